This design comes from an exercise in tuning for small area and a short achievable clock period on the open sky130 flow, not from production work. Where RTL was checked, it was by simulation tests only, not by an equivalence proof against the original. Runs are listed by start time; runs that overlapped did not see each other's results, and the first one shown may already differ from the original design. Not every run is shown, and edits may drop behaviour that the tests do not exercise. For runs 1 to 4 and 11, only the layout was checked, not whether the RTL still works. Power and IR drop assume default switching activity.

## design/flow/run.sh

```bash
#!/bin/bash
# synth_recipe.tcl (not shown) runs the flow's synth.tcl, then flattens the netlist and writes it again
# the make line also repeats each setting of config.mk as NAME=value (left out here)
make -C /OpenROAD-flow-scripts/flow DESIGN_CONFIG=/design/flow/config.mk WORK_HOME=/design/flow/orfs CLKGATE_MAP_FILE= SYNTH_SCRIPT=/design/flow/synth_recipe.tcl finish
```

## design/flow/config.mk

```make
export PLATFORM = sky130hd
export DESIGN_NAME = sram_arb_top
export DESIGN_NICKNAME = sram_arb_top
export VERILOG_FILES = /design/flow/design.v
export SDC_FILE = /design/flow/constraint.sdc
export NUM_CORES = 4
export LEC_CHECK = 0
export CAP_MARGIN = 20
export CORE_MARGIN = 2
export CORE_UTILIZATION = 30
export PLACE_DENSITY = 0.45
export SETUP_SLACK_MARGIN = 0.2
export SLEW_MARGIN = 20
export SYNTH_HIERARCHICAL = 1
export SYNTH_MINIMUM_KEEP_SIZE = 0
```

## design/flow/constraint.sdc

```tcl
create_clock -name core_clock -period 6.3 [get_ports {clk}]
set_input_delay 1.2600 -clock core_clock [delete_from_list [all_inputs] [get_ports {clk}]]
set_output_delay 1.2600 -clock core_clock [all_outputs]
set_load 0.01 [all_outputs]
```

## design/flow/design.v

```verilog
package sram_arb_pkg;
  localparam int DEF_DATA_W = 8;
  localparam int DEF_ADDR_W = 8;
  localparam int DEF_NCH    = 2;
  localparam int DEF_RD_LAT = 1;
  localparam int MAX_NCH    = 8;
  typedef logic [$clog2(MAX_NCH)-1:0] ch_id_t;
endpackage
module rr_arbiter
#(
  parameter int NCH = sram_arb_pkg::DEF_NCH
) (
  input  logic           clk,
  input  logic           rst,
  input  logic [NCH-1:0] req,
  output logic [NCH-1:0] gnt
);
  logic [NCH-1:0] ahead [NCH];
  logic [NCH-1:0] blocked;
  always_comb begin
    for (int i = 0; i < NCH; i++) begin
      blocked[i] = 1'b0;
      for (int j = 0; j < NCH; j++) begin
        if (j < i) blocked[i] = blocked[i] | (req[j] &  ahead[j][i]);
        if (j > i) blocked[i] = blocked[i] | (req[j] & ~ahead[i][j]);
      end
      gnt[i] = req[i] & ~blocked[i] & ~rst;
    end
  end
  always_ff @(posedge clk or posedge rst) begin
    if (rst) begin
      for (int i = 0; i < NCH; i++) ahead[i] <= '1;
    end else if (|gnt) begin
      for (int i = 0; i < NCH; i++) begin
        for (int j = i + 1; j < NCH; j++) begin
          ahead[i][j] <= ~|(gnt & (((NCH)'(1) << j) - ((NCH)'(1) << i)));
        end
      end
    end
  end
endmodule
module sram_arb
#(
  parameter int DATA_W = sram_arb_pkg::DEF_DATA_W,
  parameter int ADDR_W = sram_arb_pkg::DEF_ADDR_W,
  parameter int NCH    = sram_arb_pkg::DEF_NCH,
  parameter int RD_LAT = sram_arb_pkg::DEF_RD_LAT
) (
  input  logic                  clk,
  input  logic                  rst,
  input  logic [NCH-1:0]        en,
  input  logic [NCH-1:0]        wr,
  input  logic [NCH*DATA_W-1:0] wr_data,
  input  logic [NCH*ADDR_W-1:0] addr,
  output logic [NCH-1:0]        gnt,
  output logic [NCH-1:0]        rd_valid,
  output logic [DATA_W-1:0]     rd_data
);
  localparam int DEPTH = 2 ** ADDR_W;
  logic [ADDR_W-1:0] sel_addr;
  logic [DATA_W-1:0] sel_wdata;
  logic [ADDR_W-1:0] req_addr;
  logic [DATA_W-1:0] req_wdata;
  logic              req_we;
  logic [NCH-1:0]    rd_v0;
  logic [NCH-1:0]    rd_v1;
  logic [DATA_W-1:0] mem [DEPTH];
  logic [DEPTH-1:0]  row;
  logic [DATA_W-1:0] rd_word;
  logic [DATA_W-1:0] rd_q;
  rr_arbiter #(.NCH(NCH)) u_arb (
    .clk (clk),
    .rst (rst),
    .req (en),
    .gnt (gnt)
  );
  always_comb begin
    sel_addr  = '0;
    sel_wdata = '0;
    for (int i = 0; i < NCH; i++) begin
      sel_addr  = sel_addr  | ({ADDR_W{gnt[i]}} & addr[i*ADDR_W +: ADDR_W]);
      sel_wdata = sel_wdata | ({DATA_W{gnt[i]}} & wr_data[i*DATA_W +: DATA_W]);
    end
  end
  always_ff @(posedge clk) begin
    req_addr  <= sel_addr;
    req_wdata <= sel_wdata;
    req_we    <= |(gnt & wr);
  end
  always_ff @(posedge clk or posedge rst) begin
    if (rst) begin
      rd_v0 <= '0;
      rd_v1 <= '0;
    end else begin
      rd_v0 <= gnt & ~wr;
      rd_v1 <= rd_v0;
    end
  end
  always_comb begin
    for (int r = 0; r < DEPTH; r++) row[r] = (req_addr == ADDR_W'(r));
  end
  always_ff @(posedge clk) begin
    for (int r = 0; r < DEPTH; r++) begin
      if (req_we && row[r]) mem[r] <= req_wdata;
    end
  end
  for (genvar b = 0; b < DATA_W; b++) begin : g_rd
    logic [DEPTH-1:0] col;
    always_comb begin
      for (int r = 0; r < DEPTH; r++) col[r] = mem[r][b];
    end
    sram_arb_rdmux #(.N(DEPTH)) u_mux (.sel(row), .d(col), .y(rd_word[b]));
  end
  always_ff @(posedge clk) rd_q <= rd_word;
  assign rd_valid = rd_v1;
  assign rd_data  = rd_q;
endmodule
module sram_arb_rdmux
#(
  parameter int N = 2
) (
  input  logic [N-1:0] sel,
  input  logic [N-1:0] d,
  output logic         y
);
  assign y = |(sel & d);
endmodule
module sram_arb_top (
  input  logic         clk,
  input  logic         rst,
  input  logic [3:0]   en,
  input  logic [3:0]   wr,
  input  logic [127:0] wr_data,
  input  logic [27:0]  addr,
  output logic [3:0]   gnt,
  output logic [3:0]   rd_valid,
  output logic [31:0]  rd_data
);
  sram_arb #(.DATA_W(32), .ADDR_W(7), .NCH(4), .RD_LAT(2)) u_sram_arb (
    .clk      (clk),
    .rst      (rst),
    .en       (en),
    .wr       (wr),
    .wr_data  (wr_data),
    .addr     (addr),
    .gnt      (gnt),
    .rd_valid (rd_valid),
    .rd_data  (rd_data)
  );
endmodule
```

==> flow_summary_export.csv, run 1 <==
group,metric,value,unit
run_status,status,"finished clean",
power,seqPwrFrac,52.4,%
placed_design,portBuffers,205,
detailed_routing,vias_per_cell,5.40,
detailed_routing,drt-initial-drc-count,9617,
yosys,synth_flop_cell,"edfxtp_1",
yosys,synth_compound_area_share,13.2,%
timing,tightest_slew,1210,ps
floorplan,ios,206,
setup_path,crit_buf_inv,1,
setup_path,r2r-end,"u_sram_arb.rd_q[10]$_DFF_P_",
finish,syn_to_final_growth,19.4,%
finish,drive_above_1_share,19.5,%
yosys,synth_comb_area_leader,"compound AO/OA/AOI/OAI gates",
setup_path,r2r_start,"u_sram_arb.req_addr[1]$_DFF_P_",
detailed_routing,wl_per_cell,33.2,um
power,ir_drop,0.274,mV
yosys,yosys.area_share.simple,2.93,%
detailed_routing,vias,82400,
floorplan,core_area,0.496,mm^2
cts,post_cts_buffers,0,
setup_path,crit_required,7010,ps
cts,cts_max_level,5,
grt,busiest_layer,"met2",
yosys,yosysMostFrequentCell,"edfxtp_1",
timing,fin_skew,47.5,ps
yosys,yosys.area.top_type_share,82.4,%
finish,stdcell_area,0.178,mm^2
worst_hold_path,hold_end,"u_sram_arb.rd_v1[3]$_DFF_PP0_",
placed_design,gp_congestion,0.839,
grt,grt_use_met2,31.5,%
floorplan,start_util,30.1,%
yosys,synth_top_area_cell,"edfxtp_1",
yosys,synth_nets,7398,
worst_hold_path,min_path_type,"register to register",
yosys,synth-seq-area-share,83.6,%
timing,setup_viol,0,
cts,numCtsBuffers,439,
timing,layout_min_cycle_time,5390,ps
detailed_routing,ant_nets,0,
job,drv_cap,0,
finish,nNetsFinal,8378,
timing,rsz0062_at_grt,"no",
finish,multiInputGateArea,0.0260,mm^2
yosys,synth_area_leaders,"edfxtp_1 82%, a22o_1 4.1%, a22oi_1 3.6%",
detailed_routing,firstDrtPassIters,6,
grt,grt_pass1_wl,686,mm
grt,gr-usage-met1,26.9,%
detailed_routing,drc_errors,0,
timing,timing.setup.tns,0,ps
setup_path,r2r_slack,910,ps
power,p_clk_share,37.6,%
timing,drv_slew,0,
placed_design,dp_cells,14400,
cts,postCtsHoldBufs,0,
grt,met3_usage,3.10,%
worst_hold_path,whs_path_depth,0,
cts,post_cts_resized,0,
setup_path,start_kind,"register",
cts,path_clk_slew,60,ps
timing,hold_viol,0,
yosys,synthCells,7232,
setup_path,crit_path_end_kind,"register",
yosys,ys_ff_latch,4182,
grt,grt_use_total,19.5,%
yosys,synthAdderAreaFrac,0,%
finish,nFillCells,46000,
yosys,ys_warn_count,10,
finish,fin_cells,15300,
setup_path,crit_type,"register to register",
setup_path,critical_path.max_stage_delay,980,ps
setup_path,critPathMaxFanout,31,
floorplan,row_count,259,
timing,fmax,185,MHz
finish,register_area,0.125,mm^2
yosys,synth_edf_count,4096,
worst_hold_path,worstHoldStart,"u_sram_arb.rd_v0[3]$_DFF_PP0_",
yosys,synth_common_cells,"4096 x edfxtp_1, 721 x a22oi_1, 704 x a22o_1, 416 x a221oi_1, 293 x nand4_1",
floorplan,die-area,0.503,mm^2
yosys,syn_area,0.149,mm^2
cts,root_buffer,"clkbuf_16",
cts,clk_latency,1010,ps
grt,grt_pass1_vias,80500,
setup_path,path_cells,"or4_1 -> nor2_2 -> buf_4 -> a22o_1 -> a221oi_1 -> nand4_1 -> nor4_2 -> nand3_1",
yosys,synth.avg_cell_area,20.6,um^2
yosys,muxShareOfSynthArea,0,%
setup_path,path_delay_family,"simple AND/OR/NAND/NOR gates",
power,p_sw_share,26.5,%
power,pwr-share-comb,10.0,%
power,p_int,0.0480,W
yosys,ys_types,39,
setup_path,cp_slowest_cell,"nor4_2",
grt,antenna_found_initial,31,
yosys,synth_xor_area_share,0,%
grt,grt.overflow.total,0,
power,power_density,367,mW/mm^2
timing,period_share,85.6,%
grt,grt_max_degree,108,
cts,cts_buffer_depth,4,
placed_design,place_hpwl,303,mm
power,leakage,54.9,nW
placed_design,place_area,0.165,mm^2
yosys,synth-async-reset-ratio,0.335,%
setup_path,critPathArrivalTime,6110,ps
setup_path,rr_worst_depth,8,
cts,tritoncts,"done",
timing,timing.slew.headroom,19.0,%
detailed_routing,drt_wl_total,506,mm
cts,cts.sinks,4182,
power,p_switching,0.0173,W
floorplan,die_y,709,um
finish,postLayoutCoreUtil,35.9,%
floorplan,die_x,709,um
cell type report:
cell class | count | share of cell area [%]
Antenna cell | 23 | 0.0323
Tap cell | 6655 | 4.67
Multi-Input combinational cell | 2963 | 14.6
Sequential cell | 4182 | 70.1
Timing Repair Buffer | 618 | 2.98
Inverter | 8 | 0.0169
Clock inverter | 272 | 1.09
Clock buffer | 533 | 6.47
through the flow:
stage               total power, W  hold slack, ps  setup slack, ps
global placement            0.0412             335              563
detailed placement          0.0414             336             1160
finish                      0.0654             346              909
floorplan                   0.0361             331             2490
global route                0.0671             353              836
CTS                         0.0659             348             1120
layout by cell type, fill, tap and decap left out, drive strengths merged, types with 2 or more instances in the layout:
cell | Yosys | final
dfrtp | 8 | 8
nor2b | 8 | 8
edfxtp | 4096 | 4096
inv | 8 | 19
clkinv | 0 | 231
bufinv | 0 | 19
a221oi | 704 | 704
clkinvlp | 0 | 11
or3b | 3 | 3
a22o | 704 | 704
or4b | 5 | 5
clkdlybuf4s50 | 0 | 205
nand3 | 97 | 97
nor3 | 32 | 32
nand2b | 4 | 4
dfstp | 6 | 6
nor4 | 64 | 64
diode | 0 | 23
dfxtp | 72 | 72
nand4bb | 9 | 9
clkbuf | 54 | 534
nand4b | 7 | 7
o41a | 2 | 2
a2111oi | 2 | 2
a22oi | 721 | 721
buf | 25 | 412
nor2 | 256 | 256
nand4 | 293 | 293
nand3b | 3 | 3
nand2 | 44 | 44
flip-flops by register name, indices dropped and copies added, names as in the netlist:
name	cells
u_sram_arb.mem	4096
u_sram_arb.rd_q	32
u_sram_arb.req_wdata	32
u_sram_arb.req_addr	7
u_sram_arb.u_arb.ahead	6
u_sram_arb.rd_v0	4
u_sram_arb.rd_v1	4
u_sram_arb.req_we	1
power groups by stage:
stage | registers (W) | clock network [W] | logic, W
after floorplan | 0.0345 | 0 | 0.00153
after global routing | 0.0343 | 0.0260 | 0.00675
final | 0.0343 | 0.0246 | 0.00653
after detailed placement | 0.0349 | 0 | 0.00656
after CTS | 0.0343 | 0.0250 | 0.00657
after global placement | 0.0348 | 0 | 0.00640
routing by layer:
layer  part of all wire (%)  wire [um]
met1                     43     218000
met2                     47     239000
met3                    6.4      32300
met4                    3.3      16600
met5                  0.010         53
how the worst max path moves through the flow:
stage | slack, ps | startpoint | end | cells past startpoint
floorplan | 2490 | u_sram_arb.req_addr[4]$_DFF_P_ | u_sram_arb.rd_q[0]$_DFF_P_ | 9
global placement | 560 | u_sram_arb.req_addr[6]$_DFF_P_ | u_sram_arb.rd_q[17]$_DFF_P_ | 10
detailed placement | 1160 | u_sram_arb.req_addr[0]$_DFF_P_ | u_sram_arb.rd_q[10]$_DFF_P_ | 8
CTS | 1120 | u_sram_arb.req_addr[1]$_DFF_P_ | u_sram_arb.rd_q[10]$_DFF_P_ | 8
global route | 840 | u_sram_arb.req_addr[1]$_DFF_P_ | u_sram_arb.rd_q[10]$_DFF_P_ | 8
finish | 910 | u_sram_arb.req_addr[1]$_DFF_P_ | u_sram_arb.rd_q[10]$_DFF_P_ | 8
worst reg2reg max path, delay by kind of cell, from the launching register on:
family / cells / cell delay, ps
AND/OR/NAND/NOR: 5 / 3170
AO/OA/AOI/OAI: 2 / 970
buffers and inverters: 1 / 320
flip-flops: 1 / 650
cell families (layout without fill, tap and decap cells):
kind of cell,Yosys count,count (layout)
AOI/OAI and AO/OA,2136,2136
and+or+nand+nor,827,827
buffers and inverters,87,1431
other,0,23
DFF,4182,4182
==> run 2: changes to the inputs <==
--- a/design/flow/design.v
+++ b/design/flow/design.v
@@ -117,13 +117,46 @@
 endmodule
 module sram_arb_rdmux
 #(
-  parameter int N = 2
+  parameter int N = 3
 ) (
   input  logic [N-1:0] sel,
   input  logic [N-1:0] d,
   output logic         y
 );
-  assign y = |(sel & d);
+  localparam int NG = (N + 2) / 3;
+  logic [NG-1:0] grp_n;
+  for (genvar g = 0; g < NG; g++) begin : g_grp
+    if (3 * g + 2 < N) begin : g_3
+      sram_arb_aoi222 u_aoi (
+        .a (sel[3*g +: 3]),
+        .b (d[3*g +: 3]),
+        .y (grp_n[g])
+      );
+    end else if (3 * g + 1 < N) begin : g_2
+      sram_arb_aoi22 u_aoi (
+        .a (sel[3*g +: 2]),
+        .b (d[3*g +: 2]),
+        .y (grp_n[g])
+      );
+    end else begin : g_1
+      assign grp_n[g] = ~(sel[3*g] & d[3*g]);
+    end
+  end
+  assign y = ~&grp_n;
+endmodule
+module sram_arb_aoi222 (
+  input  logic [2:0] a,
+  input  logic [2:0] b,
+  output logic       y
+);
+  assign y = ~|(a & b);
+endmodule
+module sram_arb_aoi22 (
+  input  logic [1:0] a,
+  input  logic [1:0] b,
+  output logic       y
+);
+  assign y = ~|(a & b);
 endmodule
 module sram_arb_top (
   input  logic         clk,
--- a/design/flow/config.mk
+++ b/design/flow/config.mk
@@ -7,9 +7,10 @@
 export LEC_CHECK = 0
 export CAP_MARGIN = 20
 export CORE_MARGIN = 2
-export CORE_UTILIZATION = 30
-export PLACE_DENSITY = 0.45
-export SETUP_SLACK_MARGIN = 0.2
+export CORE_UTILIZATION = 65
+export CTS_BUF_LIST = sky130_fd_sc_hd__clkbuf_4 sky130_fd_sc_hd__clkbuf_8
+export PLACE_DENSITY = 0.75
+export SETUP_SLACK_MARGIN = 3.0
 export SLEW_MARGIN = 20
 export SYNTH_HIERARCHICAL = 1
 export SYNTH_MINIMUM_KEEP_SIZE = 0
==> run 2 against run 1 <==
Final area fell by 4.4%; non-clock buffer count rose by 165; critical path type unchanged; die area fell by 55%; routed wire length fell by 12%; global-route usage rose by 19 points; clock power fell by 12%; synthesized cell count fell by 9.3%; still clean on timing, DRC and antenna; largest cell class unchanged; critical endpoint is now u_sram_arb.rd_q[12]$_DFF_P_.
==> flow_summary_export.csv, run 2 <==
group,metric,value,unit
grt,grt_max_degree,102,
timing,drv_slew,0,
yosys,synth-async-reset-ratio,0.335,%
setup_path,path_cells,"buf_6 -> nand4b_1 -> buf_12 -> buf_12 -> buf_16 -> buf_4 -> nor2_4 -> buf_4 -> a222oi_1 -> nand4_1 -> nor3_2 -> nand3_1",
grt,antenna_found_initial,38,
power,ir_drop,0.332,mV
yosys,synth-seq-area-share,86.6,%
cts,numCtsBuffers,634,
finish,largest_reg_flops,4096,
floorplan,start_util,65.5,%
yosys,synthCells,6560,
setup_path,critPathMaxFanout,18,
detailed_routing,wl_per_cell,39.5,um
placed_design,preCtsSetupSlack,1680,ps
detailed_routing,drt-initial-drc-count,23900,
detailed_routing,ant_nets,0,
setup_path,r2r_slack,2520,ps
timing,period_share,60.0,%
floorplan,die_y,475,um
finish,layout_common_cells,"4096 x edfxtp_1, 1344 x a222oi_1, 668 x clkbuf_8, 396 x buf_4, 325 x nand4_1",
cts,cts.sinks,4182,
setup_path,rr_worst_depth,12,
finish,syn_to_final_growth,18.1,%
power,power_density,365,mW/mm^2
setup_path,critPathArrivalTime,4700,ps
timing,tightest_slew,1450,ps
setup_path,critical_path.max_stage_delay,890,ps
setup_path,cp-endpoint,"u_sram_arb.rd_q[12]$_DFF_P_",
timing,hold_slack,245,ps
placed_design,portBuffers,205,
placed_design,place_hpwl,244,mm
floorplan,row_count,172,
yosys,ys_types,38,
finish,layout_commonest_cell,"edfxtp_1",
setup_path,start_kind,"register",
cts,path_clk_slew,80,ps
yosys,synth_top_area_cell,"edfxtp_1",
finish,reg_top3,"u_sram_arb.mem (4096), u_sram_arb.rd_q (32), u_sram_arb.req_wdata (32)",
detailed_routing,firstDrtPassIters,14,
setup_path,cp_slowest_cell,"nor3_2",
yosys,synth_nets,6726,
floorplan,ios,206,
detailed_routing,drt_wl_total,448,mm
yosys,synth_area_leaders,"edfxtp_1 85%, a222oi_1 9.3%, nand4_1 1.4%",
grt,grt_pass1_wl,600,mm
power,leakage,54.0,nW
cts,tritoncts,"done",
detailed_routing,drc_errors,0,
cts,cts_buffer_depth,4,
timing,fmax,265,MHz
run_status,status,"finished clean",
yosys,synth_edf_count,4096,
yosys,yosys.area.top_type_share,85.3,%
cts,root_buffer,"clkbuf_8",
timing,rsz0062_at_grt,"yes",
cts,cts_max_level,6,
setup_path,crit_required,7220,ps
floorplan,core_area,0.220,mm^2
cts,clk_latency,1110,ps
yosys,synth_flop_cell,"edfxtp_1",
timing,setup_viol,0,
timing,fin_skew,87.2,ps
worst_hold_path,min_path_type,"input pin to asynchronous set/reset pin",
yosys,ys_ff_latch,4182,
finish,regMostFlops,"u_sram_arb.mem",
yosys,synth_common_cells,"4096 x edfxtp_1, 1344 x a222oi_1, 325 x nand4_1, 256 x nor2_1, 81 x a22oi_1",
setup_path,r2r-end,"u_sram_arb.rd_q[12]$_DFF_P_",
timing,fin_ws,2520,ps
grt,grt_use_total,38.1,%
placed_design,gp_congestion,0.924,
floorplan,die_x,475,um
finish,nNetsFinal,8069,
timing,hold_viol,0,
yosys,ys_warn_count,10,
grt,grt_pass1_vias,82600,
grt,grt.overflow.total,0,
yosys,synth.avg_cell_area,22.0,um^2
floorplan,die-area,0.226,mm^2
timing,timing.slew.headroom,3.10,%
timing,layout_min_cycle_time,3780,ps
setup_path,crit_type,"register to register",
finish,drive_above_1_share,24.1,%
detailed_routing,vias,87200,
job,drv_cap,0,
setup_path,r2r_start,"u_sram_arb.req_addr[0]$_DFF_P_",
setup_path,crit_path_end_kind,"register",
yosys,yosysMostFrequentCell,"edfxtp_1",
timing,timing.setup.tns,0,ps
finish,postLayoutCoreUtil,77.3,%
yosys,syn_area,0.144,mm^2
detailed_routing,vias_per_cell,7.69,
setup_path,crit_start,"u_sram_arb.req_addr[0]$_DFF_P_",
==> run 2: cell types whose count changed in the layout (fill, tap and decap cells not counted), sizes merged, moves of 82 or more <==
cell and change:
a22oi -608, a222oi +1344, clkinv -82, buf +164, a221oi -704, clkbuf +388
a22o -704
==> run 2: worst max-delay path: cells and delay by family (launching register included) <==
family,cells,cell delay (ps)
compound gates,1,320
buf+inv,6,990
flops,1,380
simple gates,5,1820
==> run 2: metrics by stage <==
step                      cells  total power, W  cell area, um^2
final                     11300          0.0621           170000
after global placement     9974          0.0396           154000
after global routing      11300          0.0631           170000
after CTS                 11200          0.0612           168000
after floorplan            6560          0.0358           144000
after detailed placement  10000          0.0400           155000
==> run 2: logic make-up after synthesis <==
family	share of synthesized area [%]
AND/OR/NAND/NOR	3.06
flip-flops	86.6
AO/OA/AOI/OAI	10.1
buffers and inverters	0.272
==> run 2: layer usage <==
metal | part of all wire, % | vias up | GRT usage [%] | routed length, um
li1 | - | 33600 | - | -
met1 | 31 | 42700 | 50.9 | 139000
met2 | 44 | 9290 | 55.3 | 198000
met3 | 17 | 1542 | 11.9 | 76700
met4 | 7.6 | 30 | 23.7 | 34200
met5 | 0.044 | - | 0 | 195
==> run 2: how the worst min path moves through the flow <==
stage / from / to / slack (ps) / cells after the start
6_report: rst / u_sram_arb.rd_v1[3]$_DFF_PP0_ / 250 / 2
3_3_place_gp: u_sram_arb.rd_v0[1]$_DFF_PP0_ / u_sram_arb.rd_v1[1]$_DFF_PP0_ / 340 / 0
5_1_grt: rst / u_sram_arb.rd_v0[3]$_DFF_PP0_ / 220 / 2
4_1_cts: rst / u_sram_arb.rd_v0[2]$_DFF_PP0_ / 340 / 2
2_1_floorplan: u_sram_arb.rd_v0[0]$_DFF_PP0_ / u_sram_arb.rd_v1[0]$_DFF_PP0_ / 330 / 0
3_5_place_dp: u_sram_arb.rd_v0[3]$_DFF_PP0_ / u_sram_arb.rd_v1[3]$_DFF_PP0_ / 340 / 0
==> run 2: modules after synthesis (local to each module, per instance), a selection <==
module | times used | area, um^2
sram_arb_aoi22 | 32 | 12.5
sram_arb_aoi222 | 1344 | 10.0
==> run 2: area by class of cell <==
cell class,instances,area [um^2]
Clock inverter,180,971
Fill cell,10700,49900
Clock buffer,915,11000
Antenna cell,22,55.1
Tap cell,2958,3700
Sequential cell,4182,125000
Inverter,8,32.5
Timing Repair Buffer,783,8060
Multi-Input combinational cell,2294,21400
==> run 2: report_power, final <==
| group | switching, W | total [W] | internal, W |
|---|---|---|---|
| registers | 0.00147 | 0.0342 | 0.0328 |
| clock network | 0.0102 | 0.0216 | 0.0114 |
| logic | 0.00464 | 0.00625 | 0.00161 |
| total | 0.0163 | 0.0621 | 0.0458 |
==> run 2: what timing repair did <==
item,4_1_cts,5_1_grt
gates resized for setup,216,153
setup buffers,89,93
hold buffers,0,0
endpoints found under the setup margin,248,38
gates cloned,0,8
pin swaps,72,80
==> run 3: changes to the inputs <==
--- a/design/flow/config.mk
+++ b/design/flow/config.mk
@@ -10,7 +10,7 @@
 export CORE_UTILIZATION = 65
 export CTS_BUF_LIST = sky130_fd_sc_hd__clkbuf_4 sky130_fd_sc_hd__clkbuf_8
 export PLACE_DENSITY = 0.75
-export SETUP_SLACK_MARGIN = 3.0
+export SETUP_SLACK_MARGIN = 0.2
 export SLEW_MARGIN = 20
 export SYNTH_HIERARCHICAL = 1
 export SYNTH_MINIMUM_KEEP_SIZE = 0
==> run 3 against run 2 <==
Worst setup slack worse by 1200 ps; final area decreased by 1.8%; synthesized cell count unchanged; combinational power down 15%; die area unchanged; clock skew grew 7.7 ps; routed wire length shrank 5.1%; global-route usage fell by 0.83 points; hold slack gained 100 ps; largest power group unchanged.
==> flow_summary_export.csv, run 3 <==
group,metric,value,unit
setup_path,path_cells,"or4b_2 -> buf_4 -> nor2_2 -> buf_4 -> a222oi_1 -> nand4_1 -> nor4_1 -> nand3_1",
yosys,ys_ff_latch,4182,
yosys,synth-async-reset-ratio,0.335,%
floorplan,die_y,475,um
floorplan,die-area,0.226,mm^2
yosys,synth_flop_cell,"edfxtp_1",
finish,syn_to_final_growth,15.9,%
setup_path,cp_slowest_cell,"nor4_1",
cts,numCtsBuffers,633,
floorplan,ios,206,
finish,largest_reg_flops,4096,
timing,drv_slew,0,
finish,reg_top3,"u_sram_arb.mem (4096), u_sram_arb.rd_q (32), u_sram_arb.req_wdata (32)",
floorplan,die_x,475,um
setup_path,crit_path_end_kind,"register",
grt,grt_pass1_vias,81300,
finish,layout_commonest_cell,"edfxtp_1",
setup_path,crit_required,7260,ps
setup_path,start_kind,"register",
detailed_routing,drc_errors,0,
yosys,synth_top_area_cell,"edfxtp_1",
setup_path,critical_path.max_stage_delay,1200,ps
detailed_routing,wl_per_cell,38.1,um
floorplan,core_area,0.220,mm^2
timing,setup_viol,0,
finish,nNetsFinal,7867,
grt,grt.overflow.total,0,
floorplan,row_count,172,
yosys,synth_edf_count,4096,
placed_design,place_hpwl,239,mm
yosys,synth-seq-area-share,86.6,%
detailed_routing,drt-initial-drc-count,21500,
yosys,ys_warn_count,10,
cts,root_buffer,"clkbuf_8",
detailed_routing,vias,84600,
timing,layout_min_cycle_time,4940,ps
timing,rsz0062_at_grt,"no",
setup_path,path_delay_family,"simple AND/OR/NAND/NOR gates",
power,leakage,52.4,nW
job,drv_cap,0,
timing,tightest_slew,1290,ps
setup_path,crit_type,"register to register",
yosys,yosysMostFrequentCell,"edfxtp_1",
timing,period_share,78.4,%
detailed_routing,vias_per_cell,7.60,
finish,drive_above_1_share,21.2,%
cts,cts.sinks,4182,
cts,cts_max_level,6,
run_status,status,"finished clean",
timing,timing.setup.tns,0,ps
placed_design,portBuffers,205,
finish,nFillCells,11300,
placed_design,dp_cells,10000,
setup_path,cp_common_cell,"buf_4",
timing,fmax,202,MHz
detailed_routing,drt_wl_total,425,mm
cts,clk_latency,1130,ps
yosys,synthCells,6560,
finish,multiInputGateArea,0.0207,mm^2
grt,grt_pass1_wl,587,mm
power,power_density,365,mW/mm^2
detailed_routing,ant_nets,0,
timing,hold_slack,347,ps
setup_path,crit_buf_inv,2,
grt,grt_max_degree,92,
timing,fin_skew,94.9,ps
cts,post_cts_resized,0,
placed_design,gp_congestion,0.900,
cts,path_clk_slew,60,ps
yosys,synth.avg_cell_area,22.0,um^2
yosys,syn_area,0.144,mm^2
power,ir_drop,0.519,mV
yosys,synth_nets,6726,
yosys,ys_types,38,
cts,postCtsHoldBufs,0,
grt,grt_use_total,37.2,%
cts,cts_buffer_depth,4,
finish,fin_cells,11100,
setup_path,critPathArrivalTime,5900,ps
yosys,yosys.area.top_type_share,85.3,%
floorplan,start_util,65.5,%
setup_path,critPathMaxFanout,32,
grt,antenna_found_initial,35,
finish,postLayoutCoreUtil,75.9,%
timing,hold_viol,0,
finish,layout_common_cells,"4096 x edfxtp_1, 1344 x a222oi_1, 661 x clkbuf_8, 331 x buf_4, 325 x nand4_1",
finish,regMostFlops,"u_sram_arb.mem",
yosys,synth_common_cells,"4096 x edfxtp_1, 1344 x a222oi_1, 325 x nand4_1, 256 x nor2_1, 81 x a22oi_1",
detailed_routing,firstDrtPassIters,10,
cts,tritoncts,"done",
finish,register_area,0.125,mm^2
cts,post_cts_buffers,0,
timing,timing.slew.headroom,13.2,%
worst_hold_path,min_path_type,"register to register",
yosys,synth_area_leaders,"edfxtp_1 85%, a222oi_1 9.3%, nand4_1 1.4%",
## run 3: Yosys stat by module (local to each module, per instance), a selection
module / cells / cell area (um^2) / flip-flops and latches / copies in the design
sram_arb_aoi22: 1 / 12.5 / 0 / 32
sram_arb_aoi222: 1 / 10.0 / 0 / 1344
## run 3: where the power goes
part	switching [W]	internal [W]	leakage, nW	total [W]
combinational	0.00409	0.00121	7.74	0.00531
sequential	0.00148	0.0327	38.3	0.0342
clock	0.0100	0.0115	6.39	0.0215
## run 3: logic make-up (layout without fill, tap and decap cells)
kind of cell	Yosys count	after routing	share of synthesized area, %
buffers and inverters	87	1697	0.272
and+or+nand+nor	827	827	3.06
DFF	4182	4182	86.6
other	0	11	0
AOI/OAI and AO/OA	1464	1464	10.1
## run 3: worst paths after layout
path                                            endpoint                           start  cells after the start  slack [ps]
max                          u_sram_arb.rd_q[26]$_DFF_P_  u_sram_arb.req_addr[3]$_DFF_P_                      8        1360
min                        u_sram_arb.rd_v1[3]$_DFF_PP0_   u_sram_arb.rd_v0[3]$_DFF_PP0_                      0         350
max reg2reg                  u_sram_arb.rd_q[26]$_DFF_P_  u_sram_arb.req_addr[3]$_DFF_P_                      8        1360
min reg2reg                u_sram_arb.rd_v1[3]$_DFF_PP0_   u_sram_arb.rd_v0[3]$_DFF_PP0_                      0         350
max in group asynchronous  u_sram_arb.rd_v0[3]$_DFF_PP0_                             rst                      2        5400
min in group asynchronous  u_sram_arb.rd_v1[0]$_DFF_PP0_                             rst                      2         620
## run 3: per-stage QoR
step	power (W)	setup slack (ps)	cell area (um^2)
6_report	0.0610	1360	167000
5_1_grt	0.0622	1560	167000
4_1_cts	0.0607	1650	167000
3_5_place_dp	0.0397	1650	155000
3_3_place_gp	0.0395	1150	154000
2_1_floorplan	0.0358	2860	144000
## run 3: area by class of cell
class | instances | area share, %
clock inverter | 213 | 0.754
inverter | 8 | 0.0180
timing repair buffer | 585 | 3.41
antenna | 11 | 0.0165
multi-input combinational | 2291 | 12.4
clock buffer | 891 | 6.48
sequential | 4182 | 74.8
tap | 2958 | 2.21
## run 3: layer usage
metal,GRT usage (%),up-vias,routed length (um),share of wire (%)
met5,0,-,149,0.035
met4,23.6,20,30300,7.1
met3,11.2,1170,68500,16
met2,55.3,8607,192000,45
met1,48.7,41600,133000,31
li1,-,33200,-,-
==> run 4: changes to the inputs <==
--- a/design/flow/config.mk
+++ b/design/flow/config.mk
@@ -8,9 +8,11 @@
 export CAP_MARGIN = 20
 export CORE_MARGIN = 2
 export CORE_UTILIZATION = 65
-export CTS_BUF_LIST = sky130_fd_sc_hd__clkbuf_4 sky130_fd_sc_hd__clkbuf_8
+export CTS_BUF_LIST = sky130_fd_sc_hd__clkbuf_8 sky130_fd_sc_hd__clkbuf_16
+export CTS_CLUSTER_DIAMETER = 100
+export CTS_CLUSTER_SIZE = 30
 export PLACE_DENSITY = 0.75
-export SETUP_SLACK_MARGIN = 0.2
+export SETUP_SLACK_MARGIN = 3.0
 export SLEW_MARGIN = 20
 export SYNTH_HIERARCHICAL = 1
 export SYNTH_MINIMUM_KEEP_SIZE = 0
==> run 4 against run 3 <==
Synthesized area unchanged; still clean on timing, DRC and antenna; critical path type unchanged; non-clock buffer count up 179; sequential share of layout area up 2.2 points.
==> flow_summary_export.csv, run 4 <==
group,metric,value,unit
yosys,ys_types,38,
placed_design,portBuffers,205,
timing,timing.slew.headroom,15.9,%
yosys,syn_area,0.144,mm^2
cts,path_clk_slew,120,ps
timing,rsz0062_at_grt,"yes",
finish,layout_commonest_cell,"edfxtp_1",
setup_path,crit_buf_inv,3,
timing,fmax,275,MHz
grt,grt_pass1_wl,583,mm
setup_path,critical_path.max_stage_delay,800,ps
detailed_routing,wl_per_cell,40.8,um
job,drv_cap,0,
finish,drive_above_1_share,15.8,%
finish,layout_common_cells,"4096 x edfxtp_1, 1344 x a222oi_1, 400 x buf_4, 325 x nand4_1, 192 x nor2_4",
floorplan,die_x,475,um
setup_path,critPathArrivalTime,4340,ps
grt,grt_pass1_vias,77400,
yosys,synth_flop_cell,"edfxtp_1",
detailed_routing,drt-initial-drc-count,22900,
placed_design,dp_cells,10000,
cts,tritoncts,"done",
finish,largest_reg_flops,4096,
timing,layout_min_cycle_time,3640,ps
setup_path,cp_slowest_cell,"nor4_4",
cts,root_buffer,"clkbuf_16",
cts,postCtsHoldBufs,0,
yosys,synth_edf_count,4096,
run_status,status,"finished clean",
yosys,synth.avg_cell_area,22.0,um^2
timing,hold_viol,0,
grt,antenna_found_initial,30,
yosys,ys_warn_count,10,
detailed_routing,drt_wl_total,428,mm
timing,period_share,57.8,%
setup_path,crit_required,7000,ps
floorplan,die-area,0.226,mm^2
yosys,synth_common_cells,"4096 x edfxtp_1, 1344 x a222oi_1, 325 x nand4_1, 256 x nor2_1, 81 x a22oi_1",
detailed_routing,firstDrtPassIters,13,
placed_design,gp_congestion,0.924,
finish,fin_cells,10500,
timing,setup_viol,0,
worst_hold_path,min_path_type,"register to register",
power,power_density,326,mW/mm^2
finish,nFillCells,11800,
floorplan,core_area,0.220,mm^2
yosys,yosysMostFrequentCell,"edfxtp_1",
finish,nNetsFinal,7573,
setup_path,critPathMaxFanout,17,
timing,timing.setup.tns,0,ps
grt,grt.overflow.total,0,
detailed_routing,drc_errors,0,
yosys,synthCells,6560,
cts,numCtsBuffers,157,
cts,cts.sinks,4182,
floorplan,row_count,172,
yosys,synth_area_leaders,"edfxtp_1 85%, a222oi_1 9.3%, nand4_1 1.4%",
finish,regMostFlops,"u_sram_arb.mem",
cts,cts_buffer_depth,3,
detailed_routing,ant_nets,0,
finish,postLayoutCoreUtil,73.8,%
timing,drv_slew,0,
yosys,synth-async-reset-ratio,0.335,%
floorplan,die_y,475,um
setup_path,crit_type,"register to register",
grt,busiest_layer,"met2",
setup_path,crit_path_end_kind,"register",
setup_path,cp_common_cell,"buf_4",
yosys,synth_top_area_cell,"edfxtp_1",
finish,reg_top3,"u_sram_arb.mem (4096), u_sram_arb.rd_q (32), u_sram_arb.req_wdata (32)",
power,ir_drop,0.335,mV
yosys,yosys.area.top_type_share,85.3,%
yosys,synth-seq-area-share,86.6,%
floorplan,start_util,65.5,%
power,finalPower,0.0529,W
cts,cts_max_level,4,
setup_path,path_cells,"buf_4 -> nand4b_1 -> buf_4 -> nor2_4 -> buf_4 -> a222oi_1 -> nand4_1 -> nor4_4 -> nand3_1",
grt,gr-usage-met1,50.1,%
yosys,ys_ff_latch,4182,
floorplan,ios,206,
grt,grt_max_degree,102,
grt,grt_use_met2,55.0,%
detailed_routing,vias,82900,
cts,clk_latency,900,ps
placed_design,place_hpwl,244,mm
grt,grt_use_total,37.0,%
detailed_routing,vias_per_cell,7.91,
grt,met3_usage,10.9,%
timing,tightest_slew,1260,ps
timing,hold_slack,361,ps
setup_path,path_delay_family,"simple AND/OR/NAND/NOR gates",
setup_path,start_kind,"register",
yosys,synth_nets,6726,
timing,fin_skew,57.8,ps
power,leakage,50.0,nW
finish,syn_to_final_growth,12.7,%
[run 4: cell counts after synthesis]
No cell type changed its count.
[run 4: power by group]
group,switching (W),total [W],internal [W]
combinational,0.00453,0.00615,0.00163
sequential,0.00144,0.0341,0.0327
clock,0.00788,0.0126,0.00471
total,0.0138,0.0529,0.0390
[run 4: repair_timing]
| action | in CTS | in global routing |
|---|---|---|
| endpoints found under the hold margin | 0 | 0 |
| setup buffers | 86 | 74 |
| resized for setup | 181 | 118 |
| cloned | 1 | 10 |
| pin swaps | 74 | 82 |
| setup endpoints to repair | 264 | 37 |
[run 4: cell type report]
type	count	area, um^2	area share (%)
Antenna cell	7	17.5	0.0108
Clock buffer	159	3980	2.45
Clock inverter	115	566	0.348
Inverter	8	30.0	0.0185
Multi-Input combinational cell	2294	21400	13.2
Sequential cell	4182	125000	76.9
Tap cell	2958	3700	2.28
Timing Repair Buffer	764	7790	4.80
[run 4: logic make-up (layout without fill, tap and decap cells)]
group | Yosys count | after routing | synth area share, %
flops | 4182 | 4182 | 86.6
other cells | 0 | 7 | 0
buf+inv | 87 | 1046 | 0.272
simple gates | 827 | 830 | 3.06
compound gates | 1464 | 1464 | 10.1
[run 4: worst paths after layout]
check	startpoint	endpoint	slack [ps]	cells after the start
max in group asynchronous	rst	u_sram_arb.rd_v0[3]$_DFF_PP0_	5600	2
max reg2reg	u_sram_arb.req_addr[2]$_DFF_P_	u_sram_arb.rd_q[14]$_DFF_P_	2660	9
max	u_sram_arb.req_addr[2]$_DFF_P_	u_sram_arb.rd_q[14]$_DFF_P_	2660	9
min reg2reg	u_sram_arb.rd_v0[3]$_DFF_PP0_	u_sram_arb.rd_v1[3]$_DFF_PP0_	360	0
min	u_sram_arb.rd_v0[3]$_DFF_PP0_	u_sram_arb.rd_v1[3]$_DFF_PP0_	360	0
min in group asynchronous	rst	u_sram_arb.rd_v1[1]$_DFF_PP0_	380	2
[run 4: worst register-to-register path: cells and delay by family (launching register included)]
kind                   cells  cell delay (ps)
AO/OA/AOI/OAI              1              330
buffers and inverters      3              630
flip-flops                 1              390
AND/OR/NAND/NOR            5             2080
[run 4: layer usage]
metal  routed length (um)  up-vias
li1                     -    32200
met4                28800       24
met1               135000    41200
met3                71700     1133
met5                  292        -
met2               192000     8320
[run 4: per-module statistics from Yosys, one instance, submodules excluded, excerpt]
| module | flip-flops and latches | cells inside | cell area [um^2] | copies in the design |
|---|---|---|---|---|
| sram_arb_aoi22 | 0 | 1 | 12.5 | 32 |
| sram_arb_aoi222 | 0 | 1 | 10.0 | 1344 |
[run 4: through the flow]
stage / instance area (um^2) / setup slack, ps
after floorplan: 144000 / 3030
after global placement: 154000 / 637
after detailed placement: 155000 / 1680
after CTS: 161000 / 2940
after global routing: 162000 / 2840
final: 162000 / 2660
==> run 5: changes to the inputs <==
--- a/design/flow/design.v
+++ b/design/flow/design.v
@@ -59,7 +59,12 @@
   localparam int DEPTH = 2 ** ADDR_W;
   logic [ADDR_W-1:0] sel_addr;
   logic [DATA_W-1:0] sel_wdata;
-  logic [ADDR_W-1:0] req_addr;
+  localparam int LO_W = ADDR_W / 2;
+  localparam int HI_W = ADDR_W - LO_W;
+  logic [2**LO_W-1:0] sel_lo;
+  logic [2**HI_W-1:0] sel_hi;
+  logic [2**LO_W-1:0] req_lo;
+  logic [2**HI_W-1:0] req_hi;
   logic [DATA_W-1:0] req_wdata;
   logic              req_we;
   logic [NCH-1:0]    rd_v0;
@@ -82,8 +87,13 @@
       sel_wdata = sel_wdata | ({DATA_W{gnt[i]}} & wr_data[i*DATA_W +: DATA_W]);
     end
   end
+  always_comb begin
+    for (int k = 0; k < 2**LO_W; k++) sel_lo[k] = (sel_addr[LO_W-1:0] == LO_W'(k));
+    for (int k = 0; k < 2**HI_W; k++) sel_hi[k] = (sel_addr[ADDR_W-1:LO_W] == HI_W'(k));
+  end
   always_ff @(posedge clk) begin
-    req_addr  <= sel_addr;
+    req_lo    <= sel_lo;
+    req_hi    <= sel_hi;
     req_wdata <= sel_wdata;
     req_we    <= |(gnt & wr);
   end
@@ -97,7 +107,7 @@
     end
   end
   always_comb begin
-    for (int r = 0; r < DEPTH; r++) row[r] = (req_addr == ADDR_W'(r));
+    for (int r = 0; r < DEPTH; r++) row[r] = req_hi[r >> LO_W] & req_lo[r % (2**LO_W)];
   end
   always_ff @(posedge clk) begin
     for (int r = 0; r < DEPTH; r++) begin
--- a/design/flow/config.mk
+++ b/design/flow/config.mk
@@ -9,10 +9,10 @@
 export CORE_MARGIN = 2
 export CORE_UTILIZATION = 65
 export CTS_BUF_LIST = sky130_fd_sc_hd__clkbuf_8 sky130_fd_sc_hd__clkbuf_16
-export CTS_CLUSTER_DIAMETER = 100
-export CTS_CLUSTER_SIZE = 30
+export CTS_CLUSTER_DIAMETER = 80
+export CTS_CLUSTER_SIZE = 24
 export PLACE_DENSITY = 0.75
-export SETUP_SLACK_MARGIN = 3.0
+export SETUP_SLACK_MARGIN = 3.5
 export SLEW_MARGIN = 20
 export SYNTH_HIERARCHICAL = 1
 export SYNTH_MINIMUM_KEEP_SIZE = 0
==> run 5 against run 4 <==
Count of clock-buffer cells in the layout rose by 40; clock power rose by about 10%; critical endpoint is now gnt[0]; hold slack barely moved; utilization fell by 0.22 points; sequential power barely moved; sequential cell count rose by 17; critical path type is now input pin to output pin; critical path depth fell by 5.
==> flow_summary_export.csv, run 5 <==
group,metric,value,unit
finish,regMostFlops,"u_sram_arb.mem",
power,leakage,51.4,nW
grt,grt_pass1_vias,76600,
yosys,ys_types,37,
yosys,synth_common_cells,"4096 x edfxtp_1, 1344 x a222oi_1, 323 x nand4_1, 131 x and2_1, 128 x and3_1",
detailed_routing,vias_per_cell,7.98,
setup_path,cp_slowest_cell,"a2111oi_4",
timing,drv_slew,0,
grt,antenna_found_initial,36,
grt,grt_use_total,35.8,%
power,power_density,332,mW/mm^2
yosys,synth_area_leaders,"edfxtp_1 85%, a222oi_1 9.3%, nand4_1 1.4%",
yosys,synth_flop_cell,"edfxtp_1",
yosys,yosysMostFrequentCell,"edfxtp_1",
timing,fin_skew,84.3,ps
setup_path,start_kind,"input pin",
timing,rsz0062_at_grt,"yes",
floorplan,core_area,0.222,mm^2
job,drv_cap,0,
setup_path,path_delay_family,"compound AO/OA/AOI/OAI gates",
cts,numCtsBuffers,193,
floorplan,ios,206,
worst_hold_path,min_path_type,"register to register",
setup_path,crit_type,"input pin to output pin",
yosys,syn_area,0.145,mm^2
grt,grt.overflow.total,0,
finish,postLayoutCoreUtil,73.6,%
timing,hold_viol,0,
timing,fmax,300,MHz
yosys,synth_nets,6747,
timing,tightest_slew,1180,ps
cts,cts_max_level,4,
yosys,synthCells,6581,
placed_design,portBuffers,205,
finish,nFillCells,12200,
run_status,status,"finished clean",
cts,clk_latency,890,ps
floorplan,start_util,65.3,%
worst_hold_path,whs_path_depth,0,
finish,nNetsFinal,7533,
power,p_sw_share,25.9,%
cts,tritoncts,"done",
yosys,ys_warn_count,10,
setup_path,critPathArrivalTime,2080,ps
setup_path,path_cells,"buf_12 -> nand2b_4 -> a2111oi_4 -> buf_2",
setup_path,critPathMaxFanout,5,
placed_design,gp_congestion,0.906,
finish,reg_top3,"u_sram_arb.mem (4096), u_sram_arb.rd_q (32), u_sram_arb.req_wdata (32)",
setup_path,crit_path_end_kind,"output pin",
finish,layout_common_cells,"4096 x edfxtp_1, 1344 x a222oi_1, 323 x nand4_1, 253 x buf_4, 241 x clkbuf_16",
yosys,synth_edf_count,4096,
setup_path,critical_path.max_stage_delay,370,ps
setup_path,crit_required,5040,ps
floorplan,row_count,173,
setup_path,crit_buf_inv,2,
timing,setup_viol,0,
timing,layout_min_cycle_time,3340,ps
timing,period_share,53.0,%
yosys,synth-async-reset-ratio,0.333,%
yosys,synth-seq-area-share,86.2,%
timing,timing.slew.headroom,21.5,%
yosys,synth.avg_cell_area,22.1,um^2
finish,syn_to_final_growth,12.6,%
floorplan,die_y,477,um
power,pwr-share-comb,10.9,%
cts,root_buffer,"clkbuf_16",
power,p_switching,0.0140,W
power,seqPwrFrac,63.4,%
detailed_routing,drt-initial-drc-count,24100,
detailed_routing,ant_nets,0,
yosys,ys_ff_latch,4199,
setup_path,crit_cells,4,
detailed_routing,firstDrtPassIters,11,
finish,drive_above_1_share,14.7,%
power,ir_drop,0.349,mV
detailed_routing,drc_errors,0,
power,p_clk_share,25.7,%
floorplan,die-area,0.227,mm^2
finish,largest_reg_flops,4096,
detailed_routing,vias,83600,
detailed_routing,wl_per_cell,41.4,um
detailed_routing,drt_wl_total,433,mm
grt,grt_max_degree,93,
timing,timing.setup.tns,0,ps
finish,layout_commonest_cell,"edfxtp_1",
cts,path_clk_slew,90,ps
yosys,synth_top_area_cell,"edfxtp_1",
floorplan,die_x,477,um
cts,cts.sinks,4199,
yosys,yosys.area.top_type_share,84.8,%
power,p_int,0.0402,W
grt,grt_pass1_wl,573,mm
cts,cts_buffer_depth,3,
placed_design,place_hpwl,225,mm
setup_path,rr_worst_depth,21,
## run 5: changes by cell type after synthesis, sizes merged, moves of 7 or more
cell | previous run | this run
and2 | 0 | 131
nand4b | 7 | 0
a22o | 0 | 8
dfxtp | 72 | 89
nor2 | 256 | 9
nor3 | 32 | 46
nand4bb | 9 | 0
and3 | 0 | 128
## run 5: cell families after synthesis
kind of cell	share of synthesized area (%)
buffers and inverters	0.265
flip-flops	86.2
AO/OA/AOI/OAI	10.1
AND/OR/NAND/NOR	3.38
## run 5: path summary, 6_finish.rpt
path / from / to / slack (ps)
setup / recovery: rst / gnt[0] / 2960
hold / removal: u_sram_arb.rd_v0[0]$_DFF_PP0_ / u_sram_arb.rd_v1[0]$_DFF_PP0_ / 360
setup reg to reg: u_sram_arb.u_arb.ahead[2][3]$_DFFE_PP1P_ / u_sram_arb.u_arb.ahead[0][2]$_DFFE_PP1P_ / 3210
hold reg to reg: u_sram_arb.rd_v0[0]$_DFF_PP0_ / u_sram_arb.rd_v1[0]$_DFF_PP0_ / 360
max in group asynchronous: rst / u_sram_arb.u_arb.ahead[0][3]$_DFFE_PP1P_ / 5490
min in group asynchronous: rst / u_sram_arb.rd_v1[2]$_DFF_PP0_ / 470
## run 5: layer usage
layer	global-route usage, %	part of all wire (%)	vias to the layer above
met5	0	0.018	-
met1	48.9	31	41500
met4	20.0	6.6	14
li1	-	-	32300
met2	53.3	45	8796
met3	9.57	17	1045
## run 5: modules after synthesis (local to each module, per instance), excerpt
| module | cells inside | cell area [um^2] | copies in the design | flops+latches |
|---|---|---|---|---|
| sram_arb_aoi22 | 1 | 12.5 | 32 | 0 |
| sram_arb_aoi222 | 1 | 10.0 | 1344 | 0 |
## run 5: repair_timing
action,CTS,global route
gates cloned,9,43
hold buffers,0,0
pin swaps,91,152
resized for setup,507,269
setup buffers,68,125
endpoints found under the setup margin,2044,414
## run 5: layout make-up
| class | instances | area [um^2] | share of cell area (%) |
|---|---|---|---|
| Sequential cell | 4199 | 125000 | 76.8 |
| Multi-Input combinational cell | 2300 | 21000 | 12.8 |
| Timing Repair Buffer | 665 | 7660 | 4.69 |
| Clock buffer | 199 | 4980 | 3.05 |
| Tap cell | 2975 | 3720 | 2.28 |
| Clock inverter | 122 | 568 | 0.348 |
| Antenna cell | 15 | 37.5 | 0.0230 |
| Inverter | 8 | 33.8 | 0.0207 |
## run 5: power by group through the flow
stage	clock [W]	combinational, W	sequential (W)
CTS	0.0138	0.00520	0.0343
global route	0.0147	0.00587	0.0344
finish	0.0139	0.00589	0.0344
floorplan	0	0.00121	0.0347
detailed placement	0	0.00475	0.0349
global placement	0	0.00460	0.0348
## run 5: metrics by stage
step           worst slack [ps]  power (W)  hold slack (ps)  instance area [um^2]  cells
2_1_floorplan              3100     0.0359              331                145000   6581
3_3_place_gp               2130     0.0394              333                153000   9901
3_5_place_dp               2080     0.0397              350                153000   9902
4_1_cts                    3030     0.0533              366                160000  10300
5_1_grt                    2930     0.0550              369                163000  10500
6_report                   2960     0.0542              362                163000  10500
==> run 6: changes to the inputs <==
--- a/design/flow/config.mk
+++ b/design/flow/config.mk
@@ -9,10 +9,10 @@
 export CORE_MARGIN = 2
 export CORE_UTILIZATION = 65
 export CTS_BUF_LIST = sky130_fd_sc_hd__clkbuf_8 sky130_fd_sc_hd__clkbuf_16
-export CTS_CLUSTER_DIAMETER = 80
-export CTS_CLUSTER_SIZE = 24
+export CTS_CLUSTER_DIAMETER = 100
+export CTS_CLUSTER_SIZE = 30
 export PLACE_DENSITY = 0.75
-export SETUP_SLACK_MARGIN = 3.5
+export SETUP_SLACK_MARGIN = 3.0
 export SLEW_MARGIN = 20
 export SYNTH_HIERARCHICAL = 1
 export SYNTH_MINIMUM_KEEP_SIZE = 0
==> run 6 against run 5 <==
Still clean; clock power shrank 9%; routed wire length shrank 5.9%; sequential share of layout area grew 2.6 points; worst setup slack lost 110 ps; hold slack lost 3.7 ps; first-iteration DRC count shrank 8.6%; synthesized area is the same; synthesized cell count is the same; final area shrank 3.3%.
==> flow_summary_export.csv, run 6 <==
group,metric,value,unit
run_status,status,"finished clean",
timing,timing.setup.tns,0,ps
detailed_routing,wl_met1,132,mm
detailed_routing,wl_met2,185,mm
timing,rsz0062_at_grt,"yes",
yosys,synth_flop_cell,"edfxtp_1",
cts,cts.sinks,4199,
yosys,synth.avg_cell_area,22.1,um^2
setup_path,crit_path_end_kind,"output pin",
job,drv_cap,0,
detailed_routing,vias,80300,
grt,grt_pass1_wl,561,mm
yosys,synthAdderAreaFrac,0,%
grt,grt_max_degree,98,
setup_path,crit_type,"register to output pin",
power,ir_drop,0.351,mV
setup_path,rr_worst_depth,8,
finish,nNetsFinal,7276,
finish,layout_common_cells,"4096 x edfxtp_1, 1344 x a222oi_1, 323 x nand4_1, 215 x buf_4, 195 x clkdlybuf4s50_1",
floorplan,start_util,65.3,%
finish,drive_above_1_share,10.0,%
yosys,yosys.area_share.simple,3.38,%
timing,drv_slew,0,
floorplan,core_area,0.222,mm^2
detailed_routing,drt-initial-drc-count,22000,
yosys,synth_nets,6747,
floorplan,ios,206,
detailed_routing,top_layer,"met5",
grt,grt.overflow.total,0,
yosys,ys_types,37,
timing,fmax,290,MHz
yosys,synth_top_area_cell,"edfxtp_1",
setup_path,critPathMaxFanout,3,
cts,cts_buffer_depth,3,
cts,clk_latency,900,ps
power,power_density,330,mW/mm^2
cts,path_clk_slew,110,ps
placed_design,place_hpwl,227,mm
finish,largest_reg_flops,4096,
detailed_routing,drc_errors,0,
finish,syn_to_final_growth,8.82,%
cts,postCtsHoldBufs,0,
cts,cts_max_level,4,
timing,tightest_slew,1240,ps
detailed_routing,firstDrtPassIters,14,
placed_design,dp_cells,9892,
finish,reg_top3,"u_sram_arb.mem (4096), u_sram_arb.rd_q (32), u_sram_arb.req_wdata (32)",
timing,period_share,54.6,%
timing,layout_min_cycle_time,3440,ps
cts,numCtsBuffers,158,
grt,antenna_found_initial,33,
worst_hold_path,whs_path_depth,0,
yosys,synth-seq-area-share,86.2,%
yosys,synth_comb_area_leader,"compound AO/OA/AOI/OAI gates",
placed_design,gp_congestion,0.861,
setup_path,crit_required,5040,ps
power,leakage,48.9,nW
detailed_routing,drt_wl_total,408,mm
timing,hold_viol,0,
yosys,muxShareOfSynthArea,0,%
grt,grt_pass1_vias,74800,
floorplan,die_x,477,um
yosys,synthCells,6581,
yosys,yosys.area.top_type_share,84.8,%
yosys,syn_area,0.145,mm^2
timing,fin_skew,59.4,ps
finish,layout_commonest_cell,"edfxtp_1",
floorplan,die-area,0.227,mm^2
yosys,synth_area_leaders,"edfxtp_1 85%, a222oi_1 9.3%, nand4_1 1.4%",
detailed_routing,wl_per_cell,40.0,um
grt,grt_use_total,35.0,%
placed_design,portBuffers,205,
floorplan,row_count,173,
yosys,synth_xor_area_share,0,%
cts,root_buffer,"clkbuf_16",
floorplan,die_y,477,um
worst_hold_path,min_path_type,"register to register",
setup_path,critPathArrivalTime,2180,ps
timing,setup_viol,0,
setup_path,r2r_start,"u_sram_arb.req_lo[2]$_DFF_P_",
setup_path,crit_start,"u_sram_arb.u_arb.ahead[1][3]$_DFFE_PP1P_",
yosys,ys_warn_count,10,
finish,fin_cells,10200,
timing,timing.slew.headroom,17.6,%
yosys,synth_compound_area_share,10.1,%
detailed_routing,ant_nets,0,
detailed_routing,vias_per_cell,7.87,
yosys,ys_ff_latch,4199,
yosys,yosysMostFrequentCell,"edfxtp_1",
setup_path,start_kind,"register",
finish,regMostFlops,"u_sram_arb.mem",
worst_hold_path,worstHoldStart,"u_sram_arb.rd_v0[1]$_DFF_PP0_",
cts,tritoncts,"done",
yosys,synth_common_cells,"4096 x edfxtp_1, 1344 x a222oi_1, 323 x nand4_1, 131 x and2_1, 128 x and3_1",
detailed_routing,wl_met3,65.2,mm
yosys,synth_edf_count,4096,
yosys,synth-async-reset-ratio,0.333,%
-- run 6: stage by stage --
step / cell area, um^2 / utilization, % / worst slack, ps / hold WS [ps] / power (W)
after detailed placement: 152000 / 68.6 / 1770 / 337 / 0.0396
after floorplan: 145000 / - / 3100 / 331 / 0.0359
after global routing: 158000 / 71.1 / 2870 / 366 / 0.0530
after global placement: 152000 / 68.6 / 1750 / 345 / 0.0393
after CTS: 158000 / 70.9 / 2830 / 360 / 0.0517
final: 158000 / 71.1 / 2860 / 358 / 0.0522
-- run 6: cell type report --
type / instances / area (um^2)
diodes: 19 / 47.5
clock buffers: 163 / 4080
clock inverters: 97 / 513
fillers: 12800 / 64200
inverters: 8 / 70.1
multi-input cells: 2300 / 20200
flip-flops and latches: 4199 / 125000
well taps: 2975 / 3720
repair buffers: 443 / 3960
-- run 6: cell families (layout without fill, tap and decap cells) --
| family | Yosys count | count (layout) |
|---|---|---|
| AND/OR/NAND/NOR | 822 | 822 |
| flip-flops | 4199 | 4199 |
| AO/OA/AOI/OAI | 1478 | 1478 |
| buffers and inverters | 82 | 711 |
| other | 0 | 19 |
-- run 6: worst paths after layout --
path / endpoint / slack (ps)
max reg2reg: u_sram_arb.rd_q[27]$_DFF_P_ / 2890
min reg2reg: u_sram_arb.rd_v1[1]$_DFF_PP0_ / 360
max in group asynchronous: u_sram_arb.rd_v1[0]$_DFF_PP0_ / 5550
min in group asynchronous: u_sram_arb.rd_v0[3]$_DFF_PP0_ / 430
max: gnt[1] / 2860
min: u_sram_arb.rd_v1[1]$_DFF_PP0_ / 360
-- run 6: layer usage --
layer	vias to the layer above	track usage, %
li1	31700	-
met5	-	0
met4	6	19.5
met3	872	8.84
met2	7592	52.3
met1	40100	48.1
-- run 6: per-module statistics from Yosys (local to each module, per instance), a selection --
module / cells / times used / cell area (um^2)
sram_arb_aoi22: 1 / 32 / 12.5
sram_arb_aoi222: 1 / 1344 / 10.0
-- run 6: repair_timing --
| action | CTS | global route |
|---|---|---|
| setup buffers | 23 | 7 |
| pin swaps | 17 | 17 |
| gates resized for setup | 111 | 51 |
| endpoints found under the setup margin | 45 | 26 |
-- run 6: report_power, final --
| part | internal (W) | switching [W] |
|---|---|---|
| sequential | 0.0328 | 0.00147 |
| clock | 0.00480 | 0.00788 |
| combinational | 0.00125 | 0.00398 |
| total | 0.0389 | 0.0133 |
-- run 6: worst max-delay path, stage by stage (launching register included) --
cell      delay, ps
dfstp_2         600
nand2b_1        130
nand4_1         140
bufinv_8        300
buf_6           120
==> run 7: changes to the inputs <==
--- a/design/flow/design.v
+++ b/design/flow/design.v
@@ -13,29 +13,52 @@
   input  logic           clk,
   input  logic           rst,
   input  logic [NCH-1:0] req,
+  output logic [NCH-1:0] gnt,
+  output logic [NCH-1:0] gnt_int
+);
+  logic [NCH*NCH-1:0] behind;
+  rr_grant #(.NCH(NCH)) u_gnt_port (
+    .rst    (rst),
+    .req    (req),
+    .behind (behind),
+    .gnt    (gnt)
+  );
+  rr_grant #(.NCH(NCH)) u_gnt_int (
+    .rst    (rst),
+    .req    (req),
+    .behind (behind),
+    .gnt    (gnt_int)
+  );
+  always_ff @(posedge clk or posedge rst) begin
+    if (rst) begin
+      behind <= '0;
+    end else if (|gnt_int) begin
+      for (int i = 0; i < NCH; i++) begin
+        for (int j = i + 1; j < NCH; j++) begin
+          behind[i*NCH + j] <= |(gnt_int & (((NCH)'(1) << j) - ((NCH)'(1) << i)));
+        end
+      end
+    end
+  end
+endmodule
+module rr_grant
+#(
+  parameter int NCH = sram_arb_pkg::DEF_NCH
+) (
+  input  logic           rst,
+  input  logic [NCH-1:0] req,
+  input  logic [NCH*NCH-1:0] behind,
   output logic [NCH-1:0] gnt
 );
-  logic [NCH-1:0] ahead [NCH];
   logic [NCH-1:0] blocked;
   always_comb begin
     for (int i = 0; i < NCH; i++) begin
       blocked[i] = 1'b0;
       for (int j = 0; j < NCH; j++) begin
-        if (j < i) blocked[i] = blocked[i] | (req[j] &  ahead[j][i]);
-        if (j > i) blocked[i] = blocked[i] | (req[j] & ~ahead[i][j]);
+        if (j < i) blocked[i] = blocked[i] | (req[j] & ~behind[j*NCH + i]);
+        if (j > i) blocked[i] = blocked[i] | (req[j] &  behind[i*NCH + j]);
       end
       gnt[i] = req[i] & ~blocked[i] & ~rst;
-    end
-  end
-  always_ff @(posedge clk or posedge rst) begin
-    if (rst) begin
-      for (int i = 0; i < NCH; i++) ahead[i] <= '1;
-    end else if (|gnt) begin
-      for (int i = 0; i < NCH; i++) begin
-        for (int j = i + 1; j < NCH; j++) begin
-          ahead[i][j] <= ~|(gnt & (((NCH)'(1) << j) - ((NCH)'(1) << i)));
-        end
-      end
     end
   end
 endmodule
@@ -71,20 +94,28 @@
   logic [NCH-1:0]    rd_v1;
   logic [DATA_W-1:0] mem [DEPTH];
   logic [DEPTH-1:0]  row;
-  logic [DATA_W-1:0] rd_word;
-  logic [DATA_W-1:0] rd_q;
+  logic [NCH-1:0]    gnt_int;
+  localparam int PART = 48;
+  localparam int NP   = (DEPTH + PART - 1) / PART;
+  function automatic int PART_N(input int p);
+    PART_N = DEPTH - p * PART;
+    if (PART_N > PART) PART_N = PART;
+  endfunction
+  logic [DATA_W*NP-1:0] rd_part;
+  logic [DATA_W*NP-1:0] rd_q;
   rr_arbiter #(.NCH(NCH)) u_arb (
     .clk (clk),
     .rst (rst),
     .req (en),
-    .gnt (gnt)
+    .gnt     (gnt),
+    .gnt_int (gnt_int)
   );
   always_comb begin
     sel_addr  = '0;
     sel_wdata = '0;
     for (int i = 0; i < NCH; i++) begin
-      sel_addr  = sel_addr  | ({ADDR_W{gnt[i]}} & addr[i*ADDR_W +: ADDR_W]);
-      sel_wdata = sel_wdata | ({DATA_W{gnt[i]}} & wr_data[i*DATA_W +: DATA_W]);
+      sel_addr  = sel_addr  | ({ADDR_W{gnt_int[i]}} & addr[i*ADDR_W +: ADDR_W]);
+      sel_wdata = sel_wdata | ({DATA_W{gnt_int[i]}} & wr_data[i*DATA_W +: DATA_W]);
     end
   end
   always_comb begin
@@ -95,14 +126,14 @@
     req_lo    <= sel_lo;
     req_hi    <= sel_hi;
     req_wdata <= sel_wdata;
-    req_we    <= |(gnt & wr);
+    req_we    <= |(gnt_int & wr);
   end
   always_ff @(posedge clk or posedge rst) begin
     if (rst) begin
       rd_v0 <= '0;
       rd_v1 <= '0;
     end else begin
-      rd_v0 <= gnt & ~wr;
+      rd_v0 <= gnt_int & ~wr;
       rd_v1 <= rd_v0;
     end
   end
@@ -119,11 +150,17 @@
     always_comb begin
       for (int r = 0; r < DEPTH; r++) col[r] = mem[r][b];
     end
-    sram_arb_rdmux #(.N(DEPTH)) u_mux (.sel(row), .d(col), .y(rd_word[b]));
-  end
-  always_ff @(posedge clk) rd_q <= rd_word;
+    for (genvar p = 0; p < NP; p++) begin : g_part
+      sram_arb_rdmux #(.N(PART_N(p))) u_mux (
+        .sel  (row[p*PART +: PART_N(p)]),
+        .d    (col[p*PART +: PART_N(p)]),
+        .y_n  (rd_part[b*NP + p])
+      );
+    end
+    assign rd_data[b] = ~&rd_q[b*NP +: NP];
+  end
+  always_ff @(posedge clk) rd_q <= rd_part;
   assign rd_valid = rd_v1;
-  assign rd_data  = rd_q;
 endmodule
 module sram_arb_rdmux
 #(
@@ -131,7 +168,7 @@
 ) (
   input  logic [N-1:0] sel,
   input  logic [N-1:0] d,
-  output logic         y
+  output logic         y_n
 );
   localparam int NG = (N + 2) / 3;
   logic [NG-1:0] grp_n;
@@ -152,7 +189,7 @@
       assign grp_n[g] = ~(sel[3*g] & d[3*g]);
     end
   end
-  assign y = ~&grp_n;
+  assign y_n = &grp_n;
 endmodule
 module sram_arb_aoi222 (
   input  logic [2:0] a,
==> design/flow/config.mk (replaced) <==
export PLATFORM = sky130hd
export DESIGN_NAME = sram_arb_top
export DESIGN_NICKNAME = sram_arb_top
export VERILOG_FILES = /design/flow/design.v
export SDC_FILE = /design/flow/constraint.sdc
export NUM_CORES = 4
export LEC_CHECK = 0
export CAP_MARGIN = 20
export CORE_MARGIN = 2
export CORE_UTILIZATION = 75
export CTS_BUF_LIST = sky130_fd_sc_hd__clkbuf_8 sky130_fd_sc_hd__clkbuf_16
export CTS_CLUSTER_DIAMETER = 80
export CTS_CLUSTER_SIZE = 24
export PLACE_DENSITY = 0.84
export SETUP_SLACK_MARGIN = 3.2
export SLEW_MARGIN = 20
export SYNTH_HIERARCHICAL = 1
export SYNTH_MINIMUM_KEEP_SIZE = 0
==> run 7 against run 6 <==
Global-route usage rose by 7.7 points; utilization rose by 11 points; sequential power rose by 3%; synthesized area rose by 1.3%; hold slack got worse by 13 ps; first-iteration DRC count rose by 17%.
==> flow_summary_export.csv, run 7 <==
group,metric,value,unit
placed_design,portBuffers,205,
setup_path,r2r-end,"u_sram_arb.rd_q[88]$_DFF_P_",
setup_path,r2r_slack,3030,ps
setup_path,path_cells,"and2_1 -> buf_4 -> a222oi_1 -> nand4_1 -> nor4_2",
yosys,synth_nets,6822,
finish,layout_commonest_cell,"edfxtp_1",
finish,drive_above_1_share,11.6,%
floorplan,ios,206,
worst_hold_path,min_path_type,"register to register",
placed_design,gp_congestion,0.865,
detailed_routing,firstDrtPassIters,13,
grt,grt_use_total,42.7,%
timing,fin_skew,58.4,ps
detailed_routing,drt-initial-drc-count,25700,
cts,path_clk_slew,90,ps
detailed_routing,vias,85400,
cts,cts_max_level,4,
setup_path,r2r_start,"u_sram_arb.req_hi[10]$_DFF_P_",
finish,nNetsFinal,7351,
timing,period_share,51.9,%
setup_path,critical_path.max_stage_delay,730,ps
cts,root_buffer,"clkbuf_16",
detailed_routing,ant_nets,0,
floorplan,die_x,447,um
finish,syn_to_final_growth,8.98,%
timing,drv_slew,0,
detailed_routing,drc_errors,0,
finish,regMostFlops,"u_sram_arb.mem",
floorplan,die_y,447,um
floorplan,core_area,0.195,mm^2
power,power_density,339,mW/mm^2
timing,timing.setup.tns,0,ps
detailed_routing,vias_per_cell,8.56,
finish,layout_common_cells,"4096 x edfxtp_1, 1344 x a222oi_1, 320 x nand4_1, 201 x clkbuf_16, 192 x buf_4",
job,drv_cap,0,
cts,tritoncts,"done",
cts,cts.sinks,4263,
grt,grt_max_degree,97,
power,leakage,50.2,nW
worst_hold_path,whs_path_depth,0,
timing,tightest_slew,1290,ps
cts,clk_latency,920,ps
floorplan,row_count,162,
grt,antenna_found_initial,12,
finish,reg_top3,"u_sram_arb.mem (4096), u_sram_arb.rd_q (96), u_sram_arb.req_wdata (32)",
cts,numCtsBuffers,196,
setup_path,crit_required,7120,ps
timing,layout_min_cycle_time,3270,ps
finish,fin_cells,9977,
grt,grt_pass1_vias,80300,
grt,grt_pass1_wl,594,mm
floorplan,die-area,0.200,mm^2
setup_path,rr_worst_depth,5,
floorplan,start_util,75.4,%
placed_design,dp_cells,9594,
detailed_routing,wl_per_cell,42.8,um
timing,fmax,306,MHz
setup_path,crit_path_end_kind,"register",
setup_path,crit_type,"register to register",
setup_path,start_kind,"register",
worst_hold_path,worstHoldStart,"u_sram_arb.rd_v0[2]$_DFF_PP0_",
run_status,status,"finished clean",
timing,rsz0062_at_grt,"yes",
placed_design,place_hpwl,233,mm
yosys,synthCells,6656,
worst_hold_path,hold_end,"u_sram_arb.rd_v1[2]$_DFF_PP0_",
grt,grt.overflow.total,0,
timing,timing.slew.headroom,14.3,%
yosys,ys_warn_count,10,
power,ir_drop,0.319,mV
finish,largest_reg_flops,4096,
setup_path,cp_slowest_cell,"dfxtp_1",
setup_path,critPathArrivalTime,4080,ps
timing,setup_viol,0,
setup_path,critPathMaxFanout,19,
yosys,synth.avg_cell_area,22.1,um^2
detailed_routing,drt_wl_total,427,mm
timing,hold_viol,0,
power,finalPower,0.0543,W
cts,cts_buffer_depth,3,
yosys,syn_area,0.147,mm^2
==> run 7: cell type report <==
cell class | count | area, um^2
Tap cell | 2624 | 3280
Multi-Input combinational cell | 2312 | 20900
Clock buffer | 201 | 5030
Timing Repair Buffer | 405 | 3580
Fill cell | 8463 | 34700
Clock inverter | 160 | 716
Antenna cell | 5 | 12.5
Inverter | 7 | 26.3
Sequential cell | 4263 | 127000
==> run 7: timing repair <==
action,CTS,global route
setup buffers,7,8
gates cloned,0,0
hold buffers,0,0
resized for setup,229,74
endpoints found under the setup margin,108,1526
pin swaps,8,16
==> run 7: per-layer routing <==
| layer | GRT usage [%] | part of all wire (%) |
|---|---|---|
| met5 | 0 | 0.022 |
| met4 | 25.1 | 7.5 |
| met3 | 13.4 | 18 |
| met2 | 64.2 | 45 |
| met1 | 55.9 | 29 |
==> run 7: worst max-delay path: cells and delay by family, from the launching register on <==
kind                   cells  cell delay (ps)
flip-flops                 1              730
buffers and inverters      1              380
AND/OR/NAND/NOR            3             1530
AO/OA/AOI/OAI              1              480
==> run 7: how the worst max path moves through the flow <==
stage	startpoint	slack (ps)	endpoint
floorplan	en[1]	3230	gnt[3]
global placement	rst	2070	u_sram_arb.req_lo[7]$_DFF_P_
detailed placement	rst	1960	u_sram_arb.req_lo[5]$_DFF_P_
CTS	en[0]	3000	gnt[2]
global route	u_sram_arb.u_arb.behind[6]$_DFFE_PP0P_	3000	gnt[1]
finish	u_sram_arb.req_hi[10]$_DFF_P_	3030	u_sram_arb.rd_q[88]$_DFF_P_
==> run 7: metrics by stage <==
| step | setup WS (ps) | instance area, um^2 | utilization (%) | hold WS [ps] |
|---|---|---|---|---|
| finish | 3030 | 160000 | 82.2 | 345 |
| global route | 3000 | 160000 | 82.2 | 354 |
| CTS | 3000 | 160000 | 82.0 | 347 |
| detailed placement | 1960 | 154000 | 78.9 | 335 |
| global placement | 2070 | 154000 | 78.9 | 339 |
| floorplan | 3230 | 147000 | - | 331 |
==> run 7: power by group <==
group | switching (W) | internal [W]
combinational | 0.00380 | 0.00113
clock | 0.00838 | 0.00585
sequential | 0.00180 | 0.0333
total | 0.0140 | 0.0403
==> run 8: changes to the inputs <==
==> design/flow/flow/run.sh (new file) <==
#!/bin/bash
# The standard layout, with the port buffers made from buf_2 cells and
# non-critical gates downsized after global routing.
set -euo pipefail
bash standard.sh \
  BUFFER_PORTS_ARGS="-buffer_cell sky130_fd_sc_hd__buf_2" \
  RECOVER_POWER=100 \
  finish > standard_flow.log 2>&1
==> design/flow/standard.sh (new file) <==
#!/bin/bash
# synth_recipe.tcl (not shown) runs the flow's synth.tcl, then flattens the netlist and writes it again
# the make line also repeats each setting of config.mk as NAME=value (left out here)
make -C /OpenROAD-flow-scripts/flow DESIGN_CONFIG=/design/flow/config.mk WORK_HOME=/design/flow/orfs CLKGATE_MAP_FILE= SYNTH_SCRIPT=/design/flow/synth_recipe.tcl "${@:-finish}"
--- a/design/flow/config.mk
+++ b/design/flow/config.mk
@@ -7,11 +7,11 @@
 export LEC_CHECK = 0
 export CAP_MARGIN = 20
 export CORE_MARGIN = 2
-export CORE_UTILIZATION = 75
+export CORE_UTILIZATION = 65
 export CTS_BUF_LIST = sky130_fd_sc_hd__clkbuf_8 sky130_fd_sc_hd__clkbuf_16
 export CTS_CLUSTER_DIAMETER = 80
 export CTS_CLUSTER_SIZE = 24
-export PLACE_DENSITY = 0.84
+export PLACE_DENSITY = 0.75
 export SETUP_SLACK_MARGIN = 3.2
 export SLEW_MARGIN = 20
 export SYNTH_HIERARCHICAL = 1
removed: design/flow/run.sh
==> run 8 against run 7 <==
Now fails the layout checks on max-capacitance violations, max-slew violations; critical path depth is 4 lower; synthesized area stayed put; fmax fell by 33%; largest cell class unchanged; hold slack improved by 15 ps; first-iteration DRC count decreased by 19%; critical endpoint is now u_sram_arb.mem[48][6]$_DFFE_PP_.
==> flow_summary_export.csv, run 8 <==
group,metric,value,unit
run_status,status,"finished with violations",
run_status,violations,"max-capacitance violations, max-slew violations",
worst_hold_path,worstHoldStart,"u_sram_arb.rd_v0[0]$_DFF_PP0_",
detailed_routing,vias_per_cell,7.81,
timing,hold_viol,0,
setup_path,rr_worst_depth,1,
setup_path,crit_type,"register to register",
setup_path,cp_slowest_cell,"dfxtp_1",
finish,nNetsFinal,7348,
placed_design,dp_cells,9963,
floorplan,die_y,480,um
grt,grt_use_total,35.0,%
finish,syn_to_final_growth,7.97,%
power,seqPwrFrac,65.6,%
timing,period_share,77.9,%
cts,clk_latency,920,ps
setup_path,crit_path_end_kind,"register",
cts,cts.sinks,4263,
cts,tritoncts,"done",
grt,grt_pass1_wl,567,mm
detailed_routing,drt_wl_total,408,mm
floorplan,core_area,0.225,mm^2
setup_path,crit_required,6750,ps
job,drv_cap,138,
cts,numCtsBuffers,198,
cts,cts_buffer_depth,3,
finish,multiInputGateArea,0.0202,mm^2
setup_path,crit_start,"u_sram_arb.req_we$_DFF_P_",
power,ir_drop,0.303,mV
power,p_clk_share,26.5,%
finish,register_area,0.126,mm^2
setup_path,path_delay_family,"flip-flops",
finish,nFillCells,13200,
detailed_routing,drc_errors,0,
power,p_switching,0.0135,W
grt,antenna_found_initial,41,
yosys,synth_nets,6822,
setup_path,path_cells,"and3_1",
setup_path,critical_path.max_stage_delay,2510,ps
power,p_sw_share,25.1,%
detailed_routing,drt-initial-drc-count,20900,
floorplan,die-area,0.230,mm^2
finish,fin_cells,10400,
setup_path,critPathMaxFanout,74,
grt,grt_pass1_vias,76100,
setup_path,start_kind,"register",
power,power_sequential,0.0354,W
finish,layout_common_cells,"4096 x edfxtp_1, 1344 x a222oi_1, 320 x nand4_1, 205 x clkbuf_16, 184 x buf_2",
timing,timing.slew.headroom,-121,%
finish,regMostFlops,"u_sram_arb.mem",
timing,tightest_slew,3310,ps
power,p_comb,0.00422,W
detailed_routing,firstDrtPassIters,13,
finish,layout_commonest_cell,"edfxtp_1",
power,pg_clk,0.0143,W
power,power-top-group,"registers",
setup_path,r2r_slack,1390,ps
cts,cts_max_level,4,
floorplan,row_count,174,
floorplan,ios,206,
setup_path,r2r_start,"u_sram_arb.req_we$_DFF_P_",
detailed_routing,vias,80900,
detailed_routing,ant_nets,0,
finish,drive_above_1_share,10.8,%
cts,path_clk_slew,90,ps
detailed_routing,wl_per_cell,39.4,um
yosys,syn_area,0.147,mm^2
worst_hold_path,hold_end,"u_sram_arb.rd_v1[0]$_DFF_PP0_",
power,pwr-share-comb,7.8,%
yosys,ys_warn_count,10,
finish,reg_top3,"u_sram_arb.mem (4096), u_sram_arb.rd_q (96), u_sram_arb.req_wdata (32)",
timing,fin_skew,53.4,ps
grt,grt.overflow.total,0,
floorplan,start_util,65.4,%
yosys,synthCells,6656,
worst_hold_path,whs_path_depth,0,
timing,fmax,204,MHz
timing,setup_viol,0,
floorplan,die_x,480,um
power,p_int,0.0404,W
setup_path,crit_cells,1,
timing,rsz0062_at_grt,"yes",
timing,drv_slew,6467,
finish,largest_reg_flops,4096,
yosys,synth.avg_cell_area,22.1,um^2
placed_design,gp_congestion,0.878,
placed_design,place_hpwl,231,mm
setup_path,critPathArrivalTime,5360,ps
grt,grt_max_degree,93,
setup_path,r2r-end,"u_sram_arb.mem[48][6]$_DFFE_PP_",
timing,layout_min_cycle_time,4910,ps
placed_design,portBuffers,205,
worst_hold_path,min_path_type,"register to register",
timing,timing.setup.tns,0,ps
cts,root_buffer,"clkbuf_16",
setup_path,crit_buf_inv,0,
setup_path,cp-endpoint,"u_sram_arb.mem[48][6]$_DFFE_PP_",
power,power_density,339,mW/mm^2
power,leakage,49.9,nW
-- run 8: cell types whose count changed in the layout (fill, tap and decap cells not counted), moves of 43 or more --
cell,change
buf_2,+180
clkdlybuf4s50_1,-160
and3_1,+71
dfxtp_1,+62
dfxtp_4,-50
buf_4,-43
-- run 8: power by group through the flow --
stage | clock [W] | sequential, W | combinational, W
3_5_place_dp | 0 | 0.0357 | 0.00414
2_1_floorplan | 0 | 0.0351 | 0.00142
3_3_place_gp | 0 | 0.0356 | 0.00401
4_1_cts | 0.0143 | 0.0351 | 0.00422
-- run 8: worst max path at each step --
stage                                           start                             to  slack (ps)  cells past startpoint
2_1_floorplan                                   en[1]                         gnt[3]        3230                      2
3_3_place_gp                                      rst  u_sram_arb.req_hi[12]$_DFF_P_        2380                      7
3_5_place_dp                                      rst  u_sram_arb.req_hi[12]$_DFF_P_        2300                      7
4_1_cts        u_sram_arb.u_arb.behind[6]$_DFFE_PP0P_                         gnt[1]        2970                      3
-- run 8: area by class of cell --
class / count / share of cell area (%)
Multi-Input combinational cell: 2312 / 12.7
Clock inverter: 161 / 0.483
Sequential cell: 4263 / 79.7
Tap cell: 2992 / 2.36
Antenna cell: 12 / 0.0189
Timing Repair Buffer: 400 / 1.54
Inverter: 7 / 0.0165
Clock buffer: 205 / 3.23
-- run 8: per-layer routing --
metal  global-route usage [%]  vias to the layer above  routed length (um)
li1                         -                    32000                   -
met1                     49.3                    40600              136000
met2                     53.1                     7441              186000
met3                     8.38                      834               64500
met4                     15.8                       22               21700
met5                        0                        -                 149
-- run 8: metrics by stage --
step                hold WS (ps)  util [%]  setup WS (ps)  cell area [um^2]  total power [W]
global route                 372      70.6           1470            159000           0.0549
CTS                          354      70.9           2970            159000           0.0536
detailed placement           335      68.1           2300            153000           0.0398
finish                       360      70.6           1390            159000           0.0539
floorplan                    331         -           3230            147000           0.0365
global placement             335      68.1           2380            153000           0.0396
-- run 8: what timing repair did --
| action | 4_1_cts | 5_1_grt |
|---|---|---|
| endpoints found under the setup margin | 42 | 178 |
| resized for setup | 88 | 49 |
| setup buffers | 7 | 3 |
| hold buffers | 0 | 0 |
| pin swaps | 11 | 10 |
| endpoints found under the hold margin | 0 | 0 |
==> run 9: changes to the inputs <==
==> design/flow/run.sh (new file) <==
#!/bin/bash
# synth_recipe.tcl (not shown) runs the flow's synth.tcl, then flattens the netlist and writes it again
# the make line also repeats each setting of config.mk as NAME=value (left out here)
make -C /OpenROAD-flow-scripts/flow DESIGN_CONFIG=/design/flow/config.mk WORK_HOME=/design/flow/orfs CLKGATE_MAP_FILE= SYNTH_SCRIPT=/design/flow/synth_recipe.tcl finish
removed: design/flow/flow/run.sh
removed: design/flow/standard.sh
==> run 9 against run 8 <==
The run now finishes clean; sequential power hardly changed; utilization up 0.95 points; sequential cell count unchanged; clock skew increased by 16 ps; final cell count about the same; via count about the same; total power rose by 0.44%; global-route usage barely moved; synthesized area unchanged; hold slack got worse by 4.0 ps; non-clock buffer count unchanged; fmax increased by 49%.
==> flow_summary_export.csv, run 9 <==
group,metric,value,unit
run_status,status,"finished clean",
finish,syn_to_final_growth,9.42,%
detailed_routing,drt_wl_total,409,mm
timing,tightest_slew,1240,ps
placed_design,portBuffers,205,
grt,antenna_found_initial,16,
cts,postCtsHoldBufs,0,
finish,drive_above_1_share,11.6,%
setup_path,crit_start,"en[2]",
timing,layout_min_cycle_time,3300,ps
setup_path,critPathArrivalTime,2040,ps
detailed_routing,vias_per_cell,7.81,
floorplan,ios,206,
grt,grt_use_total,35.1,%
yosys,syn_area,0.147,mm^2
power,power_density,336,mW/mm^2
floorplan,die_y,480,um
placed_design,place_hpwl,225,mm
grt,grt_pass1_vias,76100,
detailed_routing,drc_errors,0,
cts,path_clk_slew,90,ps
detailed_routing,vias,80900,
timing,period_share,52.5,%
finish,nFillCells,12800,
finish,layout_common_cells,"4096 x edfxtp_1, 1344 x a222oi_1, 320 x nand4_1, 198 x clkbuf_16, 187 x buf_4",
floorplan,start_util,65.4,%
setup_path,start_kind,"input pin",
grt,grt.overflow.total,0,
timing,drv_slew,0,
yosys,ys_warn_count,10,
cts,tritoncts,"done",
setup_path,crit_type,"input pin to output pin",
setup_path,crit_required,5040,ps
timing,fmax,303,MHz
timing,rsz0062_at_grt,"yes",
floorplan,die_x,480,um
placed_design,dp_cells,9963,
detailed_routing,wl_per_cell,39.5,um
cts,cts_max_level,4,
cts,cts.sinks,4263,
setup_path,crit_path_end_kind,"output pin",
worst_hold_path,min_path_type,"register to register",
job,drv_cap,0,
timing,timing.setup.tns,0,ps
yosys,synth_nets,6822,
timing,setup_viol,0,
grt,grt_pass1_wl,566,mm
floorplan,core_area,0.225,mm^2
detailed_routing,drt-initial-drc-count,20800,
yosys,synthCells,6656,
grt,grt_max_degree,100,
timing,hold_viol,0,
finish,nNetsFinal,7348,
finish,regMostFlops,"u_sram_arb.mem",
timing,fin_skew,69.3,ps
cts,root_buffer,"clkbuf_16",
detailed_routing,firstDrtPassIters,11,
setup_path,r2r_start,"u_sram_arb.req_hi[5]$_DFF_P_",
cts,clk_latency,900,ps
detailed_routing,ant_nets,0,
setup_path,critPathMaxFanout,5,
cts,cts_buffer_depth,3,
floorplan,die-area,0.230,mm^2
finish,fin_cells,10400,
finish,largest_reg_flops,4096,
worst_hold_path,worstHoldStart,"u_sram_arb.rd_v0[2]$_DFF_PP0_",
finish,reg_top3,"u_sram_arb.mem (4096), u_sram_arb.rd_q (96), u_sram_arb.req_wdata (32)",
timing,timing.slew.headroom,17.7,%
floorplan,row_count,174,
power,leakage,50.1,nW
placed_design,gp_congestion,0.842,
power,ir_drop,0.318,mV
finish,layout_commonest_cell,"edfxtp_1",
yosys,synth.avg_cell_area,22.1,um^2
cts,numCtsBuffers,198,
==> run 9: layout make-up <==
type                       instances  area (um^2)  share of cell area (%)
sequential                      4263       127000                    78.8
multi-input combinational       2312        21000                    13.0
clock inverter                   164          835                   0.519
tap                             2992         3740                    2.33
antenna                           19         47.5                  0.0295
inverter                           7         26.3                  0.0163
timing repair buffer             400         3550                    2.20
clock buffer                     202         5010                    3.11
==> run 9: worst max-delay path, cell delays in order <==
cell and delay (ps):
buf_12 110, a22o_1 240, nor4b_2 260, buf_2 170
==> run 9: report_power, final <==
part	switching (W)	internal, W
registers	0.00193	0.0334
clock network	0.00844	0.00587
logic	0.00338	0.00114
==> run 9: metal layers <==
layer / up-vias / GRT usage (%) / routed length (um)
li1: 32000 / - / -
met1: 41000 / 49.0 / 137000
met2: 7045 / 52.4 / 185000
met3: 807 / 9.51 / 63600
met4: 2 / 16.5 / 22700
met5: - / 0 / 13
==> run 9: path summary, 6_finish.rpt <==
check	endpoint	cells after the start	slack, ps
max	gnt[1]	4	3000
min in group asynchronous	u_sram_arb.u_arb.behind[11]$_DFFE_PP0P_	3	460
max reg2reg	u_sram_arb.rd_q[63]$_DFF_P_	5	3210
min reg2reg	u_sram_arb.rd_v1[2]$_DFF_PP0_	0	360
min	u_sram_arb.rd_v1[2]$_DFF_PP0_	0	360
max in group asynchronous	u_sram_arb.rd_v1[3]$_DFF_PP0_	3	5580
==> run 9: metrics by stage <==
step           cell area [um^2]  hold slack [ps]  power [W]  setup WS, ps  utilization (%)
2_1_floorplan            147000              331     0.0365          3230                -
3_3_place_gp             154000              331     0.0398          1970             68.6
3_5_place_dp             154000              337     0.0400          1940             68.6
4_1_cts                  161000              358     0.0538          2990             71.5
5_1_grt                  161000              375     0.0551          2980             71.5
6_report                 161000              356     0.0541          3000             71.6
==> run 9: repair_timing <==
action,CTS,global route
gates resized for setup,300,27
endpoints found under the setup margin,1578,390
setup buffers,9,1
pin swaps,6,5
==> run 10: changes to the inputs <==
--- a/design/flow/config.mk
+++ b/design/flow/config.mk
@@ -9,10 +9,10 @@
 export CORE_MARGIN = 2
 export CORE_UTILIZATION = 65
 export CTS_BUF_LIST = sky130_fd_sc_hd__clkbuf_8 sky130_fd_sc_hd__clkbuf_16
-export CTS_CLUSTER_DIAMETER = 80
-export CTS_CLUSTER_SIZE = 24
+export CTS_CLUSTER_DIAMETER = 90
+export CTS_CLUSTER_SIZE = 28
 export PLACE_DENSITY = 0.75
-export SETUP_SLACK_MARGIN = 3.2
+export SETUP_SLACK_MARGIN = 3.0
 export SLEW_MARGIN = 20
 export SYNTH_HIERARCHICAL = 1
 export SYNTH_MINIMUM_KEEP_SIZE = 0
==> run 10 against run 9 <==
Total power shrank 2.1%; sequential power is essentially flat; count of clock-buffer cells in the layout shrank 29; fmax shrank 2.0%; routed wire length shrank 0.73%; critical path depth shrank 2; final cell count shrank 0.52%; combinational power shrank 1%; critical endpoint is now u_sram_arb.mem[22][14]$_DFFE_PP_; largest cell class unchanged.
==> flow_summary_export.csv, run 10 <==
group,metric,value,unit
run_status,status,"finished clean",
detailed_routing,firstDrtPassIters,10,
finish,register_area,0.127,mm^2
grt,grt_use_total,34.8,%
detailed_routing,drc_errors,0,
power,p_sw_share,25.2,%
setup_path,critical_path.max_stage_delay,1050,ps
placed_design,place_hpwl,225,mm
timing,tightest_slew,1210,ps
setup_path,crit_buf_inv,1,
finish,nNetsFinal,7316,
power,power_density,332,mW/mm^2
grt,grt_use_met2,52.3,%
setup_path,path_delay_family,"flip-flops",
job,drv_cap,0,
cts,numCtsBuffers,172,
grt,antenna_found_initial,21,
setup_path,crit_required,6800,ps
floorplan,die-area,0.230,mm^2
finish,multiInputGateArea,0.0206,mm^2
finish,reg_top3,"u_sram_arb.mem (4096), u_sram_arb.rd_q (96), u_sram_arb.req_wdata (32)",
cts,cts_max_level,4,
grt,grt_max_degree,100,
power,p_clk_share,25.0,%
floorplan,core_area,0.225,mm^2
timing,fmax,297,MHz
detailed_routing,vias_per_cell,7.83,
setup_path,rr_worst_depth,2,
floorplan,start_util,65.4,%
detailed_routing,drt_wl_total,406,mm
cts,path_clk_slew,100,ps
floorplan,die_y,480,um
worst_hold_path,min_path_type,"input pin to asynchronous set/reset pin",
power,p_switching,0.0134,W
timing,timing.slew.headroom,19.6,%
yosys,ys_warn_count,10,
cts,clk_latency,890,ps
timing,drv_slew,0,
floorplan,die_x,480,um
grt,met3_usage,8.80,%
cts,cts.sinks,4263,
setup_path,r2r-end,"u_sram_arb.mem[22][14]$_DFFE_PP_",
finish,layout_common_cells,"4096 x edfxtp_1, 1344 x a222oi_1, 320 x nand4_1, 184 x buf_4, 178 x clkdlybuf4s50_1",
setup_path,start_kind,"register",
finish,syn_to_final_growth,8.59,%
cts,tritoncts,"done",
setup_path,crit_type,"register to register",
setup_path,cp_slowest_cell,"dfxtp_4",
yosys,synth.avg_cell_area,22.1,um^2
finish,layout_commonest_cell,"edfxtp_1",
power,seqPwrFrac,66.5,%
power,pwr-share-comb,8.4,%
timing,layout_min_cycle_time,3370,ps
cts,cts_buffer_depth,3,
finish,nFillCells,13000,
power,p_int,0.0396,W
grt,grt_pass1_wl,561,mm
power,finalPower,0.0530,W
timing,hold_slack,341,ps
yosys,synthCells,6656,
grt,grt_pass1_vias,75500,
power,leakage,49.6,nW
timing,fin_skew,65.2,ps
cts,postCtsHoldBufs,0,
timing,period_share,53.5,%
grt,grt.overflow.total,0,
floorplan,ios,206,
grt,busiest_layer,"met2",
yosys,syn_area,0.147,mm^2
timing,setup_viol,0,
yosys,synth_nets,6822,
finish,regMostFlops,"u_sram_arb.mem",
detailed_routing,wl_per_cell,39.4,um
detailed_routing,drt-initial-drc-count,20700,
timing,hold_viol,0,
detailed_routing,ant_nets,0,
setup_path,critPathArrivalTime,3870,ps
placed_design,gp_congestion,0.842,
grt,gr-usage-met1,48.9,%
setup_path,path_cells,"buf_4 -> and3_2",
timing,rsz0062_at_grt,"yes",
setup_path,critPathMaxFanout,69,
placed_design,portBuffers,205,
setup_path,crit_path_end_kind,"register",
power,ir_drop,0.303,mV
floorplan,row_count,174,
setup_path,r2r_start,"u_sram_arb.req_we$_DFF_P_",
finish,largest_reg_flops,4096,
timing,timing.setup.tns,0,ps
cts,root_buffer,"clkbuf_16",
finish,drive_above_1_share,10.8,%
detailed_routing,vias,80700,
setup_path,r2r_slack,2930,ps
==> run 10: worst max-delay path by stage <==
stage,slack (ps),depth (start not counted),to,from
floorplan,3230,2,gnt[3],en[1]
global placement,1970,4,gnt[2],rst
detailed placement,1940,4,gnt[3],rst
CTS,2920,3,gnt[3],u_sram_arb.u_arb.behind[11]$_DFFE_PP0P_
global route,2950,4,gnt[3],rst
finish,2930,2,u_sram_arb.mem[22][14]$_DFFE_PP_,u_sram_arb.req_we$_DFF_P_
==> run 10: repair_timing <==
| item | 4_1_cts | 5_1_grt |
|---|---|---|
| endpoints found under the setup margin | 36 | 23 |
| pin swaps | 3 | 3 |
| gates cloned | 0 | 0 |
| setup buffers | 4 | 0 |
| resized for setup | 178 | 15 |
==> run 10: metrics by stage <==
step / area, um^2 / setup slack [ps] / instances / util (%)
finish: 160000 / 2930 / 10300 / 71.0
global route: 160000 / 2950 / 10300 / 71.0
CTS: 160000 / 2920 / 10300 / 71.0
detailed placement: 154000 / 1940 / 9963 / 68.6
global placement: 154000 / 1970 / 9963 / 68.6
floorplan: 147000 / 3230 / 6656 / -
==> run 10: power by group through the flow <==
stage                     registers (W)  clock network, W  logic, W
after floorplan                  0.0351                 0   0.00142
after global placement           0.0357                 0   0.00414
after detailed placement         0.0357                 0   0.00430
after CTS                        0.0352            0.0132   0.00431
after global routing             0.0353            0.0142   0.00458
final                            0.0353            0.0133   0.00445
==> run 10: final cells by class <==
cell class	count	share of cell area (%)
multi-input combinational	2312	12.9
clock buffer	173	2.71
timing repair buffer	394	2.20
sequential	4263	79.3
tap	2992	2.34
inverter	7	0.0165
antenna	21	0.0329
clock inverter	143	0.458
==> run 10: layer usage <==
layer  vias to the layer above  routed length, um
met5                         -                 15
met4                         2              22200
met3                       759              62600
met2                      7052             185000
met1                     40900             137000
li1                      32000                  -
==> run 11: changes to the inputs <==
--- a/design/flow/design.v
+++ b/design/flow/design.v
@@ -88,8 +88,7 @@
   logic [2**HI_W-1:0] sel_hi;
   logic [2**LO_W-1:0] req_lo;
   logic [2**HI_W-1:0] req_hi;
-  logic [DATA_W-1:0] req_wdata;
-  logic              req_we;
+  logic              sel_we;
   logic [NCH-1:0]    rd_v0;
   logic [NCH-1:0]    rd_v1;
   logic [DATA_W-1:0] mem [DEPTH];
@@ -122,11 +121,10 @@
     for (int k = 0; k < 2**LO_W; k++) sel_lo[k] = (sel_addr[LO_W-1:0] == LO_W'(k));
     for (int k = 0; k < 2**HI_W; k++) sel_hi[k] = (sel_addr[ADDR_W-1:LO_W] == HI_W'(k));
   end
+  assign sel_we = |(gnt_int & wr);
   always_ff @(posedge clk) begin
-    req_lo    <= sel_lo;
-    req_hi    <= sel_hi;
-    req_wdata <= sel_wdata;
-    req_we    <= |(gnt_int & wr);
+    req_lo <= sel_lo;
+    req_hi <= sel_hi;
   end
   always_ff @(posedge clk or posedge rst) begin
     if (rst) begin
@@ -142,7 +140,7 @@
   end
   always_ff @(posedge clk) begin
     for (int r = 0; r < DEPTH; r++) begin
-      if (req_we && row[r]) mem[r] <= req_wdata;
+      if (sel_we && sel_hi[r >> LO_W] && sel_lo[r % (2**LO_W)]) mem[r] <= sel_wdata;
     end
   end
   for (genvar b = 0; b < DATA_W; b++) begin : g_rd
--- a/design/flow/config.mk
+++ b/design/flow/config.mk
@@ -9,10 +9,10 @@
 export CORE_MARGIN = 2
 export CORE_UTILIZATION = 65
 export CTS_BUF_LIST = sky130_fd_sc_hd__clkbuf_8 sky130_fd_sc_hd__clkbuf_16
-export CTS_CLUSTER_DIAMETER = 90
-export CTS_CLUSTER_SIZE = 28
+export CTS_CLUSTER_DIAMETER = 80
+export CTS_CLUSTER_SIZE = 24
 export PLACE_DENSITY = 0.75
-export SETUP_SLACK_MARGIN = 3.0
+export SETUP_SLACK_MARGIN = 3.4
 export SLEW_MARGIN = 20
 export SYNTH_HIERARCHICAL = 1
 export SYNTH_MINIMUM_KEEP_SIZE = 0
==> run 11 against run 10 <==
The flow now stops in global routing; synthesized cell count is essentially flat; synthesized area shrank 0.52%.
==> flow_summary_export.csv, run 11 <==
group,metric,value,unit
yosys,synth.avg_cell_area,22.0,um^2
grt,antenna_found_initial,116,
cts,cts_max_level,4,
floorplan,ios,206,
run_status,firstError,"[ERROR GRT-0232] Routing congestion too high. Check the congestion heatmap in the GUI.",
run_status,lastStage,"global routing",
yosys,syn_area,0.146,mm^2
floorplan,die_x,478,um
run_status,status,"aborted with a tool error",
grt,grt_max_degree,129,
grt,grt_use_total,78.2,%
floorplan,die_y,478,um
yosys,ys_warn_count,10,
placed_design,gp_congestion,1.04,
yosys,synth_nets,6816,
yosys,synthCells,6650,
timing,worst_endpoint,"u_sram_arb.mem[67][2]$_DFFE_PP_/DE",
grt,grt.overflow.total,10,
cts,postCtsHoldBufs,0,
floorplan,row_count,174,
placed_design,place_hpwl,261,mm
cts,root_buffer,"clkbuf_16",
cts,numCtsBuffers,196,
placed_design,place_area,0.157,mm^2
timing,worst-ep-kind,"register data pin",
placed_design,portBuffers,205,
floorplan,start_util,65.2,%
cts,cts.sinks,4230,
cts,cts_buffer_depth,3,
[run 11: power by group through the flow]
stage | Clock (W) | Sequential, W | Combinational (W)
after floorplan | 0 | 0.0338 | 0.00259
after global placement | 0 | 0.0339 | 0.00658
after detailed placement | 0 | 0.0339 | 0.00677
after CTS | 0.0140 | 0.0333 | 0.00890
[run 11: timing repair]
action	4_1_cts
setup buffers	701
endpoints found under the setup margin	8341
gates cloned	356
pin swaps	256
gates resized for setup	1597
endpoints found under the hold margin	0
[run 11: worst min-delay path by stage]
stage / from / endpoint / cells after the start
floorplan: u_sram_arb.rd_v0[0]$_DFF_PP0_ / u_sram_arb.rd_v1[0]$_DFF_PP0_ / 0
global placement: u_sram_arb.rd_v0[2]$_DFF_PP0_ / u_sram_arb.rd_v1[2]$_DFF_PP0_ / 0
detailed placement: u_sram_arb.rd_v0[2]$_DFF_PP0_ / u_sram_arb.rd_v1[2]$_DFF_PP0_ / 0
CTS: rst / u_sram_arb.u_arb.behind[3]$_DFFE_PP0P_ / 2
[run 11: stage by stage]
stage / setup WS, ps / cells
after floorplan: 1780 / 6650
after global placement: 500 / 10200
after detailed placement: 454 / 10200
after CTS: 2900 / 11500
[run 11: metal layers]
layer	track usage, %	overflow
met1	75.7	1
met2	89.4	2
met3	71.1	0
met4	76.5	7
met5	53.6	0
==> run 12: changes to the inputs <==
--- a/design/flow/design.v
+++ b/design/flow/design.v
@@ -88,7 +88,8 @@
   logic [2**HI_W-1:0] sel_hi;
   logic [2**LO_W-1:0] req_lo;
   logic [2**HI_W-1:0] req_hi;
-  logic              sel_we;
+  logic [DATA_W-1:0] req_wdata;
+  logic              req_we;
   logic [NCH-1:0]    rd_v0;
   logic [NCH-1:0]    rd_v1;
   logic [DATA_W-1:0] mem [DEPTH];
@@ -121,10 +122,11 @@
     for (int k = 0; k < 2**LO_W; k++) sel_lo[k] = (sel_addr[LO_W-1:0] == LO_W'(k));
     for (int k = 0; k < 2**HI_W; k++) sel_hi[k] = (sel_addr[ADDR_W-1:LO_W] == HI_W'(k));
   end
-  assign sel_we = |(gnt_int & wr);
   always_ff @(posedge clk) begin
-    req_lo <= sel_lo;
-    req_hi <= sel_hi;
+    req_lo    <= sel_lo;
+    req_hi    <= sel_hi;
+    req_wdata <= sel_wdata;
+    req_we    <= |(gnt_int & wr);
   end
   always_ff @(posedge clk or posedge rst) begin
     if (rst) begin
@@ -140,7 +142,7 @@
   end
   always_ff @(posedge clk) begin
     for (int r = 0; r < DEPTH; r++) begin
-      if (sel_we && sel_hi[r >> LO_W] && sel_lo[r % (2**LO_W)]) mem[r] <= sel_wdata;
+      if (req_we && row[r]) mem[r] <= req_wdata;
     end
   end
   for (genvar b = 0; b < DATA_W; b++) begin : g_rd
--- a/design/flow/config.mk
+++ b/design/flow/config.mk
@@ -9,10 +9,10 @@
 export CORE_MARGIN = 2
 export CORE_UTILIZATION = 65
 export CTS_BUF_LIST = sky130_fd_sc_hd__clkbuf_8 sky130_fd_sc_hd__clkbuf_16
-export CTS_CLUSTER_DIAMETER = 80
-export CTS_CLUSTER_SIZE = 24
+export CTS_CLUSTER_DIAMETER = 90
+export CTS_CLUSTER_SIZE = 28
 export PLACE_DENSITY = 0.75
-export SETUP_SLACK_MARGIN = 3.4
+export SETUP_SLACK_MARGIN = 3.2
 export SLEW_MARGIN = 20
 export SYNTH_HIERARCHICAL = 1
 export SYNTH_MINIMUM_KEEP_SIZE = 0
==> run 12 against run 11 <==
Now clean on timing, DRC and antenna; synthesized cell count hardly changed; synthesized area is 0.53% higher.
==> flow_summary_export.csv, run 12 <==
group,metric,value,unit
finish,register_area,0.127,mm^2
grt,antenna_found_initial,17,
floorplan,die_x,480,um
setup_path,crit_buf_inv,2,
cts,cts_max_level,4,
cts,cts_buffer_depth,3,
finish,syn_to_final_growth,8.89,%
finish,nFillCells,13000,
timing,hold_viol,0,
finish,layout_commonest_cell,"edfxtp_1",
detailed_routing,vias_per_cell,7.81,
finish,multiInputGateArea,0.0209,mm^2
timing,timing.setup.tns,0,ps
job,drv_cap,0,
setup_path,critPathMaxFanout,5,
detailed_routing,top_layer,"met4",
setup_path,critPathArrivalTime,2050,ps
yosys,syn_area,0.147,mm^2
floorplan,die_y,480,um
yosys,ys_warn_count,10,
detailed_routing,firstDrtPassIters,13,
setup_path,start_kind,"input pin",
finish,reg_top3,"u_sram_arb.mem (4096), u_sram_arb.rd_q (96), u_sram_arb.req_wdata (32)",
setup_path,crit_path_end_kind,"output pin",
detailed_routing,wl_met1,137,mm
placed_design,place_hpwl,225,mm
setup_path,r2r_start,"u_sram_arb.req_lo[5]$_DFF_P_",
grt,grt_pass1_wl,563,mm
timing,drv_slew,0,
cts,cts.sinks,4263,
cts,root_buffer,"clkbuf_16",
finish,largest_reg_flops,4096,
floorplan,start_util,65.4,%
worst_hold_path,worstHoldStart,"u_sram_arb.rd_v0[3]$_DFF_PP0_",
detailed_routing,drt_wl_total,407,mm
cts,tritoncts,"done",
timing,rsz0062_at_grt,"yes",
setup_path,r2r-end,"u_sram_arb.rd_q[28]$_DFF_P_",
setup_path,cp_slowest_cell,"nor4b_2",
floorplan,ios,206,
timing,setup_viol,0,
detailed_routing,drc_errors,0,
worst_hold_path,hold_end,"u_sram_arb.rd_v1[3]$_DFF_PP0_",
detailed_routing,wl_met2,185,mm
yosys,synth_nets,6822,
setup_path,critical_path.max_stage_delay,270,ps
placed_design,gp_congestion,0.842,
floorplan,row_count,174,
timing,fin_skew,67.9,ps
yosys,synthCells,6656,
setup_path,path_cells,"buf_12 -> a22o_1 -> nor4b_2 -> buf_2",
placed_design,portBuffers,205,
grt,grt_max_degree,100,
finish,drive_above_1_share,11.3,%
grt,grt.overflow.total,0,
floorplan,core_area,0.225,mm^2
run_status,status,"finished clean",
power,leakage,49.7,nW
detailed_routing,drt-initial-drc-count,20700,
detailed_routing,ant_nets,0,
setup_path,r2r_slack,3050,ps
cts,numCtsBuffers,172,
timing,period_share,52.6,%
setup_path,crit_type,"input pin to output pin",
finish,nNetsFinal,7327,
finish,layout_common_cells,"4096 x edfxtp_1, 1344 x a222oi_1, 320 x nand4_1, 193 x buf_4, 173 x clkbuf_16",
timing,layout_min_cycle_time,3310,ps
cts,clk_latency,890,ps
worst_hold_path,whs_path_depth,0,
setup_path,crit_required,5040,ps
power,finalPower,0.0531,W
setup_path,path_delay_family,"buffers and inverters",
timing,timing.slew.headroom,17.8,%
worst_hold_path,min_path_type,"register to register",
power,power_density,331,mW/mm^2
timing,fmax,302,MHz
detailed_routing,vias,80500,
floorplan,die-area,0.230,mm^2
yosys,synth.avg_cell_area,22.1,um^2
finish,regMostFlops,"u_sram_arb.mem",
grt,grt_pass1_vias,75700,
timing,tightest_slew,1230,ps
power,ir_drop,0.306,mV
detailed_routing,wl_per_cell,39.5,um
grt,grt_use_total,34.9,%
setup_path,rr_worst_depth,5,
cts,path_clk_slew,100,ps
detailed_routing,wl_met3,63.0,mm
## run 12: final cells by class
type                       instances  share of cell area (%)
sequential                      4263                    79.1
multi-input combinational       2312                    13.1
clock buffer                     173                    2.70
tap                             2992                    2.34
timing repair buffer             405                    2.25
clock inverter                   143                   0.457
antenna                           12                  0.0187
inverter                           7                  0.0164
## run 12: layer usage
layer  GRT usage [%]  vias to the layer above
met5               0                        -
met4            16.1                        0
met3            9.30                      782
met2            52.4                     6974
met1            48.7                    40800
li1                -                    32000
## run 12: what timing repair did
action | 4_1_cts | 5_1_grt
setup buffers | 13 | 2
pin swaps | 6 | 3
gates resized for setup | 296 | 30
endpoints found under the setup margin | 1604 | 365
hold buffers | 0 | 0
hold endpoints to repair | 0 | 0
## run 12: worst max path at each step
stage | start | cells past startpoint | slack, ps | end
4_1_cts | en[2] | 4 | 2990 | gnt[1]
6_report | en[2] | 4 | 2990 | gnt[1]
3_3_place_gp | rst | 4 | 1970 | gnt[2]
2_1_floorplan | en[1] | 2 | 3230 | gnt[3]
3_5_place_dp | rst | 4 | 1940 | gnt[3]
5_1_grt | en[2] | 4 | 2980 | gnt[1]
## run 12: metrics by stage
stage / util [%] / std cells / setup WS (ps) / hold slack, ps / instance area, um^2
5_1_grt: 71.2 / 10300 / 2980 / 378 / 160000
3_5_place_dp: 68.6 / 9963 / 1940 / 337 / 154000
2_1_floorplan: - / 6656 / 3230 / 331 / 147000
3_3_place_gp: 68.6 / 9963 / 1970 / 331 / 154000
6_report: 71.2 / 10300 / 2990 / 358 / 160000
4_1_cts: 71.1 / 10300 / 2990 / 360 / 160000
## run 12: report_power, final
| group | switching (W) | internal, W | leakage (nW) | total [W] |
|---|---|---|---|---|
| sequential | 0.00192 | 0.0334 | 39.0 | 0.0353 |
| clock | 0.00815 | 0.00513 | 2.91 | 0.0133 |
| combinational | 0.00337 | 0.00114 | 7.80 | 0.00451 |
==> run 13: changes to the inputs <==
--- a/design/flow/config.mk
+++ b/design/flow/config.mk
@@ -9,10 +9,10 @@
 export CORE_MARGIN = 2
 export CORE_UTILIZATION = 65
 export CTS_BUF_LIST = sky130_fd_sc_hd__clkbuf_8 sky130_fd_sc_hd__clkbuf_16
-export CTS_CLUSTER_DIAMETER = 90
-export CTS_CLUSTER_SIZE = 28
+export CTS_CLUSTER_DIAMETER = 80
+export CTS_CLUSTER_SIZE = 24
 export PLACE_DENSITY = 0.75
-export SETUP_SLACK_MARGIN = 3.2
+export SETUP_SLACK_MARGIN = 3.3
 export SLEW_MARGIN = 20
 export SYNTH_HIERARCHICAL = 1
 export SYNTH_MINIMUM_KEEP_SIZE = 0
==> run 13 against run 12 <==
Die area unchanged; still clean on timing, DRC and antenna; largest cell class unchanged; register-to-register slack improved by 200 ps; sequential share of layout area decreased by 0.39 points; synthesized area stayed put; final area is 0.51% higher.
==> flow_summary_export.csv, run 13 <==
group,metric,value,unit
finish,postLayoutCoreUtil,71.6,%
run_status,status,"finished clean",
cts,cts.sinks,4263,
finish,regMostFlops,"u_sram_arb.mem",
placed_design,gp_congestion,0.849,
cts,cts_buffer_depth,3,
finish,drive_above_1_share,12.1,%
timing,tightest_slew,1190,ps
timing,fin_skew,62.1,ps
setup_path,critPathArrivalTime,2020,ps
floorplan,die-area,0.230,mm^2
floorplan,die_y,480,um
setup_path,crit_path_end_kind,"output pin",
job,drv_cap,0,
detailed_routing,vias_per_cell,7.80,
worst_hold_path,min_path_type,"register to register",
timing,setup_viol,0,
finish,nFillCells,12800,
grt,grt.overflow.total,0,
power,ir_drop,0.328,mV
timing,fmax,305,MHz
timing,rsz0062_at_grt,"yes",
floorplan,ios,206,
cts,root_buffer,"clkbuf_16",
finish,layout_commonest_cell,"edfxtp_1",
grt,grt_use_total,34.4,%
detailed_routing,wl_per_cell,38.7,um
finish,syn_to_final_growth,9.44,%
setup_path,critPathMaxFanout,8,
power,finalPower,0.0539,W
cts,tritoncts,"done",
yosys,syn_area,0.147,mm^2
grt,grt_max_degree,94,
yosys,synth.avg_cell_area,22.1,um^2
cts,path_clk_slew,90,ps
detailed_routing,vias,80800,
detailed_routing,ant_nets,0,
timing,drv_slew,0,
cts,numCtsBuffers,196,
yosys,ys_warn_count,10,
timing,layout_min_cycle_time,3280,ps
placed_design,place_hpwl,226,mm
floorplan,start_util,65.4,%
floorplan,row_count,174,
cts,cts_max_level,4,
yosys,synth_nets,6822,
finish,largest_reg_flops,4096,
finish,reg_top3,"u_sram_arb.mem (4096), u_sram_arb.rd_q (96), u_sram_arb.req_wdata (32)",
grt,grt_pass1_wl,560,mm
floorplan,core_area,0.225,mm^2
finish,nNetsFinal,7356,
yosys,synthCells,6656,
setup_path,crit_type,"input pin to output pin",
detailed_routing,drt_wl_total,401,mm
power,power_density,335,mW/mm^2
timing,hold_viol,0,
detailed_routing,firstDrtPassIters,11,
setup_path,crit_required,5040,ps
timing,timing.slew.headroom,20.4,%
power,leakage,50.2,nW
placed_design,portBuffers,205,
grt,antenna_found_initial,10,
setup_path,start_kind,"input pin",
floorplan,die_x,480,um
cts,clk_latency,910,ps
finish,layout_common_cells,"4096 x edfxtp_1, 1344 x a222oi_1, 320 x nand4_1, 203 x clkbuf_16, 203 x buf_4",
cts,postCtsHoldBufs,0,
timing,timing.setup.tns,0,ps
timing,period_share,52.1,%
grt,grt_pass1_vias,76700,
detailed_routing,drt-initial-drc-count,20300,
detailed_routing,drc_errors,0,
[run 13: cell type report]
cell class	instances	area, um^2	share of cell area, %
diodes	3	7.51	0.00466
clock buffers	204	5090	3.16
clock inverters	162	707	0.439
inverters	7	26.3	0.0163
multi-input cells	2312	21100	13.1
flip-flops and latches	4263	127000	78.7
well taps	2992	3740	2.33
repair buffers	410	3510	2.18
[run 13: per-layer routing]
metal | vias to the layer above | part of all wire, % | global-route usage (%)
met1 | 40800 | 34 | 49.2
met3 | 782 | 15 | 7.65
met5 | - | 0 | 0
met4 | 0 | 4.8 | 14.7
li1 | 32000 | - | -
met2 | 7115 | 46 | 52.2
[run 13: worst max-delay path, cell delays in order]
cell and delay (ps):
buf_6 130, a22oi_1 230, and4b_1 260, buf_2 150
[run 13: report_power, final]
group / switching (W) / total, W / internal, W
clock network: 0.00830 / 0.0142 / 0.00591
logic: 0.00334 / 0.00448 / 0.00114
registers: 0.00187 / 0.0353 / 0.0334
total: 0.0135 / 0.0539 / 0.0404
[run 13: path summary, 6_finish.rpt]
| check | from | end | slack (ps) | cells past startpoint |
|---|---|---|---|---|
| max in group asynchronous | rst | u_sram_arb.rd_v0[0]$_DFF_PP0_ | 5580 | 3 |
| hold / removal | u_sram_arb.rd_v0[1]$_DFF_PP0_ | u_sram_arb.rd_v1[1]$_DFF_PP0_ | 360 | 0 |
| min in group asynchronous | rst | u_sram_arb.u_arb.behind[1]$_DFFE_PP0P_ | 420 | 3 |
| hold reg to reg | u_sram_arb.rd_v0[1]$_DFF_PP0_ | u_sram_arb.rd_v1[1]$_DFF_PP0_ | 360 | 0 |
| setup reg to reg | u_sram_arb.req_lo[7]$_DFF_P_ | u_sram_arb.rd_q[90]$_DFF_P_ | 3250 | 6 |
| setup / recovery | en[3] | gnt[0] | 3020 | 4 |
[run 13: per-stage QoR]
step | cells | hold WS [ps] | setup WS (ps) | cell area, um^2
detailed placement | 9969 | 338 | 1950 | 154000
CTS | 10300 | 358 | 3030 | 161000
global route | 10400 | 366 | 2990 | 161000
global placement | 9969 | 333 | 2020 | 154000
finish | 10400 | 358 | 3020 | 161000
floorplan | 6656 | 331 | 3300 | 147000
[run 13: repair_timing]
item / CTS / global route
pin swaps: 15 / 6
resized for setup: 426 / 18
endpoints found under the setup margin: 2102 / 275
gates cloned: 0 / 0
setup buffers: 11 / 4
==> run 14: changes to the inputs <==
--- a/design/flow/config.mk
+++ b/design/flow/config.mk
@@ -11,7 +11,7 @@
 export CTS_BUF_LIST = sky130_fd_sc_hd__clkbuf_8 sky130_fd_sc_hd__clkbuf_16
 export CTS_CLUSTER_DIAMETER = 80
 export CTS_CLUSTER_SIZE = 24
-export PLACE_DENSITY = 0.75
+export PLACE_DENSITY = 0.65
 export SETUP_SLACK_MARGIN = 3.3
 export SLEW_MARGIN = 20
 export SYNTH_HIERARCHICAL = 1
==> run 14 against run 13 <==
Largest power group unchanged; highest routed layer is now met5; non-clock buffer count rose by 3; critical path depth unchanged; synthesized cell count stayed put; still clean on timing, DRC and antenna; clock power is essentially flat.
==> flow_summary_export.csv, run 14 <==
group,metric,value,unit
run_status,status,"finished clean",
yosys,synth.avg_cell_area,22.1,um^2
detailed_routing,drt_wl_total,418,mm
setup_path,crit_required,5040,ps
setup_path,critPathMaxFanout,8,
timing,tightest_slew,1200,ps
worst_hold_path,min_path_type,"input pin to asynchronous set/reset pin",
setup_path,crit_path_end_kind,"output pin",
cts,path_clk_slew,90,ps
detailed_routing,vias_per_cell,7.73,
finish,nFillCells,13400,
yosys,syn_area,0.147,mm^2
power,ir_drop,0.351,mV
placed_design,gp_congestion,0.866,
yosys,ys_warn_count,10,
grt,grt_pass1_wl,575,mm
detailed_routing,drc_errors,0,
yosys,synthCells,6656,
timing,drv_slew,0,
finish,drive_above_1_share,12.3,%
setup_path,critical_path.max_stage_delay,330,ps
timing,fin_skew,30.8,ps
cts,tritoncts,"done",
detailed_routing,drt-initial-drc-count,17900,
setup_path,crit_start,"en[0]",
finish,syn_to_final_growth,9.34,%
placed_design,portBuffers,205,
yosys,synth_nets,6822,
cts,clk_latency,890,ps
setup_path,path_cells,"buf_4 -> nor2b_4 -> a2111oi_4 -> buf_2",
floorplan,die_y,480,um
setup_path,cp_slowest_cell,"a2111oi_4",
setup_path,crit_type,"input pin to output pin",
timing,rsz0062_at_grt,"yes",
finish,largest_reg_flops,4096,
floorplan,core_area,0.225,mm^2
timing,layout_min_cycle_time,3330,ps
detailed_routing,wl_per_cell,40.5,um
power,leakage,50.0,nW
placed_design,place_hpwl,234,mm
grt,grt.overflow.total,0,
cts,cts_buffer_depth,3,
grt,antenna_found_initial,20,
timing,period_share,52.9,%
detailed_routing,firstDrtPassIters,9,
floorplan,ios,206,
grt,grt_pass1_vias,75200,
job,drv_cap,0,
cts,root_buffer,"clkbuf_16",
setup_path,start_kind,"input pin",
grt,grt_max_degree,104,
floorplan,die-area,0.230,mm^2
finish,regMostFlops,"u_sram_arb.mem",
power,power_density,336,mW/mm^2
setup_path,r2r_start,"u_sram_arb.req_lo[1]$_DFF_P_",
setup_path,rr_worst_depth,6,
finish,reg_top3,"u_sram_arb.mem (4096), u_sram_arb.rd_q (96), u_sram_arb.req_wdata (32)",
detailed_routing,ant_nets,0,
timing,hold_slack,350,ps
timing,timing.slew.headroom,20.3,%
setup_path,critPathArrivalTime,2070,ps
detailed_routing,vias,79700,
finish,layout_commonest_cell,"edfxtp_1",
cts,cts.sinks,4263,
cts,numCtsBuffers,195,
finish,layout_common_cells,"4096 x edfxtp_1, 1344 x a222oi_1, 320 x nand4_1, 204 x buf_4, 201 x clkbuf_16",
timing,fmax,300,MHz
timing,setup_viol,0,
floorplan,row_count,174,
floorplan,die_x,480,um
timing,timing.setup.tns,0,ps
cts,cts_max_level,4,
timing,hold_viol,0,
grt,grt_use_total,35.9,%
finish,nNetsFinal,7358,
floorplan,start_util,65.4,%
[run 14: power breakdown]
part | internal (W) | switching, W
Clock | 0.00579 | 0.00823
Combinational | 0.00114 | 0.00344
Sequential | 0.0334 | 0.00204
[run 14: per-layer routing]
metal | vias to the layer above | track usage (%) | share of wire, %
li1 | 32000 | - | -
met1 | 41100 | 51.2 | 36
met2 | 5916 | 55.4 | 47
met3 | 627 | 7.20 | 13
met4 | 4 | 15.0 | 4.7
met5 | - | 0 | 0.0062
[run 14: final timing paths]
check | endpoint | slack (ps)
worst max-delay path | gnt[2] | 2970
worst min-delay path | u_sram_arb.u_arb.behind[6]$_DFFE_PP0P_ | 350
worst max register to register | u_sram_arb.rd_q[43]$_DFF_P_ | 3270
worst min register to register | u_sram_arb.rd_v1[0]$_DFF_PP0_ | 360
max in group asynchronous | u_sram_arb.rd_v1[0]$_DFF_PP0_ | 5690
min in group core_clock | u_sram_arb.rd_v1[0]$_DFF_PP0_ | 360
[run 14: worst max-delay path: cells and delay by family]
family,cells,cell delay (ps)
compound gates,1,330
simple gates,1,130
buf+inv,2,340
[run 14: area by class of cell]
type / instances / area (um^2) / share of cell area (%)
clock buffer: 201 / 5030 / 3.13
sequential: 4263 / 127000 / 78.8
inverter: 7 / 26.3 / 0.0163
timing repair buffer: 413 / 3530 / 2.19
clock inverter: 121 / 475 / 0.296
tap: 2992 / 3740 / 2.33
antenna: 9 / 22.5 / 0.0140
multi-input combinational: 2312 / 21200 / 13.2
[run 14: repair_timing]
item                                   4_1_cts  5_1_grt
hold buffers                                 0        0
endpoints found under the hold margin        0        0
setup endpoints to repair                 1137      648
setup buffers                                5        2
pin swaps                                   21       12
resized for setup                          427       33
[run 14: through the flow]
step / utilization, % / instance area [um^2] / setup WS (ps) / power [W] / std cells
after floorplan: - / 147000 / 3300 / 0.0366 / 6656
after global placement: 68.6 / 154000 / 1850 / 0.0401 / 9979
after detailed placement: 68.7 / 154000 / 1760 / 0.0403 / 9980
after CTS: 71.4 / 161000 / 2980 / 0.0539 / 10300
after global routing: 71.5 / 161000 / 2960 / 0.0551 / 10300
final: 71.5 / 161000 / 2970 / 0.0540 / 10300
==> run 15: changes to the inputs <==
--- a/design/flow/config.mk
+++ b/design/flow/config.mk
@@ -11,8 +11,8 @@
 export CTS_BUF_LIST = sky130_fd_sc_hd__clkbuf_8 sky130_fd_sc_hd__clkbuf_16
 export CTS_CLUSTER_DIAMETER = 80
 export CTS_CLUSTER_SIZE = 24
-export PLACE_DENSITY = 0.65
-export SETUP_SLACK_MARGIN = 3.3
+export PLACE_DENSITY = 0.75
+export SETUP_SLACK_MARGIN = 3.5
 export SLEW_MARGIN = 20
 export SYNTH_HIERARCHICAL = 1
 export SYNTH_MINIMUM_KEEP_SIZE = 0
==> run 15 against run 14 <==
Still clean; clock skew rose by 8.9 ps; non-clock buffer count fell by 11; final cell count up 0.20%; synthesized cell count unchanged.
==> flow_summary_export.csv, run 15 <==
group,metric,value,unit
detailed_routing,firstDrtPassIters,11,
timing,fmax,301,MHz
finish,stdcell_area,0.161,mm^2
cts,path_clk_slew,90,ps
setup_path,r2r_slack,3350,ps
setup_path,crit_path_end_kind,"output pin",
cts,cts_buffer_depth,3,
setup_path,r2r_start,"u_sram_arb.req_lo[0]$_DFF_P_",
finish,fin_cells,10300,
floorplan,die_y,480,um
finish,largest_reg_flops,4096,
worst_hold_path,min_path_type,"input pin to asynchronous set/reset pin",
detailed_routing,drc_errors,0,
grt,grt.overflow.total,0,
job,drv_cap,0,
timing,tightest_slew,1180,ps
yosys,ys_warn_count,10,
placed_design,place_area,0.154,mm^2
detailed_routing,vias_per_cell,7.87,
finish,reg_top3,"u_sram_arb.mem (4096), u_sram_arb.rd_q (96), u_sram_arb.req_wdata (32)",
timing,setup_viol,0,
grt,grt_pass1_vias,77600,
finish,nNetsFinal,7349,
power,ir_drop,0.333,mV
grt,grt_max_degree,92,
cts,tritoncts,"done",
cts,cts_max_level,4,
placed_design,gp_congestion,0.842,
yosys,syn_area,0.147,mm^2
cts,clk_latency,890,ps
grt,grt_use_total,35.5,%
timing,drv_slew,0,
yosys,synth_nets,6822,
setup_path,crit_type,"input pin to output pin",
floorplan,start_util,65.4,%
detailed_routing,drt-initial-drc-count,21100,
yosys,synthCells,6656,
floorplan,die-area,0.230,mm^2
setup_path,critPathArrivalTime,2060,ps
finish,layout_common_cells,"4096 x edfxtp_1, 1344 x a222oi_1, 320 x nand4_1, 205 x clkbuf_16, 186 x buf_4",
detailed_routing,drt_wl_total,414,mm
cts,numCtsBuffers,197,
setup_path,critPathMaxFanout,2,
grt,grt_pass1_wl,572,mm
setup_path,crit_start,"en[2]",
floorplan,row_count,174,
yosys,synth.avg_cell_area,22.1,um^2
power,power_density,337,mW/mm^2
detailed_routing,wl_per_cell,40.0,um
timing,period_share,52.8,%
finish,layout_commonest_cell,"edfxtp_1",
placed_design,dp_cells,9961,
setup_path,path_cells,"buf_12 -> a22o_1 -> nor4b_4 -> buf_2",
setup_path,r2r-end,"u_sram_arb.rd_q[67]$_DFF_P_",
finish,syn_to_final_growth,9.64,%
detailed_routing,ant_nets,0,
timing,timing.slew.headroom,21.3,%
floorplan,core_area,0.225,mm^2
floorplan,die_x,480,um
finish,drive_above_1_share,12.5,%
setup_path,cp_slowest_cell,"nor4b_4",
detailed_routing,vias,81400,
timing,fin_skew,39.8,ps
setup_path,critical_path.max_stage_delay,280,ps
placed_design,portBuffers,205,
grt,antenna_found_initial,22,
timing,layout_min_cycle_time,3320,ps
cts,root_buffer,"clkbuf_16",
setup_path,cp-endpoint,"gnt[1]",
cts,cts.sinks,4263,
run_status,status,"finished clean",
setup_path,rr_worst_depth,6,
finish,regMostFlops,"u_sram_arb.mem",
setup_path,start_kind,"input pin",
timing,rsz0062_at_grt,"yes",
placed_design,place_hpwl,224,mm
floorplan,ios,206,
timing,hold_viol,0,
timing,timing.setup.tns,0,ps
power,leakage,50.2,nW
setup_path,crit_required,5040,ps
cts,postCtsHoldBufs,0,
-- run 15: layout make-up --
class / count / area, um^2
sequential: 4263 / 127000
fill: 12700 / 63600
tap: 2992 / 3740
clock buffer: 206 / 5140
multi-input combinational: 2312 / 21200
timing repair buffer: 402 / 3650
antenna: 10 / 25.0
clock inverter: 147 / 676
inverter: 7 / 26.3
-- run 15: how the worst min path moves through the flow --
| stage | startpoint | end | cells after the start |
|---|---|---|---|
| 5_1_grt | rst | u_sram_arb.u_arb.behind[1]$_DFFE_PP0P_ | 2 |
| 3_5_place_dp | u_sram_arb.rd_v0[2]$_DFF_PP0_ | u_sram_arb.rd_v1[2]$_DFF_PP0_ | 0 |
| 3_3_place_gp | u_sram_arb.rd_v0[0]$_DFF_PP0_ | u_sram_arb.rd_v1[0]$_DFF_PP0_ | 0 |
| 2_1_floorplan | u_sram_arb.rd_v0[0]$_DFF_PP0_ | u_sram_arb.rd_v1[0]$_DFF_PP0_ | 0 |
| 4_1_cts | rst | u_sram_arb.u_arb.behind[1]$_DFFE_PP0P_ | 2 |
| 6_report | rst | u_sram_arb.u_arb.behind[1]$_DFFE_PP0P_ | 2 |
-- run 15: worst max-delay path: cells and delay by family --
family	cells	cell delay (ps)
simple gates	1	280
buf+inv	2	280
compound gates	1	250
-- run 15: power by group --
group | total, W | internal, W | switching, W | leakage [nW]
clock | 0.0143 | 0.00596 | 0.00834 | 3.33
combinational | 0.00475 | 0.00130 | 0.00345 | 7.92
sequential | 0.0353 | 0.0334 | 0.00193 | 39.0
-- run 15: timing repair --
action	CTS	global route
resized for setup	504	34
setup endpoints to repair	1904	61
pin swaps	39	30
setup buffers	9	6
-- run 15: metal layers --
layer  up-vias  routed length, um  GRT usage [%]
met5         -                  0              0
met4         0              24900           17.9
met3       897              64700           8.89
met2      7406             188000           53.5
met1     41000             136000           49.1
li1      32000                  -              -
-- run 15: stage by stage --
| step | hold WS (ps) | setup slack (ps) | power [W] | utilization, % |
|---|---|---|---|---|
| 3_5_place_dp | 336 | 1970 | 0.0400 | 68.6 |
| 5_1_grt | 304 | 2950 | 0.0553 | 71.7 |
| 4_1_cts | 269 | 2990 | 0.0540 | 71.6 |
| 3_3_place_gp | 336 | 1980 | 0.0398 | 68.6 |
| 2_1_floorplan | 331 | 3310 | 0.0366 | - |
| 6_report | 310 | 2980 | 0.0544 | 71.7 |

==> port drivers added, routing unchanged <==
The flow's constraints put no driver on any port. The routed layouts listed below were extracted and timed again, unchanged, in two steps.
Step 1: set_driving_cell puts a clkbuf_16 on clk and a buf_2 on each other input, an assumption about the parent block.
Step 2 adds t to the input delays and takes it off the output delays; t is the mean of the earliest and latest rising clock arrival at the registers after step 1. Input paths then give back, and output paths get back, about the clock's delay inside the block.
a / b / c = no drivers / after step 1 / after step 2; a / b = the first two.
| run | t, ns | setup WS [ns] | slew at the worst register clock pin (ns) |
|---|---|---|---|
| run 1 | 1.108 | 0.909 / 0.909 / 0.909 | 0.06 / 0.06 |
| run 2 | 1.179 | 2.520 / 2.520 / 1.859 | 0.10 / 0.10 |
| run 3 | 1.173 | 1.361 / 1.361 / 1.361 | 0.07 / 0.07 |
| run 4 | 0.958 | 2.659 / 2.659 / 2.659 | 0.12 / 0.12 |
| run 5 | 0.956 | 2.964 / 2.903 / 2.336 | 0.10 / 0.10 |
| run 6 | 0.975 | 2.857 / 2.755 / 2.121 | 0.12 / 0.12 |
| run 7 | 0.986 | 3.033 / 2.988 / 2.531 | 0.10 / 0.10 |
| run 8 | 0.994 | 1.389 / 1.389 / 0.673 | 0.10 / 0.10 |
| run 9 | 0.961 | 2.995 / 2.949 / 2.855 | 0.11 / 0.11 |
| run 10 | 0.958 | 2.929 / 2.911 / 2.912 | 0.11 / 0.11 |
| run 12 | 0.963 | 2.986 / 2.940 / 2.835 | 0.11 / 0.11 |
| run 13 | 0.970 | 3.017 / 2.934 / 2.741 | 0.10 / 0.10 |
| run 14 | 0.979 | 2.970 / 2.895 / 2.895 | 0.10 / 0.10 |
| run 15 | 0.978 | 2.976 / 2.915 / 2.746 | 0.10 / 0.10 |
The setup slack of run 6, which loses most, moves by -0.102 ns with the drivers and by -0.736 ns with both steps.
